This design comes from an exercise in tuning for small area, a short achievable clock period and few clock cycles on the open sky130 flow, not from production work. Where RTL was checked, it was by simulation tests only, not by an equivalence proof against the original. Runs are listed by start time; runs that overlapped did not see each other's results, and the first one shown may already differ from the original design. The series may have gaps, and a smaller design here may also do less where the tests do not look. Only the layout flow was run in runs 2 to 5 and 10 to 12; the RTL was not checked for function there. Power is estimated from default activity; no workload was simulated.

[flow/design.v]
package flacmh_pkg;
  localparam int INFO_BYTES = 18;
  localparam int ADDR_W = 3;
  localparam logic [2:0] ST_OK = 3'd0;
  localparam logic [2:0] ST_BAD_MARKER = 3'd1;
  localparam logic [2:0] ST_TRUNCATED = 3'd2;
  localparam logic [2:0] ST_SKIP_EOF = 3'd3;
  localparam logic [2:0] ST_NO_INFO = 3'd4;
  localparam logic [6:0] KIND_STREAMINFO = 7'd0;
  localparam logic [6:0] KIND_SEEKTABLE = 7'd3;
  localparam logic [7:0] MARKER_0 = 8'h66;
  localparam logic [7:0] MARKER_1 = 8'h4C;
  localparam logic [7:0] MARKER_2 = 8'h61;
  localparam logic [7:0] MARKER_3 = 8'h43;
endpackage
module flacmh_div
(
  input  logic [25:0] rem,
  input  logic        bit_in,
  input  logic [25:0] divisor,
  output logic [25:0] rem_next,
  output logic        q
);
  logic [26:0] shifted;
  logic [27:0] diff;
  always_comb begin
    shifted = {rem, bit_in};
    diff = {1'b0, shifted} - {2'b0, divisor};
    q = ~diff[27];
    rem_next = q ? diff[25:0] : shifted[25:0];
  end
endmodule
import flacmh_pkg::*;
module flac_metadata_header_parser
(
  input  logic              clk,
  input  logic              rst,
  input  logic              psel,
  input  logic              penable,
  input  logic              pwrite,
  input  logic [ADDR_W-1:0] paddr,
  input  logic [31:0]       pwdata,
  output logic [31:0]       prdata,
  output logic              pready,
  input  logic              in_valid,
  output logic              in_stall,
  input  logic [7:0]        data_byte,
  input  logic              end_of_file,
  input  logic              restart,
  output logic              out_valid,
  input  logic              out_stall,
  output logic [2:0]        status,
  output logic [19:0]       sample_rate,
  output logic [3:0]        channel_count,
  output logic [5:0]        bits_per_sample,
  output logic [15:0]       min_block_size,
  output logic [15:0]       max_block_size,
  output logic [23:0]       min_frame_size,
  output logic [23:0]       max_frame_size,
  output logic [31:0]       total_samples,
  output logic [31:0]       metadata_length,
  output logic [31:0]       bitrate_kbps
);
  localparam logic [1:0] PH_MARKER = 2'd0;
  localparam logic [1:0] PH_HEADER = 2'd1;
  localparam logic [1:0] PH_BODY = 2'd2;
  localparam logic [1:0] PH_DONE = 2'd3;
  localparam logic [1:0] DV_IDLE = 2'd0;
  localparam logic [1:0] DV_DIV1 = 2'd1;
  localparam logic [1:0] DV_DIV2 = 2'd2;
  logic [31:0] file_size;
  logic [1:0]  phase;
  logic [1:0]  idx;           
  logic [23:0] cnt;           
  logic        blk_last;
  logic        blk_info;
  logic        seen;
  logic [31:0] meta;
  logic [4:0]  capn;          
  logic [7:0]  info [INFO_BYTES];
  logic        pend;          
  logic [2:0]  pstat;
  logic [1:0]  dstate;
  logic [4:0]  step;
  logic [25:0] rem;
  logic [6:0]  rem125;
  logic [25:0] secs;
  logic        big;
  logic        secs_ok;
  logic [25:0] quo;
  assign pready = 1'b1;
  assign prdata = paddr[2] ? 32'd0 : file_size;
  logic ok_p;
  logic snap_free;
  logic handoff;
  logic acc;
  assign ok_p = (pstat == ST_OK);
  assign snap_free = !out_valid && (dstate != DV_DIV2);
  assign handoff = pend && snap_free && (!ok_p || secs_ok);
  assign in_stall = pend && !handoff;
  assign acc = in_valid && !in_stall;
  logic [7:0]  marker_exp;
  always_comb begin
    unique case (idx)
      2'd0: marker_exp = MARKER_0;
      2'd1: marker_exp = MARKER_1;
      2'd2: marker_exp = MARKER_2;
      default: marker_exp = MARKER_3;
    endcase
  end
  logic [23:0] len;
  logic [6:0]  kind;
  logic        k_info;
  logic        k_skip;
  logic        len_zero;
  logic [32:0] sum;
  logic        wrap;
  logic        past_eof;
  always_comb begin
    len = {cnt[15:0], data_byte};
    kind = cnt[22:16];
    k_info = (kind == KIND_STREAMINFO);
    k_skip = !k_info && (kind != KIND_SEEKTABLE);
    len_zero = (cnt[15:0] == 16'd0) && (data_byte == 8'd0);
    sum = {1'b0, meta} + {9'd0, len} + 33'd4;
    wrap = &meta[31:2];
    past_eof = (sum[32] && !wrap) || (sum[31:0] >= file_size);
  end
  logic [1:0]  phase_n;
  logic [1:0]  idx_n;
  logic [23:0] cnt_n;
  logic        last_n;
  logic        binfo_n;
  logic        seen_n;
  logic [31:0] meta_n;
  logic [4:0]  capn_n;
  logic        cap_we;
  logic        info_hdr;
  logic        end_go;
  logic [2:0]  end_st;
  logic        fin;
  always_comb begin
    phase_n = phase;
    idx_n = idx;
    cnt_n = cnt;
    last_n = blk_last;
    binfo_n = blk_info;
    seen_n = seen;
    meta_n = meta;
    capn_n = capn;
    cap_we = 1'b0;
    info_hdr = 1'b0;
    end_go = 1'b0;
    end_st = ST_OK;
    fin = 1'b0;
    if (acc) begin
      if (restart) begin
        phase_n = PH_MARKER;
        idx_n = 2'd0;
        seen_n = 1'b0;
      end else if (phase != PH_DONE) begin
        if (end_of_file) begin
          end_go = 1'b1;
          end_st = ST_TRUNCATED;
        end else begin
          unique case (phase)
            PH_MARKER: begin
              idx_n = idx + 2'd1;
              if (data_byte != marker_exp) begin
                end_go = 1'b1;
                end_st = ST_BAD_MARKER;
              end else if (idx == 2'd3) begin
                meta_n = 32'd4;
                phase_n = PH_HEADER;
              end
            end
            PH_HEADER: begin
              idx_n = idx + 2'd1;
              cnt_n = {cnt[15:0], data_byte};
              if (idx == 2'd3) begin
                meta_n = sum[31:0];
                last_n = cnt[23];
                binfo_n = k_info;
                if (k_info && len_zero) begin
                  end_go = 1'b1;
                  end_st = ST_TRUNCATED;
                end else if (k_skip && past_eof) begin
                  end_go = 1'b1;
                  end_st = ST_SKIP_EOF;
                end else begin
                  if (k_info) begin
                    info_hdr = 1'b1;
                    seen_n = 1'b1;
                    capn_n = 5'd0;
                  end
                  if (len_zero) begin
                    fin = cnt[23];
                  end else begin
                    phase_n = PH_BODY;
                  end
                end
              end
            end
            PH_BODY: begin
              cnt_n = cnt - 24'd1;
              if (blk_info && capn != 5'(INFO_BYTES)) begin
                cap_we = 1'b1;
                capn_n = capn + 5'd1;
              end
              if (cnt == 24'd1) begin
                if (blk_last) begin
                  fin = 1'b1;
                end else begin
                  phase_n = PH_HEADER;
                end
              end
            end
            default: begin
            end
          endcase
        end
      end
    end
    if (fin) begin
      end_go = 1'b1;
      end_st = seen ? ST_OK : ST_NO_INFO;
    end
    if (end_go) begin
      phase_n = PH_DONE;
    end
  end
  logic [7:0] sv [INFO_BYTES];
  always_comb begin
    for (int i = 0; i < INFO_BYTES; i++) begin
      sv[i] = (capn > 5'(i)) ? info[i] : 8'd0;
    end
  end
  logic [19:0] f_rate;
  logic [31:0] f_total;
  assign f_rate = {sv[10], sv[11], sv[12][7:4]};
  assign f_total = {sv[14], sv[15], sv[16], sv[17]};
  logic        kill;
  logic        info_done;
  logic        d1_go;
  logic [32:0] dsub;
  logic        kb_zero;
  logic        d2_go;
  assign kill = acc && (restart || info_hdr);
  assign info_done = !(phase == PH_BODY && blk_info && capn != 5'(INFO_BYTES));
  assign d1_go = (dstate == DV_IDLE) && seen && !secs_ok && info_done && !kill;
  assign dsub = {1'b0, file_size} - {1'b0, meta};
  assign kb_zero = !ok_p || dsub[32] || big || (secs == 26'd0);
  assign d2_go = handoff && !kb_zero;
  logic [7:0]  t125;
  logic        a_bit;
  logic [6:0]  rem125_n;
  logic        s_bit;
  logic [25:0] s_div;
  logic [25:0] rem_n;
  logic        q_bit;
  always_comb begin
    t125 = {rem125, quo[25]};
    a_bit = (t125 >= 8'd125);
    rem125_n = a_bit ? 7'(t125 - 8'd125) : t125[6:0];
    if (dstate == DV_DIV1) begin
      s_bit = f_total[step];
      s_div = {6'd0, f_rate};
    end else begin
      s_bit = a_bit;
      s_div = secs;
    end
  end
  flacmh_div u_div (
    .rem      (rem),
    .bit_in   (s_bit),
    .divisor  (s_div),
    .rem_next (rem_n),
    .q        (q_bit)
  );
  always_ff @(posedge clk) begin
    if (rst) begin
      file_size <= '0;
      phase <= PH_MARKER;
      idx <= '0;
      seen <= 1'b0;
      pend <= 1'b0;
      dstate <= DV_IDLE;
      secs_ok <= 1'b0;
      out_valid <= 1'b0;
    end else begin
      if (psel && penable && pwrite && !paddr[2]) begin
        file_size <= pwdata;
      end
      phase <= phase_n;
      idx <= idx_n;
      seen <= seen_n;
      if (end_go) begin
        pend <= 1'b1;
      end else if (handoff) begin
        pend <= 1'b0;
      end
      unique case (dstate)
        DV_IDLE: begin
          if (d2_go) begin
            dstate <= DV_DIV2;
          end else if (d1_go) begin
            dstate <= DV_DIV1;
          end
        end
        DV_DIV1: begin
          if (kill || step == 5'd0) begin
            dstate <= DV_IDLE;
          end
        end
        default: begin
          if (step == 5'd0) begin
            dstate <= DV_IDLE;
          end
        end
      endcase
      if (kill) begin
        secs_ok <= 1'b0;
      end else if (dstate == DV_DIV1 && step == 5'd0) begin
        secs_ok <= 1'b1;
      end
      if (handoff && kb_zero) begin
        out_valid <= 1'b1;
      end else if (dstate == DV_DIV2 && step == 5'd0) begin
        out_valid <= 1'b1;
      end else if (!out_stall) begin
        out_valid <= 1'b0;
      end
    end
  end
  always_ff @(posedge clk) begin
    cnt <= cnt_n;
    blk_last <= last_n;
    blk_info <= binfo_n;
    meta <= meta_n;
    capn <= capn_n;
    if (end_go) begin
      pstat <= end_st;
    end
    for (int i = 0; i < INFO_BYTES; i++) begin
      if (cap_we && capn == 5'(i)) begin
        info[i] <= data_byte;
      end
    end
    if (dstate == DV_IDLE) begin
      if (d2_go) begin
        step <= 5'd25;
        rem <= '0;
        rem125 <= dsub[31:26];
        quo <= dsub[25:0];
      end else if (d1_go) begin
        step <= 5'd31;
        rem <= '0;
        big <= 1'b0;
      end
    end else begin
      step <= step - 5'd1;
      rem <= rem_n;
      if (dstate == DV_DIV1) begin
        secs <= {secs[24:0], q_bit};
        if (step >= 5'd26 && q_bit) begin
          big <= 1'b1;
        end
      end else begin
        rem125 <= rem125_n;
        quo <= {quo[24:0], q_bit};
      end
    end
    if (handoff && kb_zero) begin
      quo <= '0;
    end
    if (handoff) begin
      status <= pstat;
      if (ok_p) begin
        sample_rate <= f_rate;
        channel_count <= {1'b0, sv[12][3:1]} + 4'd1;
        bits_per_sample <= {1'b0, sv[12][0], sv[13][7:4]} + 6'd1;
        min_block_size <= {sv[0], sv[1]};
        max_block_size <= {sv[2], sv[3]};
        min_frame_size <= {sv[4], sv[5], sv[6]};
        max_frame_size <= {sv[7], sv[8], sv[9]};
        total_samples <= f_total;
        metadata_length <= meta;
      end else begin
        sample_rate <= '0;
        channel_count <= '0;
        bits_per_sample <= '0;
        min_block_size <= '0;
        max_block_size <= '0;
        min_frame_size <= '0;
        max_frame_size <= '0;
        total_samples <= '0;
        metadata_length <= '0;
      end
    end
  end
  assign bitrate_kbps = {6'd0, quo};
endmodule
[flow/run.sh]
#!/bin/bash
# synth_recipe.tcl (not shown) runs the flow's synth.tcl, then flattens the netlist and writes it again
# the make line also repeats each setting of config.mk as NAME=value (left out here)
make -C /OpenROAD-flow-scripts/flow DESIGN_CONFIG=/design/flow/config.mk WORK_HOME=/design/flow/orfs CLKGATE_MAP_FILE= SYNTH_SCRIPT=/design/flow/synth_recipe.tcl finish
[flow/config.mk]
export PLATFORM = sky130hd
export DESIGN_NAME = flac_metadata_header_parser
export DESIGN_NICKNAME = flac_metadata_header_parser
export VERILOG_FILES = /design/flow/design.v
export SDC_FILE = /design/flow/constraint.sdc
export NUM_CORES = 4
export LEC_CHECK = 0
export CAP_MARGIN = 20
export CORE_MARGIN = 2
export CORE_UTILIZATION = 40
export SLEW_MARGIN = 20
[flow/constraint.sdc]
create_clock -name core_clock -period 10.0 [get_ports {clk}]
set_input_delay 2.0000 -clock core_clock [delete_from_list [all_inputs] [get_ports {clk}]]
set_output_delay 2.0000 -clock core_clock [all_outputs]
set_load 0.01 [all_outputs]
==> flow_metrics.tcl, run 1 <==
set metrics [dict create \
    critical_path.top_delay_family "compound AO/OA/AOI/OAI gates" \
    cts_hold_buf 0 \
    drc 0 \
    cts_tree "done" \
    max_stage_delay_ns 0.53 \
    cts_buffers 54 \
    crit_buf_inv 2 \
    dpl_worst_slack_ns 1.634 \
    drt-initial-drc-count 1586 \
    synth-main-ff-cell "edfxtp_1" \
    cts.path.max_buffers 3 \
    clock.fmax_mhz 128.1 \
    rsz0062_at_grt "false" \
    clock_latency_ns 0.65 \
    antenna_found_initial 0 \
    yosys-top-cells-count "448 x edfxtp_1, 237 x nor2_1, 194 x a21oi_1, 178 x nand2_1, 161 x ha_1" \
    hold_viol 0 \
    path_class "primary input to register" \
    wl_um 73880 \
    worst_slew_pin_slew_ns 1.015 \
    final-setup-viol-count 0 \
    synth_cells 2325 \
    cts_resized 0 \
    netlist.area_leader.share_pct 51.30 \
    via_count 19086 \
    grt_pass1_wl_um 110900 \
    syn_avg_cell_area_um2 11.28 \
    ys_async_sr_fraction_pct 0 \
    maxSlewHeadroom_pct 32.32 \
    post-place-cells 3415 \
    root_buffer "clkbuf_16" \
    final.setup.tns_ns 0 \
    dp_hpwl_um 53780 \
    grt-ovfl-total 0 \
    crit_slowest_cell "nor4_1" \
    path_common_cell "ha_1" \
    fin_skew_ns 0.06845 \
    die_w_um 260.0 \
    drtPass1Iterations 7 \
    ys_top_cells_by_area "edfxtp_1 51%, ha_1 7.7%, dfxtp_1 5.2%" \
    grt_max_degree 75 \
    drive_gt1_share_pct 6.011 \
    start_util_pct 40.60 \
    ys_warn_count 4 \
    wl_per_cell_um 21.01 \
    fin_crit_sh_pct 78.09 \
    status "finished clean" \
    start_kind "primary input" \
    pin_count 296 \
    nFillCells 5774 \
    cts_sinks 516 \
    hold_path.class "register to register" \
    place_congestion 0.9298 \
    postCtsSetupBuffers 0 \
    synth_edf_count 448 \
    fin_cells 3517 \
    portBuffers 286 \
    leakagePower_uw 0.01177 \
    crit_required_ns 10.42 \
    diodes 0 \
    grt_pass1_vias 18575 \
    die_h_um 260.0 \
    fp-row-count 93 \
    area_growth_pct 21.54 \
    synth.most_common_cell "edfxtp_1" \
    endpoint_kind "register" \
    nets 2832 \
    ir_drop_mv 0.09736 \
    ys_ff_latch 516 \
    ant_nets 0 \
    power_density_nw_per_um2 150.5 \
    clkTransAtPathRegs_ns 0.06 \
    synthDistinctLibCells 90 \
    yosysSeqAreaShare_pct 56.49 \
    finalCriticalPeriod_ns 7.809 \
    crit_fanout 22 \
    grt_use_total_pct 21.43 \
    cp.arrival_ns 8.23 \
    synth_area_leader_cell "edfxtp_1" \
    core-area_um2 64580 \
    design.die.area_um2 67620 \
    max_cap_violations 0 \
    cts_max_level 2 \
    fin_ws_ns 2.191 \
    viasPerCell 5.427 \
    synth_area_um2 26220 \
    placed_area_um2 30040 \
    drv_slew 0 \
    post-route-cell-area_um2 31870 \
    crit_chain "clkdlybuf4s50_1 > buf_4 > ha_1 > ha_1 > fa_1 > a211oi_1 > o21a_1 > o31ai_1 > o31ai_1 > a21oi_1 > a31oi_1 > nor3_1 > xnor2_1 > ha_1 > nand4_1 > nor4_1 > a22oi_1 > o211ai_1 > a31oi_1 > a21oi_1 > o21a_1 > nor2_1 > nor4b_1" \
]
final timing paths:
check / startpoint / end / slack [ns] / cells past startpoint
max: data_byte[0] / pstat[1] / 2.19 / 23
min: secs[10] / secs[11] / 0.43 / 0
max reg2reg: meta[1] / pstat[1] / 3.69 / 21
min reg2reg: secs[10] / secs[11] / 0.43 / 0
cell usage in the layout, fill, tap and decap left out, types with 55 or more instances in the layout:
master             n
inv_1            119
ha_1             160
o21ai_0           64
nand2_1          178
and2_1           157
clkdlybuf4s50_1  285
nor2_1           235
dfxtp_1           68
and3_1            58
clkbuf_16         55
xnor2_1           70
a21oi_1          194
edfxtp_1         448
area by class of cell:
cell class	instances	area, um^2	area share, %
inverters	120	455.4	1.429
repair buffers	312	3053	9.579
well taps	855	1070	3.357
multi-input cells	1612	10660	33.45
clock inverters	38	386.6	1.213
flip-flops and latches	516	14810	46.48
clock buffers	64	1430	4.487
report_power, final:
group	internal, uW	switching, uW	leakage [uW]	total [uW]
Combinational	155	193	0.00623	348
Clock	1140	895	0.000884	2030
Sequential	2380	35.2	0.00466	2410
metal layers:
metal | vias to the layer above | track usage [%] | wire length (um)
met2 | 651 | 35.34 | 34870
met5 | - | 0 | 0
met3 | 111 | 2.953 | 4652
met4 | 0 | 6.322 | 1960
li1 | 9056 | - | -
met1 | 9268 | 29.39 | 32390
cell families after synthesis:
| kind of cell | synth area share, % |
|---|---|
| AND/OR/NAND/NOR | 15.95 |
| flip-flops | 56.49 |
| AO/OA/AOI/OAI | 11.67 |
| buffers and inverters | 3.068 |
| adder cells (fa/ha/maj) | 7.911 |
| XOR/XNOR | 3.273 |
| multiplexers | 1.603 |
| other | 0.02864 |
state kept, by name (all words and copies together) (netlist names), 5 cells and up:
| signal | flops |
|---|---|
| min_block_size | 16 |
| bits_per_sample | 6 |
| cnt | 24 |
| rem | 26 |
| file_size | 32 |
| info | 140 |
| secs | 26 |
| total_samples | 32 |
| rem125 | 7 |
| max_block_size | 16 |
| step | 5 |
| sample_rate | 20 |
| min_frame_size | 24 |
| capn | 5 |
| metadata_length | 32 |
| quo | 26 |
| max_frame_size | 24 |
| meta | 32 |
stage by stage:
step           power (uW)  utilization, %  hold WS [ns]
2_1_floorplan        2631               -        0.4502
5_1_grt              4961           49.35        0.4480
3_3_place_gp         2803           46.52        0.4572
4_1_cts              4839           49.33        0.4243
3_5_place_dp         2808           46.52        0.4629
6_report             4797           49.35        0.4265
Testbench counts, summed over its fixed seeds: cycles 39,030.
==> run 2, diff against run 1 <==
--- a/flow/design.v
+++ b/flow/design.v
@@ -80,2 +80,7 @@
   logic [7:0]  info [INFO_BYTES];
+  logic        meta_upd;      
+  logic        cmp_gt;        
+  logic        cmp_eq;        
+  logic        room_le0;
+  logic        room_big;
   logic        pend;          
@@ -90,2 +95,5 @@
   logic [25:0] quo;
+  logic        bit_q;         
+  logic        abit_q;        
+  logic        kz;            
   assign pready = 1'b1;
@@ -98,3 +106,3 @@
   assign snap_free = !out_valid && (dstate != DV_DIV2);
-  assign handoff = pend && snap_free && (!ok_p || secs_ok);
+  assign handoff = pend && snap_free && !meta_upd && (!ok_p || secs_ok);
   assign in_stall = pend && !handoff;
@@ -115,4 +123,4 @@
   logic        len_zero;
-  logic [32:0] sum;
-  logic        wrap;
+  logic [31:0] hpos;
+  logic [32:0] room;
   logic        past_eof;
@@ -124,5 +132,5 @@
     len_zero = (cnt[15:0] == 16'd0) && (data_byte == 8'd0);
-    sum = {1'b0, meta} + {9'd0, len} + 33'd4;
-    wrap = &meta[31:2];
-    past_eof = (sum[32] && !wrap) || (sum[31:0] >= file_size);
+    hpos = meta + 32'd4;
+    room = {1'b0, file_size} - {1'b0, hpos};
+    past_eof = room_le0 || (!room_big && (cmp_gt || (cmp_eq && data_byte >= room[7:0])));
   end
@@ -134,3 +142,6 @@
   logic        seen_n;
-  logic [31:0] meta_n;
+  logic        meta_set;
+  logic        hdr_end;
+  logic        hdr_b1;
+  logic        hdr_b2;
   logic [4:0]  capn_n;
@@ -148,3 +159,6 @@
     seen_n = seen;
-    meta_n = meta;
+    meta_set = 1'b0;
+    hdr_end = 1'b0;
+    hdr_b1 = 1'b0;
+    hdr_b2 = 1'b0;
     capn_n = capn;
@@ -172,3 +186,3 @@
               end else if (idx == 2'd3) begin
-                meta_n = 32'd4;
+                meta_set = 1'b1;
                 phase_n = PH_HEADER;
@@ -179,4 +193,6 @@
               cnt_n = {cnt[15:0], data_byte};
+              hdr_b1 = (idx == 2'd1);
+              hdr_b2 = (idx == 2'd2);
               if (idx == 2'd3) begin
-                meta_n = sum[31:0];
+                hdr_end = 1'b1;
                 last_n = cnt[23];
@@ -244,4 +260,5 @@
   logic        d1_go;
+  logic        d1_last;
+  logic        d2_last;
   logic [32:0] dsub;
-  logic        kb_zero;
   logic        d2_go;
@@ -250,5 +267,6 @@
   assign d1_go = (dstate == DV_IDLE) && seen && !secs_ok && info_done && !kill;
+  assign d1_last = (dstate == DV_DIV1) && (step == 5'd31);
+  assign d2_last = (dstate == DV_DIV2) && (step == 5'd0);
   assign dsub = {1'b0, file_size} - {1'b0, meta};
-  assign kb_zero = !ok_p || dsub[32] || big || (secs == 26'd0);
-  assign d2_go = handoff && !kb_zero;
+  assign d2_go = handoff && ok_p;
   logic [7:0]  t125;
@@ -256,3 +274,2 @@
   logic [6:0]  rem125_n;
-  logic        s_bit;
   logic [25:0] s_div;
@@ -264,9 +281,3 @@
     rem125_n = a_bit ? 7'(t125 - 8'd125) : t125[6:0];
-    if (dstate == DV_DIV1) begin
-      s_bit = f_total[step];
-      s_div = {6'd0, f_rate};
-    end else begin
-      s_bit = a_bit;
-      s_div = secs;
-    end
+    s_div = (dstate == DV_DIV1) ? {6'd0, f_rate} : secs;
   end
@@ -274,3 +285,3 @@
     .rem      (rem),
-    .bit_in   (s_bit),
+    .bit_in   ((dstate == DV_DIV1) ? bit_q : abit_q),
     .divisor  (s_div),
@@ -286,2 +297,3 @@
       pend <= 1'b0;
+      meta_upd <= 1'b0;
       dstate <= DV_IDLE;
@@ -296,2 +308,3 @@
       seen <= seen_n;
+      meta_upd <= hdr_end;
       if (end_go) begin
@@ -310,3 +323,3 @@
         DV_DIV1: begin
-          if (kill || step == 5'd0) begin
+          if (kill || d1_last) begin
             dstate <= DV_IDLE;
@@ -315,3 +328,3 @@
         default: begin
-          if (step == 5'd0) begin
+          if (d2_last) begin
             dstate <= DV_IDLE;
@@ -322,8 +335,8 @@
         secs_ok <= 1'b0;
-      end else if (dstate == DV_DIV1 && step == 5'd0) begin
+      end else if (d1_last) begin
         secs_ok <= 1'b1;
       end
-      if (handoff && kb_zero) begin
+      if (handoff && !ok_p) begin
         out_valid <= 1'b1;
-      end else if (dstate == DV_DIV2 && step == 5'd0) begin
+      end else if (d2_last) begin
         out_valid <= 1'b1;
@@ -338,4 +351,17 @@
     blk_info <= binfo_n;
-    meta <= meta_n;
     capn <= capn_n;
+    if (meta_set) begin
+      meta <= 32'd4;
+    end else if (meta_upd) begin
+      meta <= meta + {8'd0, cnt} + 32'd4;
+    end
+    if (hdr_b1) begin
+      cmp_gt <= (data_byte > room[23:16]);
+      cmp_eq <= (data_byte == room[23:16]);
+    end else if (hdr_b2) begin
+      cmp_gt <= cmp_gt || (cmp_eq && data_byte > room[15:8]);
+      cmp_eq <= cmp_eq && (data_byte == room[15:8]);
+    end
+    room_le0 <= room[32] || (room == 33'd0);
+    room_big <= !room[32] && (room[31:24] != 8'd0);
     if (end_go) begin
@@ -349,11 +375,15 @@
     if (dstate == DV_IDLE) begin
+      bit_q <= f_total[31];
+      abit_q <= 1'b0;
+      rem <= '0;
       if (d2_go) begin
-        step <= 5'd25;
-        rem <= '0;
+        step <= 5'd26;
         rem125 <= dsub[31:26];
         quo <= dsub[25:0];
-      end else if (d1_go) begin
-        step <= 5'd31;
-        rem <= '0;
-        big <= 1'b0;
+        kz <= dsub[32] || big || (secs == 26'd0);
+      end else begin
+        step <= 5'd30;
+        if (d1_go) begin
+          big <= 1'b0;
+        end
       end
@@ -363,4 +393,5 @@
       if (dstate == DV_DIV1) begin
+        bit_q <= f_total[step];
         secs <= {secs[24:0], q_bit};
-        if (step >= 5'd26 && q_bit) begin
+        if (step >= 5'd25 && step != 5'd31 && q_bit) begin
           big <= 1'b1;
@@ -368,7 +399,8 @@
       end else begin
+        abit_q <= a_bit;
         rem125 <= rem125_n;
-        quo <= {quo[24:0], q_bit};
+        quo <= {quo[24:0], q_bit && !kz};
       end
     end
-    if (handoff && kb_zero) begin
+    if (handoff && !ok_p) begin
       quo <= '0;
==> flow_metrics.tcl, run 2 <==
set metrics [dict create \
    status "finished clean" \
    largest_register_ffs 140 \
    grt_pass1_vias 20200 \
    crit_required_ns 8.00 \
    finalCriticalPeriod_ns 5.474 \
    fin_crit_sh_pct 54.74 \
    regMostFlops "info" \
    synth_area_um2 27630 \
    reg2reg_to "cmp_gt" \
    cts_sinks 524 \
    synth-simple-area-share_pct 16.63 \
    drc 0 \
    yosysSeqAreaShare_pct 52.07 \
    maxSlewHeadroom_pct 32.95 \
    final-setup-viol-count 0 \
    hold_viol 0 \
    nets 3127 \
    netlist.area_leader.share_pct 42.28 \
    top_usage_layer "met2" \
    cts_tree "done" \
    area_growth_pct 20.96 \
    use_met2_pct 36.32 \
    synth_compound_area_share_pct 13.04 \
    drt-initial-drc-count 1628 \
    use_met3_pct 2.832 \
    clkTransAtPathRegs_ns 0.06 \
    antenna_found_initial 2 \
    grt-ovfl-total 0 \
    ys_warn_count 4 \
    place_congestion 0.9011 \
    wl_um 78530 \
    yosys-top-cells-count "389 x edfxtp_1, 248 x nor2_1, 223 x a21oi_1, 204 x nand2_1, 186 x ha_1" \
    dp_hpwl_um 57910 \
    pin_count 296 \
    grt_pass1_wl_um 118700 \
    die_h_um 266.8 \
    max_stage_delay_ns 0.49 \
    path_class "primary input to output pin" \
    nFillCells 6250 \
    final.setup.tns_ns 0 \
    die_w_um 266.8 \
    portBuffers 286 \
    synthAdderAreaFrac_pct 8.642 \
    synth_area_leader_cell "edfxtp_1" \
    leakagePower_uw 0.01294 \
    cts_resized 0 \
    clock.fmax_mhz 182.7 \
    synth-xor-area-share_pct 4.819 \
    cts_hold_buf 0 \
    worst_slew_pin_slew_ns 1.006 \
    max_cap_violations 0 \
    path_common_cell "clkdlybuf4s50_1" \
    ys_ff_latch 524 \
    power_density_nw_per_um2 143.6 \
    design.die.area_um2 71180 \
    cts_max_level 2 \
    synth-main-ff-cell "edfxtp_1" \
    drtPass1Iterations 5 \
    crit_slowest_cell "clkdlybuf4s50_1" \
    clock_latency_ns 0.65 \
    cts_buffers 57 \
    grt_use_total_pct 21.76 \
    cp.arrival_ns 3.47 \
    endpoint_kind "output pin" \
    cts.path.max_buffers 3 \
    critical_path.endpoint "prdata[3]" \
    rsz0062_at_grt "false" \
    viasPerCell 5.419 \
    r2r_slack_ns 4.55 \
    synth.most_common_cell "edfxtp_1" \
    crit_chain "clkdlybuf4s50_1 > buf_4 > nor2b_1 > clkdlybuf4s50_1" \
    startpoint "paddr[2]" \
    gr-usage-met1_pct 28.82 \
    root_buffer "clkbuf_16" \
    post-place-cells 3708 \
    drive_gt1_share_pct 5.896 \
    grt_max_degree 90 \
    r2r_start "meta[9]" \
    crit_fanout 34 \
    start_util_pct 40.35 \
    fin_cells 3816 \
    synth_cells 2601 \
    ant_nets 0 \
    ys_top_cells_by_area "edfxtp_1 42%, dfxtp_1 9.8%, ha_1 8.4%" \
    ys_async_sr_fraction_pct 0 \
    hold_path.class "register to register" \
    diodes 0 \
    mostFrequentLayoutCell "edfxtp_1" \
    synth_comb_area_leader "simple AND/OR/NAND/NOR gates" \
    drv_slew 0 \
    fp-row-count 96 \
    via_count 20678 \
    core-area_um2 68470 \
    synth_edf_count 389 \
    synth.mux.area_fraction_pct 1.785 \
    layout_common_cells "389 x edfxtp_1, 285 x clkdlybuf4s50_1, 247 x nor2_1" \
    syn_avg_cell_area_um2 10.62 \
    start_kind "primary input" \
    postCtsSetupBuffers 0 \
    synthDistinctLibCells 89 \
    r2r_cells 23 \
    fin_skew_ns 0.04477 \
    wl_per_cell_um 20.58 \
    ir_drop_mv 0.1317 \
]
run 2: cell types whose count changed after synthesis, sizes merged, moves of 26 or more:
| cell | change |
|---|---|
| dfxtp | +67 |
| edfxtp | -59 |
| and2 | -36 |
| o21ai | +36 |
| nor2b | +34 |
| a21oi | +30 |
| xnor2 | +29 |
| nand2 | +26 |
run 2: critical path, delay by kind of cell:
| kind | cells | cell delay (ns) |
|---|---|---|
| simple gates | 1 | 0.11 |
| buf+inv | 3 | 1.34 |
run 2: cells by family after synthesis:
group	count (synthesis)
and+or+nand+nor	924
buffers and inverters	205
adders and majority gates	189
other	2
AOI/OAI and AO/OA	566
muxes	39
DFF	524
xor gates and xnor gates	152
run 2: metal layers:
| metal | share of wire (%) | up-vias |
|---|---|---|
| met4 | 3.4 | 0 |
| li1 | - | 10032 |
| met2 | 48 | 567 |
| met3 | 4.5 | 137 |
| met1 | 44 | 9942 |
| met5 | 0 | - |
run 2: how the worst min path moves through the flow:
| stage | end | slack (ns) | cells past startpoint | start |
|---|---|---|---|---|
| global placement | file_size[0] | 0.45 | 2 | file_size[0] |
| floorplan | rem[15] | 0.44 | 2 | rem[14] |
| CTS | rem[15] | 0.46 | 2 | rem[14] |
| finish | rem[15] | 0.46 | 2 | rem[14] |
| detailed placement | rem[15] | 0.45 | 2 | rem[14] |
| global route | rem[15] | 0.48 | 2 | rem[14] |
run 2: area by class of cell:
cell class / instances / area (um^2) / area share, %
inverter: 107 / 401.6 / 1.202
sequential: 524 / 14380 / 43.05
multi-input combinational: 1877 / 12470 / 37.31
timing repair buffer: 319 / 3117 / 9.328
clock inverter: 38 / 420.4 / 1.258
tap: 882 / 1104 / 3.303
clock buffer: 69 / 1523 / 4.557
run 2: power by group:
part	internal (uW)	total, uW	switching, uW
Clock	1250	2160	909
Combinational	108	258	150
Sequential	2360	2380	21.8
Total	3720	4800	1080
run 2: metrics by stage:
stage	total power (uW)	area [um^2]	setup slack [ns]	util [%]	hold WS, ns
2_1_floorplan	2554	27650	1.696	-	0.4362
5_1_grt	4952	33410	4.015	48.80	0.4798
6_report	4798	33410	4.526	48.80	0.4602
3_5_place_dp	2687	31450	4.515	45.94	0.4527
3_3_place_gp	2682	31450	4.535	45.94	0.4469
4_1_cts	4847	33400	4.515	48.78	0.4591
==> run 3, diff against run 2 <==
--- a/flow/config.mk
+++ b/flow/config.mk
@@ -10,2 +10,3 @@
 export CORE_UTILIZATION = 40
+export SETUP_SLACK_MARGIN = 5
 export SLEW_MARGIN = 20
==> flow_metrics.tcl, run 3 <==
set metrics [dict create \
    viasPerCell 5.461 \
    final-setup-viol-count 0 \
    die_w_um 266.8 \
    max_cap_violations 0 \
    drv_slew 0 \
    via_count 20879 \
    min_path_cells 2 \
    regMostFlops "info" \
    maxSlewHeadroom_pct 32.77 \
    r2r_start "meta[11]" \
    ys_warn_count 4 \
    drtPass1Iterations 6 \
    area_growth_pct 21.31 \
    place_congestion 0.9109 \
    ir_drop_mv 0.1122 \
    core-area_um2 68470 \
    cts_hold_buf 0 \
    r2r_slack_ns 5.07 \
    syn_avg_cell_area_um2 10.62 \
    clock.fmax_mhz 202.7 \
    synth_edf_count 389 \
    cts_tree "done" \
    cts.path.max_buffers 3 \
    combPwrFrac_pct 5.4 \
    ys_async_sr_fraction_pct 0 \
    wl_um 79670 \
    pin_count 296 \
    start_kind "register" \
    hold_viol 0 \
    layout_common_cells "389 x edfxtp_1, 252 x clkdlybuf4s50_1, 244 x nor2_1" \
    r2r_cells 22 \
    synth_area_um2 27630 \
    seqCellArea_um2 14390 \
    ys_ff_latch 524 \
    multiInputGateArea_um2 12580 \
    design.die.area_um2 71180 \
    clock_power_share_pct 44.6 \
    switching_share_pct 22.54 \
    mostFrequentLayoutCell "edfxtp_1" \
    largest_register_ffs 140 \
    rsz0062_at_grt "true" \
    path_class "register to register" \
    switchingPower_uw 1076 \
    finalCriticalPeriod_ns 4.933 \
    drt-initial-drc-count 1618 \
    synthDistinctLibCells 89 \
    power_density_nw_per_um2 142.5 \
    nets 3137 \
    reg2reg_to "cmp_gt" \
    netlist.area_leader.share_pct 42.28 \
    endpoint_kind "register" \
    ys_top_cells_by_area "edfxtp_1 42%, dfxtp_1 9.8%, ha_1 8.4%" \
    cts_max_level 2 \
    use_met2_pct 37.39 \
    ant_nets 0 \
    holdCritStartpoint "file_size[0]" \
    cts_sinks 524 \
    top_usage_layer "met2" \
    synth-main-ff-cell "edfxtp_1" \
    grt_pass1_wl_um 121600 \
    wl_per_cell_um 20.84 \
    grt-ovfl-total 0 \
    status "finished clean" \
    grt_max_degree 71 \
    synth.most_common_cell "edfxtp_1" \
    yosys-top-cells-count "389 x edfxtp_1, 248 x nor2_1, 223 x a21oi_1, 204 x nand2_1, 186 x ha_1" \
    grt_pass1_vias 20545 \
    synth_area_leader_cell "edfxtp_1" \
    pwr-share-seq_pct 49.9 \
    drc 0 \
    worst_slew_pin_slew_ns 1.008 \
    nFillCells 6200 \
    start_util_pct 40.35 \
    holdWs_ns 0.4762 \
    use_met3_pct 2.556 \
    cts_buffers 56 \
    gr-usage-met1_pct 29.64 \
    clkTransAtPathRegs_ns 0.06 \
    hold_path_end "file_size[0]" \
    synth_cells 2601 \
    die_h_um 266.8 \
    antenna_found_initial 1 \
    crit_fanout 7 \
    cp.arrival_ns 5.29 \
    drive_gt1_share_pct 7.310 \
    dp_hpwl_um 57960 \
    final.setup.tns_ns 0 \
    fin_skew_ns 0.04580 \
    clock_latency_ns 0.65 \
    p_int_uw 3698 \
    crit_required_ns 10.36 \
    leakagePower_uw 0.01312 \
    yosysSeqAreaShare_pct 52.07 \
    hold_path.class "register to register" \
    root_buffer "clkbuf_16" \
    fin_crit_sh_pct 49.33 \
    grt_use_total_pct 22.13 \
    portBuffers 286 \
    fp-row-count 96 \
    diodes 0 \
]
==> run 3: critical path, cell delays in order, from the launching register on <==
cell,delay (ns)
dfxtp_1,0.42
inv_1,0.21
nor4_4,0.33
and2_2,0.26
xnor2_1,0.08
ha_1,0.42
nand2_1,0.16
or4_1,0.53
o211ai_1,0.11
a41oi_1,0.14
o21bai_1,0.30
xnor2_1,0.18
ha_1,0.28
nor2b_1,0.13
o21a_1,0.15
o21ai_0,0.19
nand2b_1,0.08
a21oi_1,0.15
nor2b_1,0.05
o21ai_0,0.14
nand2b_1,0.07
a21oi_1,0.17
o31ai_1,0.08
==> run 3: per-stage QoR <==
stage	total power (uW)	std cells	util, %	worst slack (ns)	cell area, um^2
floorplan	2551	2606	-	4.498	27670
global placement	2683	3711	46.00	4.535	31490
detailed placement	2687	3711	46.00	4.518	31490
CTS	4813	3816	48.90	5.003	33480
global route	4919	3823	48.95	4.688	33510
finish	4775	3823	48.95	5.067	33510
==> run 3: routing by layer <==
metal / wire [um] / part of all wire, % / vias up
met4: 2445 / 3.1 / 0
met1: 35040 / 44 / 10091
met2: 38190 / 48 / 627
li1: - / - / 10047
met3: 3992 / 5.0 / 114
met5: 0 / 0 / -
==> run 3: repair_timing <==
action                     in CTS  in global routing
setup endpoints to repair      55                 39
resized for setup              61                 29
cloned                          1                  0
setup buffers                   1                  7
pin swaps                       1                  4
hold endpoints to repair        0                  0
==> run 3: power by group through the flow <==
stage | combinational, uW | sequential, uW | clock [uW]
6_report | 260 | 2380 | 2130
5_1_grt | 283 | 2380 | 2250
4_1_cts | 261 | 2380 | 2170
3_5_place_dp | 257 | 2430 | 0
3_3_place_gp | 253 | 2430 | 0
2_1_floorplan | 117 | 2430 | 0
==> run 3: cell families (layout without fill, tap and decap cells) <==
kind of cell,after synthesis,count (layout),synth area share (%)
AO/OA/AOI/OAI,566,566,13.04
buffers and inverters,205,540,2.994
multiplexers,39,39,1.784
flip-flops,524,524,52.07
XOR/XNOR,152,152,4.819
AND/OR/NAND/NOR,924,924,16.63
adder cells (fa/ha/maj),189,189,8.642
other,2,7,0.02719
==> run 3: cell type report <==
cell class                      count  share of cell area [%]
Tap cell                          882                   3.293
Clock inverter                     35                   1.314
Sequential cell                   524                   42.94
Multi-Input combinational cell   1877                   37.55
Clock buffer                       68                   4.346
Inverter                          107                   1.210
Timing Repair Buffer              330                   9.345
==> run 3: worst max-delay path by stage <==
stage | startpoint | to | slack [ns] | cells past startpoint
after floorplan | dstate[0] | bits_per_sample[0] | 4.50 | 3
after global placement | paddr[2] | prdata[2] | 4.53 | 4
after detailed placement | paddr[2] | prdata[2] | 4.52 | 4
after CTS | paddr[2] | prdata[11] | 5.00 | 4
after global routing | meta[11] | cmp_gt | 4.69 | 23
final | meta[11] | cmp_gt | 5.07 | 22
==> run 4, diff against run 3 <==
--- a/flow/design.v
+++ b/flow/design.v
@@ -123,4 +123,3 @@
   logic        len_zero;
-  logic [31:0] hpos;
-  logic [32:0] room;
+  logic [33:0] room;
   logic        past_eof;
@@ -132,4 +131,3 @@
     len_zero = (cnt[15:0] == 16'd0) && (data_byte == 8'd0);
-    hpos = meta + 32'd4;
-    room = {1'b0, file_size} - {1'b0, hpos};
+    room = {2'b0, file_size} - {2'b0, meta} - 34'd4;
     past_eof = room_le0 || (!room_big && (cmp_gt || (cmp_eq && data_byte >= room[7:0])));
@@ -174,2 +172,3 @@
         seen_n = 1'b0;
+        capn_n = 5'd0;
       end else if (phase != PH_DONE) begin
@@ -245,2 +244,5 @@
       phase_n = PH_DONE;
+      if (end_st != ST_OK) begin
+        capn_n = 5'd0;
+      end
     end
@@ -351,3 +353,7 @@
     blk_info <= binfo_n;
-    capn <= capn_n;
+    if (rst) begin
+      capn <= 5'd0;
+    end else begin
+      capn <= capn_n;
+    end
     if (meta_set) begin
@@ -364,4 +370,4 @@
     end
-    room_le0 <= room[32] || (room == 33'd0);
-    room_big <= !room[32] && (room[31:24] != 8'd0);
+    room_le0 <= room[33] || (room == 34'd0);
+    room_big <= !room[33] && (room[32:24] != 9'd0);
     if (end_go) begin
@@ -409,21 +415,15 @@
       status <= pstat;
+      sample_rate <= f_rate;
+      min_block_size <= {sv[0], sv[1]};
+      max_block_size <= {sv[2], sv[3]};
+      min_frame_size <= {sv[4], sv[5], sv[6]};
+      max_frame_size <= {sv[7], sv[8], sv[9]};
+      total_samples <= f_total;
       if (ok_p) begin
-        sample_rate <= f_rate;
         channel_count <= {1'b0, sv[12][3:1]} + 4'd1;
         bits_per_sample <= {1'b0, sv[12][0], sv[13][7:4]} + 6'd1;
-        min_block_size <= {sv[0], sv[1]};
-        max_block_size <= {sv[2], sv[3]};
-        min_frame_size <= {sv[4], sv[5], sv[6]};
-        max_frame_size <= {sv[7], sv[8], sv[9]};
-        total_samples <= f_total;
         metadata_length <= meta;
       end else begin
-        sample_rate <= '0;
         channel_count <= '0;
         bits_per_sample <= '0;
-        min_block_size <= '0;
-        max_block_size <= '0;
-        min_frame_size <= '0;
-        max_frame_size <= '0;
-        total_samples <= '0;
         metadata_length <= '0;
==> flow/flow/run.sh (new file) <==
#!/bin/bash
set -uo pipefail
export BUFFER_PORTS_ARGS="-buffer_cell sky130_fd_sc_hd__buf_1"
bash standard.sh SETUP_SLACK_MARGIN=5 finish > make.log 2>&1
==> flow/standard.sh (new file) <==
#!/bin/bash
# synth_recipe.tcl (not shown) runs the flow's synth.tcl, then flattens the netlist and writes it again
# the make line also repeats each setting of config.mk as NAME=value (left out here)
make -C /OpenROAD-flow-scripts/flow DESIGN_CONFIG=/design/flow/config.mk WORK_HOME=/design/flow/orfs CLKGATE_MAP_FILE= SYNTH_SCRIPT=/design/flow/synth_recipe.tcl "${@:-finish}"
--- a/flow/config.mk
+++ b/flow/config.mk
@@ -10,3 +10,2 @@
 export CORE_UTILIZATION = 40
-export SETUP_SLACK_MARGIN = 5
 export SLEW_MARGIN = 20
removed: flow/run.sh
==> flow_metrics.tcl, run 4 <==
set metrics [dict create \
    cts_tree "done" \
    largest_register_ffs 140 \
    grt_pass1_vias 18990 \
    ys_warn_count 4 \
    start_util_pct 40.53 \
    via_count 19796 \
    synth_area_leader_cell "edfxtp_1" \
    leakagePower_uw 0.01146 \
    crit_buf_inv 3 \
    netlist.area_leader.share_pct 43.19 \
    r2r_start "meta[7]" \
    maxSlewHeadroom_pct 30.54 \
    ys_top_cells_by_area "edfxtp_1 43%, dfxtp_1 10%, ha_1 7.4%" \
    regMostFlops "info" \
    max_stage_delay_ns 0.59 \
    dp_hpwl_um 50790 \
    hold_path_end "file_size[0]" \
    critical_path.top_delay_family "simple AND/OR/NAND/NOR gates" \
    fin_ws_ns 5.111 \
    finalPower_uw 4791 \
    synth_area_um2 26700 \
    hold_viol 0 \
    drtPass1Iterations 9 \
    max_cap_violations 0 \
    drt-initial-drc-count 1468 \
    ys_async_sr_fraction_pct 0 \
    status "finished clean" \
    syn_avg_cell_area_um2 10.80 \
    r2r_slack_ns 5.26 \
    cts_sinks 524 \
    nets 2982 \
    drc 0 \
    r2r_cells 22 \
    crit_slowest_cell "nor4b_4" \
    pin_count 296 \
    finalCriticalPeriod_ns 4.889 \
    yosys-top-cells-count "384 x edfxtp_1, 290 x nor2_1, 202 x nand2_1, 178 x a21oi_1, 157 x ha_1" \
    power_density_nw_per_um2 154.6 \
    fp-row-count 94 \
    synth-main-ff-cell "edfxtp_1" \
    holdCritStartpoint "file_size[0]" \
    place_congestion 0.8889 \
    cts.path.max_buffers 3 \
    post-place-cells 3561 \
    fin_crit_sh_pct 48.89 \
    ys_ff_latch 524 \
    crit_required_ns 8.00 \
    clock.fmax_mhz 204.5 \
    crit_chain "buf_4 > nor2b_1 > nor4b_4 > o21a_4 > nand2b_1 > inv_1 > buf_1" \
    core-area_um2 65860 \
    synth.most_common_cell "edfxtp_1" \
    die_w_um 262.3 \
    synth_edf_count 384 \
    final.setup.tns_ns 0 \
    portBuffers 286 \
    worst_slew_pin_slew_ns 1.042 \
    drv_slew 0 \
    cts_buffers 56 \
    reg2reg_to "cmp_gt" \
    fin_cells 3682 \
    synthDistinctLibCells 90 \
    final-setup-viol-count 0 \
    dpl_worst_slack_ns 4.009 \
    clock_latency_ns 0.62 \
    grt-ovfl-total 0 \
    viasPerCell 5.376 \
    clkTransAtPathRegs_ns 0.06 \
    nFillCells 6135 \
    start_kind "register" \
    fin_skew_ns 0.01888 \
    rsz0062_at_grt "true" \
    crit_fanout 36 \
    area_growth_pct 16.09 \
    ant_nets 0 \
    mostFrequentLayoutCell "edfxtp_1" \
    grt_pass1_wl_um 109600 \
    antenna_found_initial 2 \
    min_path_cells 2 \
    utilization_pct 47.05 \
    grt_use_total_pct 20.12 \
    wl_um 71970 \
    cts_hold_buf 0 \
    yosysSeqAreaShare_pct 53.69 \
    path_class "register to output pin" \
    ir_drop_mv 0.1338 \
    wl_per_cell_um 19.55 \
    hold_path.class "register to register" \
    design.die.area_um2 68820 \
    layout_common_cells "384 x edfxtp_1, 286 x nor2_1, 285 x buf_1" \
    cp.arrival_ns 2.89 \
    cts_max_level 2 \
    grt_max_degree 70 \
    drive_gt1_share_pct 7.244 \
    endpoint_kind "output pin" \
    synth_cells 2472 \
    root_buffer "clkbuf_16" \
    die_h_um 262.3 \
]
[run 4: changes by cell type after synthesis, moves of 25 or more]
| cell | previous run | this run |
|---|---|---|
| nor2b_1 | 54 | 90 |
| a21oi_1 | 223 | 178 |
| ha_1 | 186 | 157 |
| and3_1 | 60 | 18 |
| mux2i_1 | 29 | 61 |
| o21ai_0 | 99 | 74 |
| nor2_1 | 248 | 290 |
[run 4: how the worst max path moves through the flow]
stage / to / slack (ns) / depth (start not counted) / from
finish: in_stall / 5.11 / 7 / dstate[1]
global route: big / 4.94 / 17 / dstate[0]
CTS: big / 4.93 / 8 / dstate[1]
detailed placement: capn[3] / 4.01 / 15 / data_byte[0]
global placement: capn[3] / 3.95 / 15 / data_byte[0]
floorplan: pstat[0] / 5.03 / 13 / data_byte[0]
[run 4: cells by family after synthesis]
logic type,share of synthesized area [%]
multiplexers,3.257
AND/OR/NAND/NOR,17.72
adder cells (fa/ha/maj),7.583
XOR/XNOR,3.900
other,0.02813
buffers and inverters,2.714
flip-flops,53.69
AO/OA/AOI/OAI,11.11
[run 4: worst register-to-register path, cell delays in order, from the launching register on]
cell and delay [ns]:
dfxtp_1 0.37, inv_1 0.14, ha_4 0.36, and4_1 0.28, o21ai_1 0.14, o2111a_1 0.26
or4_4 0.58, or2_4 0.29, nor4_4 0.21, nand3b_4 0.13, xor2_2 0.16, ha_1 0.31
nor2b_1 0.14, o21ai_0 0.16, nand2b_1 0.08, a21oi_1 0.16, nor2b_1 0.07, o21ai_0 0.14
nand2b_1 0.07, a21oi_1 0.14, nor2b_1 0.06, o22ai_1 0.13, o21ai_0 0.10
[run 4: repair_timing]
item                       in CTS  in global routing
gates cloned                    1                  1
gates resized for setup        28                 38
setup buffers                   2                 11
setup endpoints to repair      38                 46
pin swaps                       4                  8
[run 4: routing by layer]
layer  routed length (um)  global-route usage (%)  share of wire [%]
met1                31790                   27.77                 44
met2                34020                   32.80                 47
met3                 4780                   3.757                6.6
met4                 1367                   4.745                1.9
met5                    0                       0                  0
[run 4: power breakdown]
group	internal, uW	switching (uW)
sequential	2370	23.0
clock	1220	879
combinational	100	198
[run 4: stage by stage]
stage               hold slack (ns)  area (um^2)
floorplan                    0.4363        26720
global placement             0.4437        28680
detailed placement           0.4486        28680
CTS                          0.4687        30720
global route                 0.4867        30990
finish                       0.4666        30990
[run 4: area by class of cell]
| type | instances | area, um^2 | area share (%) |
|---|---|---|---|
| Clock buffer | 71 | 1458 | 4.704 |
| Sequential cell | 524 | 14340 | 46.29 |
| Inverter | 98 | 375.4 | 1.211 |
| Timing Repair Buffer | 319 | 1343 | 4.332 |
| Antenna cell | 2 | 5.005 | 0.01615 |
| Clock inverter | 33 | 401.6 | 1.296 |
| Multi-Input combinational cell | 1771 | 11980 | 38.67 |
| Tap cell | 864 | 1081 | 3.488 |
==> run 5, diff against run 4 <==
==> flow/flow/run.sh (replaced) <==
#!/bin/bash
set -uo pipefail
export BUFFER_PORTS_ARGS="-buffer_cell sky130_fd_sc_hd__buf_1"
bash standard.sh SETUP_SLACK_MARGIN=6 finish > make.log 2>&1
==> flow_metrics.tcl, run 5 <==
set metrics [dict create \
    path_common_cell "o21ai_1" \
    regMostFlops "info" \
    mostFrequentLayoutCell "edfxtp_1" \
    grt_use_total_pct 21.35 \
    path_depth 24 \
    synthDistinctLibCells 90 \
    cts_max_level 2 \
    final.setup.tns_ns 0 \
    nFillCells 5966 \
    dp_hpwl_um 51450 \
    yosys-top-cells-count "384 x edfxtp_1, 290 x nor2_1, 202 x nand2_1, 178 x a21oi_1, 157 x ha_1" \
    seqCellArea_um2 14360 \
    netlist.area_leader.share_pct 43.19 \
    grt_pass1_wl_um 116100 \
    rsz0062_at_grt "true" \
    hold_path_end "rem[24]" \
    drv_slew 0 \
    ant_nets 0 \
    synth_area_um2 26700 \
    synth.mux.area_fraction_pct 3.257 \
    antenna_found_initial 2 \
    start_util_pct 40.53 \
    max_cap_violations 0 \
    synth_comb_area_leader "simple AND/OR/NAND/NOR gates" \
    fp-row-count 94 \
    nets 3060 \
    portBuffers 286 \
    crit_slowest_cell "or4_4" \
    ir_drop_mv 0.1371 \
    critical_path.top_delay_family "simple AND/OR/NAND/NOR gates" \
    fin_skew_ns 0.02857 \
    die_w_um 262.3 \
    design.die.area_um2 68820 \
    r2r_start "file_size[0]" \
    ys_async_sr_fraction_pct 0 \
    hold_viol 0 \
    viasPerCell 5.405 \
    ys_warn_count 4 \
    area_growth_pct 23.52 \
    maxSlewHeadroom_pct 26.03 \
    synth_compound_area_share_pct 11.11 \
    drtPass1Iterations 5 \
    grt_max_degree 70 \
    grt_pass1_vias 19954 \
    synth.most_common_cell "edfxtp_1" \
    synth-xor-area-share_pct 3.900 \
    grt-ovfl-total 0 \
    placed_area_um2 29160 \
    post-place-cells 3561 \
    multiInputGateArea_um2 12840 \
    cp.arrival_ns 5.00 \
    endpoint_kind "register" \
    holdCritStartpoint "rem[23]" \
    syn_avg_cell_area_um2 10.80 \
    root_buffer "clkbuf_16" \
    via_count 20311 \
    pin_count 296 \
    post-route-cell-area_um2 32980 \
    leakagePower_uw 0.01223 \
    fin_crit_sh_pct 46.29 \
    crit_fanout 4 \
    synthAdderAreaFrac_pct 7.583 \
    final-setup-viol-count 0 \
    die_h_um 262.3 \
    cts.path.max_buffers 3 \
    wl_per_cell_um 20.39 \
    largest_register_ffs 140 \
    utilization_pct 50.07 \
    synth_edf_count 384 \
    drc 0 \
    place_congestion 0.9093 \
    clock_latency_ns 0.63 \
    finalCriticalPeriod_ns 4.629 \
    cts_tree "done" \
    status "finished clean" \
    fin_cells 3758 \
    clkTransAtPathRegs_ns 0.07 \
    wl_um 76630 \
    ys_top_cells_by_area "edfxtp_1 43%, dfxtp_1 10%, ha_1 7.4%" \
    core-area_um2 65860 \
    drive_gt1_share_pct 15.59 \
    drt-initial-drc-count 1460 \
    max_stage_delay_ns 0.57 \
    path_class "register to register" \
    synth_area_leader_cell "edfxtp_1" \
    synth-main-ff-cell "edfxtp_1" \
    finalPower_uw 4804 \
    power_density_nw_per_um2 145.7 \
    ys_ff_latch 524 \
    cts_sinks 524 \
    yosysSeqAreaShare_pct 53.69 \
    min_path_cells 2 \
    r2r_cells 24 \
    reg2reg_to "cmp_gt" \
    clock.fmax_mhz 216.0 \
    start_kind "register" \
    synth-simple-area-share_pct 17.72 \
    r2r_slack_ns 5.37 \
    crit_required_ns 10.37 \
    crit_chain "inv_4 > ha_4 > inv_2 > fa_2 > a21o_4 > a31oi_4 > nor3_2 > or4_4 > or2_4 > buf_6 > nor4_4 > nand2_2 > xor2_2 > ha_1 > o21ai_1 > nand2b_1 > a21oi_2 > nor2b_1 > o21ai_1 > nand2b_1 > a21oi_2 > nor2b_1 > o22ai_1 > o21ai_1" \
    layout_common_cells "384 x edfxtp_1, 269 x nor2_1, 249 x buf_1" \
    cts_buffers 55 \
    worst_slew_pin_slew_ns 1.110 \
    hold_path.class "register to register" \
    synth_cells 2472 \
    crit_buf_inv 3 \
]
[run 5: worst reg2reg max path: cells and delay by family (launching register included)]
kind	cells	cell delay, ns
AND/OR/NAND/NOR	9	1.65
AO/OA/AOI/OAI	8	1.10
adder cells (fa/ha/maj)	3	0.85
flip-flops	1	0.33
buffers and inverters	3	0.26
XOR/XNOR	1	0.19
[run 5: layout make-up]
class	count	share of cell area [%]
diodes	1	0.007589
clock buffers	67	4.341
clock inverters	35	1.172
inverters	98	1.248
multi-input cells	1771	38.94
flip-flops and latches	524	43.56
well taps	864	3.278
repair buffers	397	7.426
repair inverters	1	0.02656
[run 5: power breakdown]
| group | switching, uW | internal (uW) | leakage, uW |
|---|---|---|---|
| sequential | 23.0 | 2370 | 0.00467 |
| combinational | 217 | 131 | 0.00668 |
| clock | 882 | 1180 | 0.000878 |
| total | 1120 | 3680 | 0.0122 |
[run 5: per-layer routing]
layer	up-vias	track usage (%)	routed length, um
met3	97	3.861	4508
met4	0	4.760	1440
met5	-	0	0
met2	599	36.19	37080
li1	9689	-	-
met1	9926	28.46	33600
[run 5: what timing repair did]
action,CTS,global route
hold buffers,0,0
pin swaps,33,46
setup buffers,31,52
setup endpoints to repair,172,85
gates resized for setup,187,73
gates cloned,10,1
[run 5: cells by family after synthesis]
group                      count (synthesis)
DFF                                      524
muxes                                     74
and+or+nand+nor                          947
other                                      2
buffers and inverters                    184
xor gates and xnor gates                 118
AOI/OAI and AO/OA                        463
adders and majority gates                160
[run 5: worst max path at each step]
| stage | start | endpoint | slack [ns] |
|---|---|---|---|
| floorplan | dstate[1] | in_stall | 5.42 |
| global placement | capn[0] | rem[0] | 4.41 |
| detailed placement | dstate[0] | rem[0] | 4.29 |
| CTS | file_size[0] | cmp_gt | 5.37 |
| global route | file_size[0] | cmp_gt | 5.24 |
| finish | file_size[0] | cmp_gt | 5.37 |
[run 5: per-stage QoR]
stage               hold slack [ns]  setup slack, ns
global route                 0.4921            5.238
CTS                          0.4742            5.369
global placement             0.4505            4.407
floorplan                    0.4363            5.422
detailed placement           0.4551            4.292
finish                       0.4741            5.371
==> run 6, diff against run 5 <==
--- a/flow/design.v
+++ b/flow/design.v
@@ -266,2 +266,3 @@
   logic        d2_go;
+  logic        short1;
   assign kill = acc && (restart || info_hdr);
@@ -273,2 +274,3 @@
   assign d2_go = handoff && ok_p;
+  assign short1 = (f_rate[19:16] != 4'd0) || (f_total[31:16] < f_rate[15:0]);
   logic [7:0]  t125;
@@ -381,7 +383,15 @@
     if (dstate == DV_IDLE) begin
-      bit_q <= f_total[31];
       abit_q <= 1'b0;
-      rem <= '0;
+      bit_q <= short1 ? f_total[15] : f_total[25];
       if (d2_go) begin
         step <= 5'd26;
+        rem <= '0;
+      end else if (short1) begin
+        step <= 5'd14;
+        rem <= {10'd0, f_total[31:16]};
+      end else begin
+        step <= 5'd24;
+        rem <= {20'd0, f_total[31:26]};
+      end
+      if (d2_go) begin
         rem125 <= dsub[31:26];
@@ -389,7 +399,8 @@
         kz <= dsub[32] || big || (secs == 26'd0);
-      end else begin
-        step <= 5'd30;
-        if (d1_go) begin
-          big <= 1'b0;
+      end
+      if (d1_go) begin
+        if (short1) begin
+          secs <= '0;
         end
+        big <= !short1 && (f_rate[19:6] == 14'd0) && (f_total[31:26] >= f_rate[5:0]);
       end
@@ -401,5 +412,2 @@
         secs <= {secs[24:0], q_bit};
-        if (step >= 5'd25 && step != 5'd31 && q_bit) begin
-          big <= 1'b1;
-        end
       end else begin
==> flow/flow/run.sh (replaced) <==
#!/bin/bash
set -uo pipefail
export BUFFER_PORTS_ARGS="-buffer_cell sky130_fd_sc_hd__buf_1"
bash standard.sh SETUP_SLACK_MARGIN=5 finish > make.log 2>&1
==> flow_metrics.tcl, run 6 <==
set metrics [dict create \
    status "finished clean" \
    ys_ff_latch 524 \
    r2r_start "meta[4]" \
    max_stage_delay_ns 0.45 \
    synth-main-ff-cell "edfxtp_1" \
    reg2reg_to "cmp_gt" \
    fp-row-count 96 \
    clock.fmax_mhz 207.0 \
    synth_cells 2631 \
    antenna_found_initial 0 \
    crit_chain "inv_1 > ha_1 > a21oi_1 > nand2_1 > o21a_1 > or3_1 > a2111oi_4 > o2111ai_1 > nor3_2 > xor2_1 > ha_1 > nor2b_1 > o21ai_0 > nand2b_1 > a21oi_1 > nor2b_1 > o21ai_0 > nand2b_1 > a21oi_1 > nor2b_1 > o22ai_1 > o21ai_0" \
    dp_hpwl_um 55740 \
    root_buffer "clkbuf_16" \
    fin_skew_ns 0.04393 \
    grt_use_total_pct 21.33 \
    synth.most_common_cell "edfxtp_1" \
    yosys-top-cells-count "384 x edfxtp_1, 245 x nor2_1, 239 x nand2_1, 195 x a21oi_1, 178 x ha_1" \
    grt_pass1_vias 20618 \
    die_h_um 267.0 \
    synthDistinctLibCells 96 \
    leakagePower_uw 0.01209 \
    drive_gt1_share_pct 6.813 \
    ant_nets 0 \
    nets 3149 \
    start_kind "register" \
    final.setup.tns_ns 0 \
    startpoint "meta[4]" \
    utilization_pct 46.62 \
    hold_path_end "rem[22]" \
    cts_hold_buf 0 \
    mostFrequentLayoutCell "edfxtp_1" \
    yosysSeqAreaShare_pct 51.80 \
    regMostFlops "info" \
    grt_pass1_wl_um 118100 \
    synth_edf_count 384 \
    cts_tree "done" \
    ys_async_sr_fraction_pct 0 \
    maxSlewHeadroom_pct 26.55 \
    ys_top_cells_by_area "edfxtp_1 42%, dfxtp_1 10%, ha_1 8.0%" \
    crit_fanout 10 \
    drc 0 \
    drv_slew 0 \
    clkTransAtPathRegs_ns 0.06 \
    syn_avg_cell_area_um2 10.52 \
    place_congestion 0.8863 \
    die_w_um 267.0 \
    fin_crit_sh_pct 48.31 \
    holdCritStartpoint "rem[21]" \
    path_class "register to register" \
    wl_per_cell_um 19.90 \
    viasPerCell 5.419 \
    final-setup-viol-count 0 \
    area_growth_pct 15.55 \
    max_cap_violations 0 \
    hold_viol 0 \
    synth_area_um2 27670 \
    pin_count 296 \
    layout_common_cells "384 x edfxtp_1, 284 x buf_1, 242 x nor2_1" \
    min_path_cells 2 \
    via_count 21122 \
    cts_sinks 524 \
    cp.arrival_ns 5.19 \
    worst_slew_pin_slew_ns 1.102 \
    grt_max_degree 82 \
    power_density_nw_per_um2 154.4 \
    design.die.area_um2 71300 \
    clock_latency_ns 0.65 \
    cts_max_level 2 \
    grt-ovfl-total 0 \
    ys_warn_count 4 \
    rsz0062_at_grt "true" \
    cts.path.max_buffers 3 \
    r2r_cells 22 \
    endpoint_kind "register" \
    crit_slowest_cell "a2111oi_4" \
    r2r_slack_ns 5.17 \
    wl_um 77580 \
    drtPass1Iterations 5 \
    start_util_pct 40.35 \
    cts_buffers 57 \
    crit_required_ns 10.36 \
    finalCriticalPeriod_ns 4.831 \
    drt-initial-drc-count 1816 \
    largest_register_ffs 140 \
    ir_drop_mv 0.1043 \
    synth_area_leader_cell "edfxtp_1" \
    hold_path.class "register to register" \
    portBuffers 286 \
    core-area_um2 68590 \
    netlist.area_leader.share_pct 41.67 \
]
## run 6: how the worst max path moves through the flow
stage | endpoint | slack, ns | cells past startpoint
6_report | cmp_gt | 5.17 | 22
2_1_floorplan | capn[2] | 5.11 | 13
4_1_cts | rem[0] | 5.01 | 16
3_5_place_dp | capn[3] | 3.88 | 15
3_3_place_gp | capn[3] | 3.90 | 15
5_1_grt | cmp_gt | 4.77 | 22
## run 6: cells by family after synthesis
| family | share of synthesized area (%) |
|---|---|
| adders and majority gates | 8.266 |
| AOI/OAI and AO/OA | 12.94 |
| xor gates and xnor gates | 3.545 |
| buffers and inverters | 3.183 |
| DFF | 51.80 |
| and+or+nand+nor | 17.60 |
| muxes | 2.636 |
| other | 0.02714 |
## run 6: repair_timing
action / in CTS / in global routing
resized for setup: 21 / 22
setup endpoints to repair: 40 / 110
pin swaps: 1 / 5
setup buffers: 2 / 1
## run 6: where the power goes
part / switching (uW) / internal, uW
Sequential: 29.9 / 2400
Combinational: 224 / 101
Clock: 922 / 1260
## run 6: metal layers
metal	vias to the layer above	share of wire, %	GRT usage, %	wire length (um)
met5	-	0	0	0
met4	0	2.7	6.180	2096
met3	120	6.3	3.284	4882
met2	673	47	36.25	36670
met1	10230	44	28.11	33930
li1	10099	-	-	-
## run 6: worst max-delay path: cells and delay by family (launching register included)
family / cells / cell delay, ns
flip-flops: 1 / 0.36
AND/OR/NAND/NOR: 8 / 1.19
AO/OA/AOI/OAI: 10 / 1.94
buffers and inverters: 1 / 0.10
adder cells (fa/ha/maj): 2 / 0.70
XOR/XNOR: 1 / 0.25
## run 6: area by class of cell
type                    instances  area (um^2)
diodes                          2        5.005
clock buffers                  71         1541
well taps                     931         1165
inverters                     124        474.2
repair buffers                319         1334
multi-input cells            1890        12690
flip-flops and latches        524        14340
clock inverters                37        427.9
fillers                      6335        36610
## run 6: metrics by stage
step / instance area (um^2) / total power (uW) / instances / setup WS (ns) / hold slack (ns)
5_1_grt: 31970 / 5101 / 3896 / 4.770 / 0.4940
3_5_place_dp: 29760 / 2793 / 3785 / 3.885 / 0.4632
2_1_floorplan: 27700 / 2668 / 2636 / 5.112 / 0.4363
4_1_cts: 31870 / 4981 / 3895 / 5.012 / 0.4757
6_report: 31970 / 4936 / 3898 / 5.169 / 0.4759
3_3_place_gp: 29760 / 2784 / 3785 / 3.902 / 0.4505
Testbench counts for the RTL of run 6, summed over its fixed seeds: cycles 37,000.
==> run 7, diff against run 6 <==
==> flow/flow/run.sh (replaced) <==
#!/bin/bash
set -uo pipefail
export BUFFER_PORTS_ARGS="-buffer_cell sky130_fd_sc_hd__buf_1"
bash standard.sh SETUP_SLACK_MARGIN=4.5 finish > make.log 2>&1
==> flow_metrics.tcl, run 7 <==
set metrics [dict create \
    cts_max_level 2 \
    root_buffer "clkbuf_16" \
    path_common_cell "a21o_1" \
    fin_cells 3891 \
    grt_pass1_wl_um 117500 \
    fp-row-count 96 \
    use_met2_pct 35.60 \
    clock.fmax_mhz 189.9 \
    maxSlewHeadroom_pct 29.07 \
    leakagePower_uw 0.01204 \
    die_w_um 267.0 \
    max_cap_violations 0 \
    r2r_cells 20 \
    drive_gt1_share_pct 6.083 \
    layout_common_cells "384 x edfxtp_1, 284 x buf_1, 243 x nor2_1" \
    drv_slew 0 \
    cts_buffers 57 \
    synth_area_leader_cell "edfxtp_1" \
    design.die.area_um2 71300 \
    start_util_pct 40.35 \
    worst_slew_pin_slew_ns 1.060 \
    netlist.area_leader.share_pct 41.67 \
    ys_ff_latch 524 \
    post-place-cells 3782 \
    endpoint_kind "register" \
    final.setup.tns_ns 0 \
    grt_pass1_vias 20553 \
    ir_drop_mv 0.1096 \
    synth.most_common_cell "edfxtp_1" \
    cts_tree "done" \
    start_kind "primary input" \
    die_h_um 267.0 \
    portBuffers 286 \
    final-setup-viol-count 0 \
    utilization_pct 46.37 \
    status "finished clean" \
    crit_slowest_cell "a2111oi_1" \
    regMostFlops "info" \
    fin_skew_ns 0.03916 \
    switching_share_pct 23.52 \
    area_growth_pct 14.93 \
    top_usage_layer "met2" \
    nets 3144 \
    grt_max_degree 110 \
    pwr-share-seq_pct 49.2 \
    ys_top_cells_by_area "edfxtp_1 42%, dfxtp_1 10%, ha_1 8.0%" \
    cts_sinks 524 \
    cts.path.max_buffers 3 \
    ys_async_sr_fraction_pct 0 \
    synth_edf_count 384 \
    synth_cells 2631 \
    drc 0 \
    clkTransAtPathRegs_ns 0.06 \
    hold_viol 0 \
    min_path_cells 0 \
    wl_per_cell_um 19.94 \
    gr-usage-met1_pct 28.32 \
    hold_path.class "register to register" \
    synth-main-ff-cell "edfxtp_1" \
    largest_register_ffs 140 \
    mostFrequentLayoutCell "edfxtp_1" \
    power_density_nw_per_um2 155.2 \
    grt-ovfl-total 0 \
    synthDistinctLibCells 96 \
    seqCellArea_um2 14340 \
    crit_fanout 21 \
    postCtsSetupBuffers 0 \
    max_stage_delay_ns 0.66 \
    ys_warn_count 4 \
    cts_hold_buf 0 \
    yosys-top-cells-count "384 x edfxtp_1, 245 x nor2_1, 239 x nand2_1, 195 x a21oi_1, 178 x ha_1" \
    finalCriticalPeriod_ns 5.267 \
    ant_nets 0 \
    yosysSeqAreaShare_pct 51.80 \
    synth_area_um2 27670 \
    clock_latency_ns 0.64 \
    use_met3_pct 3.091 \
    multiInputGateArea_um2 12570 \
    syn_avg_cell_area_um2 10.52 \
    dpl_worst_slack_ns 3.918 \
    drtPass1Iterations 6 \
    rsz0062_at_grt "false" \
    via_count 21053 \
    switchingPower_uw 1160 \
    dp_hpwl_um 55610 \
    viasPerCell 5.411 \
    grt_use_total_pct 21.18 \
    p_int_uw 3774 \
    crit_required_ns 10.53 \
    wl_um 77580 \
    core-area_um2 68590 \
    antenna_found_initial 2 \
    fin_crit_sh_pct 52.67 \
    pin_count 296 \
    cp.arrival_ns 5.80 \
    crit_chain "buf_1 > buf_4 > inv_1 > ha_1 > nand2b_1 > a21o_1 > a21o_1 > a21o_1 > a21o_1 > a2111oi_1 > o211ai_1 > a21o_1 > a211oi_2 > a21oi_1 > nor4_1" \
    drt-initial-drc-count 1739 \
    clock_power_share_pct 44.3 \
    nFillCells 6315 \
    combPwrFrac_pct 6.5 \
    place_congestion 0.9109 \
    path_class "primary input to register" \
    fin_ws_ns 4.733 \
]
-- run 7: per-layer routing --
layer / routed length (um) / up-vias
met5: 0 / -
met4: 1963 / 0
met3: 4128 / 129
met2: 36980 / 615
met1: 34510 / 10217
li1: - / 10092
-- run 7: repair_timing --
item	4_1_cts	5_1_grt
endpoints found under the hold margin	0	0
endpoints found under the setup margin	26	23
cloned	0	0
pin swaps	0	0
gates resized for setup	3	10
-- run 7: worst paths after layout --
kind | from | to | slack, ns
min reg2reg | pstat[0] | status[0] | 0.46
max reg2reg | file_size[0] | cmp_gt | 4.85
max | data_byte[0] | capn[2] | 4.73
min | pstat[0] | status[0] | 0.46
-- run 7: cell type report --
cell class | count | share of cell area, %
Antenna cell | 1 | 0.007869
Sequential cell | 524 | 45.08
Tap cell | 931 | 3.663
Multi-Input combinational cell | 1890 | 39.51
Clock buffer | 77 | 4.879
Inverter | 124 | 1.491
Clock inverter | 30 | 1.255
Timing Repair Buffer | 314 | 4.107
-- run 7: kinds of logic after synthesis --
logic type                 Yosys count  share of synthesized area (%)
and+or+nand+nor                    972                          17.60
AOI/OAI and AO/OA                  552                          12.94
DFF                                524                          51.80
buffers and inverters              222                          3.183
adders and majority gates          181                          8.266
xor gates and xnor gates           112                          3.545
muxes                               66                          2.636
other                                2                        0.02714
-- run 7: through the flow --
step	total power (uW)	hold WS, ns	instance area [um^2]
final	4934	0.4573	31800
after global routing	5096	0.4643	31800
after detailed placement	2792	0.4501	29760
after global placement	2785	0.4491	29750
after CTS	4974	0.4459	31730
after floorplan	2671	0.4363	27690
-- run 7: critical path, delay by kind of cell --
| kind | cells | cell delay, ns |
|---|---|---|
| compound gates | 9 | 2.40 |
| buf+inv | 3 | 0.61 |
| simple gates | 2 | 0.43 |
| fa+ha+maj | 1 | 0.32 |
-- run 7: power groups by stage --
stage	sequential (uW)	clock, uW	combinational (uW)
3_5_place_dp	2470	0	317
3_3_place_gp	2470	0	310
4_1_cts	2430	2230	319
5_1_grt	2430	2310	356
6_report	2430	2190	321
2_1_floorplan	2500	0	171
==> run 8, diff against run 7 <==
--- a/flow/design.v
+++ b/flow/design.v
@@ -81,6 +81,4 @@
   logic        meta_upd;      
-  logic        cmp_gt;        
-  logic        cmp_eq;        
-  logic        room_le0;
-  logic        room_big;
+  logic        blk_chk;       
+  logic        clr_done;      
   logic        pend;          
@@ -106,4 +104,4 @@
   assign snap_free = !out_valid && (dstate != DV_DIV2);
-  assign handoff = pend && snap_free && !meta_upd && (!ok_p || secs_ok);
-  assign in_stall = pend && !handoff;
+  assign handoff = pend && snap_free && !meta_upd && (ok_p ? secs_ok : clr_done);
+  assign in_stall = (pend && !handoff) || (meta_upd && blk_chk && blk_last && (cnt == 24'd0));
   assign acc = in_valid && !in_stall;
@@ -123,4 +121,7 @@
   logic        len_zero;
-  logic [33:0] room;
-  logic        past_eof;
+  logic [32:0] meta_new;
+  logic        chk;
+  logic        skip_now;
+  logic        zfin;
+  logic        end2;
   always_comb begin
@@ -131,4 +132,7 @@
     len_zero = (cnt[15:0] == 16'd0) && (data_byte == 8'd0);
-    room = {2'b0, file_size} - {2'b0, meta} - 34'd4;
-    past_eof = room_le0 || (!room_big && (cmp_gt || (cmp_eq && data_byte >= room[7:0])));
+    meta_new = {1'b0, meta} + {9'd0, cnt} + 33'd4;
+    chk = meta_upd && blk_chk;
+    skip_now = chk && (meta_new >= {1'b0, file_size});
+    zfin = chk && blk_last && (cnt == 24'd0);
+    end2 = skip_now || zfin;
   end
@@ -138,2 +142,3 @@
   logic        last_n;
+  logic        chk_n;
   logic        binfo_n;
@@ -142,4 +147,2 @@
   logic        hdr_end;
-  logic        hdr_b1;
-  logic        hdr_b2;
   logic [4:0]  capn_n;
@@ -155,2 +158,3 @@
     last_n = blk_last;
+    chk_n = blk_chk;
     binfo_n = blk_info;
@@ -159,4 +163,2 @@
     hdr_end = 1'b0;
-    hdr_b1 = 1'b0;
-    hdr_b2 = 1'b0;
     capn_n = capn;
@@ -172,3 +174,2 @@
         seen_n = 1'b0;
-        capn_n = 5'd0;
       end else if (phase != PH_DONE) begin
@@ -192,4 +193,2 @@
               cnt_n = {cnt[15:0], data_byte};
-              hdr_b1 = (idx == 2'd1);
-              hdr_b2 = (idx == 2'd2);
               if (idx == 2'd3) begin
@@ -198,2 +197,3 @@
                 binfo_n = k_info;
+                chk_n = k_skip;
                 if (k_info && len_zero) begin
@@ -201,5 +201,2 @@
                   end_st = ST_TRUNCATED;
-                end else if (k_skip && past_eof) begin
-                  end_go = 1'b1;
-                  end_st = ST_SKIP_EOF;
                 end else begin
@@ -211,3 +208,3 @@
                   if (len_zero) begin
-                    fin = cnt[23];
+                    fin = cnt[23] && !k_skip;
                   end else begin
@@ -238,3 +235,3 @@
     end
-    if (fin) begin
+    if (fin || zfin) begin
       end_go = 1'b1;
@@ -242,13 +239,18 @@
     end
+    if (skip_now) begin
+      end_go = 1'b1;
+      end_st = ST_SKIP_EOF;
+    end
     if (end_go) begin
-      phase_n = PH_DONE;
-      if (end_st != ST_OK) begin
-        capn_n = 5'd0;
-      end
+      phase_n = (end2 && acc && restart) ? PH_MARKER : PH_DONE;
     end
   end
+  logic       info_clr;
+  logic [7:0] info_d;
   logic [7:0] sv [INFO_BYTES];
+  assign info_clr = info_hdr || (pend && !ok_p);
+  assign info_d = info_clr ? 8'd0 : data_byte;
   always_comb begin
     for (int i = 0; i < INFO_BYTES; i++) begin
-      sv[i] = (capn > 5'(i)) ? info[i] : 8'd0;
+      sv[i] = info[i];
     end
@@ -355,7 +357,5 @@
     blk_info <= binfo_n;
-    if (rst) begin
-      capn <= 5'd0;
-    end else begin
-      capn <= capn_n;
-    end
+    capn <= capn_n;
+    blk_chk <= chk_n;
+    clr_done <= pend && !ok_p;
     if (meta_set) begin
@@ -363,13 +363,4 @@
     end else if (meta_upd) begin
-      meta <= meta + {8'd0, cnt} + 32'd4;
-    end
-    if (hdr_b1) begin
-      cmp_gt <= (data_byte > room[23:16]);
-      cmp_eq <= (data_byte == room[23:16]);
-    end else if (hdr_b2) begin
-      cmp_gt <= cmp_gt || (cmp_eq && data_byte > room[15:8]);
-      cmp_eq <= cmp_eq && (data_byte == room[15:8]);
+      meta <= meta_new[31:0];
     end
-    room_le0 <= room[33] || (room == 34'd0);
-    room_big <= !room[33] && (room[32:24] != 9'd0);
     if (end_go) begin
@@ -378,4 +369,4 @@
     for (int i = 0; i < INFO_BYTES; i++) begin
-      if (cap_we && capn == 5'(i)) begin
-        info[i] <= data_byte;
+      if (info_clr || (cap_we && capn == 5'(i))) begin
+        info[i] <= info_d;
       end
==> flow/flow/run.sh (replaced) <==
#!/bin/bash
set -uo pipefail
export BUFFER_PORTS_ARGS="-buffer_cell sky130_fd_sc_hd__buf_1"
bash standard.sh SETUP_SLACK_MARGIN=5 finish > make.log 2>&1
==> flow_metrics.tcl, run 8 <==
set metrics [dict create \
    start_util_pct 40.26 \
    core-area_um2 64230 \
    max_cap_violations 0 \
    fin_cells 3507 \
    cts_max_level 2 \
    synth.most_common_cell "edfxtp_1" \
    synth_area_um2 25860 \
    synth_area_leader_cell "edfxtp_1" \
    wl_per_cell_um 20.17 \
    nets 2842 \
    fin_crit_sh_pct 48.42 \
    viasPerCell 5.334 \
    synth_edf_count 388 \
    met3_length_um 3752 \
    layout_common_cells "388 x edfxtp_1, 285 x buf_1, 222 x nand2_1" \
    ys_async_sr_fraction_pct 0 \
    ant_nets 0 \
    crit_fanout 6 \
    finalPower_uw 5025 \
    die_w_um 258.3 \
    largest_register_ffs 140 \
    clkTransAtPathRegs_ns 0.06 \
    reg2reg_to "pstat[0]" \
    yosys-top-cells-count "388 x edfxtp_1, 222 x nand2_1, 222 x nor2_1, 183 x ha_1, 158 x a21oi_1" \
    hold_viol 0 \
    place_congestion 0.9197 \
    maxSlewHeadroom_pct 25.93 \
    rsz0062_at_grt "true" \
    r2r_start "meta[2]" \
    grt-ovfl-total 0 \
    r2r_cells 22 \
    finalCriticalPeriod_ns 4.842 \
    clock_latency_ns 0.65 \
    design.die.area_um2 66690 \
    ir_drop_mv 0.1414 \
    power_density_nw_per_um2 167.1 \
    final-setup-viol-count 0 \
    crit_required_ns 8.00 \
    root_buffer "clkbuf_16" \
    via_count 18706 \
    holdWs_ns 0.4118 \
    top_layer "met4" \
    leakagePower_uw 0.01128 \
    diodes 0 \
    antenna_found_initial 1 \
    synth-main-ff-cell "edfxtp_1" \
    drtPass1Iterations 5 \
    portBuffers 286 \
    cts_sinks 522 \
    clock.fmax_mhz 206.5 \
    hold_path.class "register to register" \
    yosysSeqAreaShare_pct 55.43 \
    min_path_cells 0 \
    syn_avg_cell_area_um2 11.21 \
    start_kind "register" \
    dpl_worst_slack_ns 4.511 \
    regMostFlops "info" \
    cp.arrival_ns 2.84 \
    cts.path.max_buffers 3 \
    drive_gt1_share_pct 7.014 \
    wl_met2_um 34140 \
    ys_warn_count 4 \
    die_h_um 258.3 \
    fin_skew_ns 0.05600 \
    grt_pass1_vias 18206 \
    nFillCells 5987 \
    netlist.area_leader.share_pct 45.06 \
    cts_tree "done" \
    cts_buffers 56 \
    synth_cells 2306 \
    worst_slew_pin_slew_ns 1.109 \
    fp-row-count 93 \
    grt_pass1_wl_um 106600 \
    synthDistinctLibCells 83 \
    area_growth_pct 16.27 \
    grt_use_total_pct 20.62 \
    grt_max_degree 81 \
    drc 0 \
    fin_ws_ns 5.158 \
    drv_slew 0 \
    wl_um 70740 \
    path_class "register to output pin" \
    drt-initial-drc-count 1334 \
    startpoint "cnt[1]" \
    final.setup.tns_ns 0 \
    post-place-cells 3389 \
    endpoint_kind "output pin" \
    ys_top_cells_by_area "edfxtp_1 45%, dfxtp_1 10%, ha_1 8.9%" \
    holdCritStartpoint "info[0][6]" \
    mostFrequentLayoutCell "edfxtp_1" \
    ys_ff_latch 522 \
    pin_count 296 \
    hold_path_end "min_block_size[14]" \
    status "finished clean" \
    dp_hpwl_um 51190 \
    m1WireLength_um 30550 \
    r2r_slack_ns 5.18 \
]
run 8: changes by cell type in the layout (fill, tap and decap cells not counted), moves of 15 or more:
cell	change
nor2b_1	-70
nand2_1	-17
a21oi_1	-42
nor2_1	-22
and2_1	-80
a211oi_1	-15
o211ai_1	-16
run 8: cell families (layout without fill, tap and decap cells):
| kind of cell | Yosys count | after routing | synth area share [%] |
|---|---|---|---|
| other | 2 | 7 | 0.02904 |
| XOR/XNOR | 104 | 104 | 3.523 |
| buffers and inverters | 219 | 560 | 3.310 |
| AO/OA/AOI/OAI | 464 | 464 | 11.65 |
| adder cells (fa/ha/maj) | 186 | 186 | 9.087 |
| flip-flops | 522 | 522 | 55.43 |
| AND/OR/NAND/NOR | 728 | 728 | 13.33 |
| multiplexers | 81 | 81 | 3.639 |
run 8: area by class of cell:
class | instances | area (um^2) | share of cell area, %
flip-flops and latches | 522 | 14340 | 47.68
multi-input cells | 1570 | 10870 | 36.14
clock buffers | 71 | 1519 | 5.052
repair buffers | 317 | 1308 | 4.349
well taps | 855 | 1070 | 3.558
inverters | 137 | 524.3 | 1.744
clock inverters | 35 | 442.9 | 1.473
run 8: worst max-delay path by stage:
stage / slack (ns) / endpoint / cells after the start
2_1_floorplan: 4.69 / quo[8] / 9
3_3_place_gp: 4.58 / pstat[1] / 20
3_5_place_dp: 4.51 / pstat[1] / 20
4_1_cts: 5.00 / pstat[1] / 21
5_1_grt: 4.96 / in_stall / 8
6_report: 5.16 / in_stall / 8
run 8: timing repair:
| action | CTS | global route |
|---|---|---|
| setup endpoints to repair | 22 | 29 |
| hold buffers | 0 | 0 |
| pin swaps | 2 | 6 |
| setup buffers | 4 | 8 |
| resized for setup | 7 | 24 |
run 8: critical path: stages, from the launching register on:
cell	delay (ns)
edfxtp_1	0.43
buf_4	0.17
inv_1	0.07
ha_1	0.18
or3b_1	0.50
nor4_4	0.36
nand2_1	0.13
nand2_1	0.19
buf_1	0.18
run 8: power breakdown:
group          switching (uW)  total (uW)  internal (uW)
registers                64.1        2490           2430
logic                     230         360            129
clock network             905        2170           1270
total                    1200        5030           3830
run 8: per-layer routing:
| metal | global-route usage, % | vias up |
|---|---|---|
| met3 | 3.120 | 122 |
| met2 | 35.15 | 564 |
| met5 | 0 | - |
| li1 | - | 8974 |
| met1 | 26.87 | 9046 |
| met4 | 6.969 | 0 |
run 8: stage by stage:
step | utilization [%] | area (um^2)
after CTS | 46.52 | 29880
after detailed placement | 43.36 | 27850
final | 46.81 | 30070
after global routing | 46.81 | 30070
after floorplan | - | 25920
after global placement | 43.36 | 27850
Testbench counts for the RTL of run 8, summed over its fixed seeds: cycles 37,000.
==> run 9, diff against run 8 <==
==> flow/flow/run.sh (replaced) <==
#!/bin/bash
set -uo pipefail
export BUFFER_PORTS_ARGS="-buffer_cell sky130_fd_sc_hd__buf_1"
bash standard.sh SETUP_SLACK_MARGIN=5.5 finish > make.log 2>&1
==> flow_metrics.tcl, run 9 <==
set metrics [dict create \
    hold_viol 0 \
    rsz0062_at_grt "true" \
    pin_count 296 \
    antenna_found_initial 2 \
    grt_pass1_wl_um 107200 \
    utilization_pct 48.17 \
    drc 0 \
    layout_common_cells "388 x edfxtp_1, 251 x buf_1, 219 x nand2_1" \
    finalCriticalPeriod_ns 4.591 \
    syn_avg_cell_area_um2 11.21 \
    cts.path.max_buffers 3 \
    ys_warn_count 4 \
    core-area_um2 64230 \
    drv_slew 0 \
    synthDistinctLibCells 83 \
    finalPower_uw 4991 \
    via_count 18946 \
    clock_latency_ns 0.65 \
    ys_async_sr_fraction_pct 0 \
    fin_crit_sh_pct 45.91 \
    viasPerCell 5.360 \
    hold_path.class "register to register" \
    endpoint_kind "output pin" \
    synth_cells 2306 \
    ys_ff_latch 522 \
    path_class "register to output pin" \
    synth_area_um2 25860 \
    wl_per_cell_um 20.31 \
    drt-initial-drc-count 1302 \
    start_kind "register" \
    fin_skew_ns 0.05146 \
    root_buffer "clkbuf_16" \
    final.setup.tns_ns 0 \
    area_growth_pct 19.65 \
    leakagePower_uw 0.01163 \
    ys_top_cells_by_area "edfxtp_1 45%, dfxtp_1 10%, ha_1 8.9%" \
    drtPass1Iterations 6 \
    synth_edf_count 388 \
    max_cap_violations 0 \
    cts_sinks 522 \
    power_density_nw_per_um2 161.3 \
    cts_max_level 2 \
    design.die.area_um2 66690 \
    placed_area_um2 27850 \
    largest_register_ffs 140 \
    grt-ovfl-total 0 \
    cts_buffers 55 \
    diodes 0 \
    worst_slew_pin_slew_ns 1.142 \
    crit_required_ns 8.00 \
    regMostFlops "info" \
    crit_fanout 2 \
    nFillCells 5817 \
    portBuffers 286 \
    maxSlewHeadroom_pct 23.87 \
    die_h_um 258.3 \
    fp-row-count 93 \
    fin_ws_ns 5.409 \
    grt_use_total_pct 20.72 \
    grt_max_degree 80 \
    mostFrequentLayoutCell "edfxtp_1" \
    synth.most_common_cell "edfxtp_1" \
    clkTransAtPathRegs_ns 0.06 \
    clock.fmax_mhz 217.8 \
    dp_hpwl_um 50740 \
    dpl_worst_slack_ns 4.466 \
    cp.arrival_ns 2.59 \
    cts_tree "done" \
    yosys-top-cells-count "388 x edfxtp_1, 222 x nand2_1, 222 x nor2_1, 183 x ha_1, 158 x a21oi_1" \
    grt_pass1_vias 18327 \
    status "finished clean" \
    netlist.area_leader.share_pct 45.06 \
    drive_gt1_share_pct 11.60 \
    place_congestion 0.9151 \
    final-setup-viol-count 0 \
    synth_area_leader_cell "edfxtp_1" \
    post-route-cell-area_um2 30940 \
    yosysSeqAreaShare_pct 55.43 \
    ant_nets 0 \
    nets 2873 \
    die_w_um 258.3 \
    ir_drop_mv 0.1516 \
    synth-main-ff-cell "edfxtp_1" \
    wl_um 71800 \
    cts_hold_buf 0 \
    start_util_pct 40.26 \
]
[run 9: kinds of logic after synthesis]
group | after synthesis | synth area share [%]
AND/OR/NAND/NOR | 728 | 13.33
flip-flops | 522 | 55.43
AO/OA/AOI/OAI | 464 | 11.65
buffers and inverters | 219 | 3.310
adder cells (fa/ha/maj) | 186 | 9.087
XOR/XNOR | 104 | 3.523
multiplexers | 81 | 3.639
other | 2 | 0.02904
[run 9: timing repair]
action                                  CTS  global route
setup buffers                            22            18
gates cloned                              4             1
endpoints found under the setup margin   65            51
resized for setup                       121            86
pin swaps                                20            32
[run 9: stage by stage]
step | hold WS (ns) | cells
global placement | 0.4006 | 3388
floorplan | 0.4003 | 2311
CTS | 0.3756 | 3516
finish | 0.3754 | 3535
global route | 0.3925 | 3535
detailed placement | 0.4045 | 3388
[run 9: worst paths after layout]
path / startpoint / to / slack [ns] / depth (start not counted)
worst max-delay path: cnt[1] / in_stall / 5.41 / 9
worst max register to register: cnt[5] / pstat[0] / 5.53 / 19
worst min register to register: info[3][7] / max_block_size[7] / 0.38 / 0
worst min-delay path: info[3][7] / max_block_size[7] / 0.38 / 0
[run 9: final cells by class]
class	instances	area, um^2	area share, %
clock buffers	66	1438	4.647
flip-flops and latches	522	14340	46.35
clock inverters	36	441.7	1.428
inverters	137	526.8	1.703
multi-input cells	1570	11210	36.22
repair buffers	349	1916	6.192
well taps	855	1070	3.458
[run 9: worst max-delay path, cell delays in order, from the launching register on]
cell      delay (ns)
edfxtp_1        0.43
buf_6           0.15
buf_6           0.11
inv_4           0.05
ha_4            0.12
or3b_4          0.40
nor4_4          0.35
nand2_1         0.14
nand2_2         0.14
buf_6           0.12
[run 9: power breakdown]
| group | leakage (uW) | switching, uW | internal [uW] |
|---|---|---|---|
| clock | 0.000886 | 897 | 1220 |
| sequential | 0.00464 | 65.2 | 2430 |
| combinational | 0.00610 | 242 | 143 |
| total | 0.0116 | 1200 | 3790 |
[run 9: routing by layer]
layer / part of all wire [%] / GRT usage [%] / routed length (um) / vias to the layer above
met5: 0.013 / 0 / 9 / -
met2: 49 / 35.39 / 35070 / 594
met1: 43 / 27.08 / 30530 / 9194
li1: - / - / - / 9026
met4: 3.0 / 6.888 / 2171 / 2
met3: 5.6 / 3.003 / 4010 / 130
==> run 10, diff against run 9 <==
--- a/flow/design.v
+++ b/flow/design.v
@@ -93,3 +93,2 @@
   logic [25:0] quo;
-  logic        bit_q;         
   logic        abit_q;        
@@ -291,3 +290,3 @@
     .rem      (rem),
-    .bit_in   ((dstate == DV_DIV1) ? bit_q : abit_q),
+    .bit_in   ((dstate == DV_DIV1) ? secs[25] : abit_q),
     .divisor  (s_div),
@@ -375,3 +374,2 @@
       abit_q <= 1'b0;
-      bit_q <= short1 ? f_total[15] : f_total[25];
       if (d2_go) begin
@@ -392,5 +390,3 @@
       if (d1_go) begin
-        if (short1) begin
-          secs <= '0;
-        end
+        secs <= short1 ? {f_total[15:0], 10'd0} : f_total[25:0];
         big <= !short1 && (f_rate[19:6] == 14'd0) && (f_total[31:26] >= f_rate[5:0]);
@@ -401,3 +397,2 @@
       if (dstate == DV_DIV1) begin
-        bit_q <= f_total[step];
         secs <= {secs[24:0], q_bit};
--- a/flow/config.mk
+++ b/flow/config.mk
@@ -10,2 +10,3 @@
 export CORE_UTILIZATION = 40
+export CTS_BUF_LIST = sky130_fd_sc_hd__clkbuf_4
 export SLEW_MARGIN = 20
==> flow_metrics.tcl, run 10 <==
set metrics [dict create \
    status "finished clean" \
    cp.arrival_ns 2.72 \
    final-setup-viol-count 0 \
    start_kind "register" \
    synth_edf_count 387 \
    wl_um 77810 \
    syn_avg_cell_area_um2 11.02 \
    drc 0 \
    synth-main-ff-cell "edfxtp_1" \
    finalCriticalPeriod_ns 4.718 \
    fin_crit_sh_pct 47.18 \
    ys_ff_latch 521 \
    r2r_slack_ns 5.29 \
    cts.path.max_buffers 3 \
    synth_cells 2338 \
    wl_per_cell_um 20.93 \
    worst_slew_pin_slew_ns 1.115 \
    cts_tree "done" \
    p_int_uw 3531 \
    layout_common_cells "387 x edfxtp_1, 251 x buf_1, 210 x nor2_1" \
    finalPower_uw 4836 \
    pin_count 296 \
    holdCritStartpoint "info[6][3]" \
    placed_area_um2 27740 \
    crit_fanout 4 \
    ys_top_cells_by_area "edfxtp_1 45%, dfxtp_1 10%, ha_1 8.9%" \
    max_cap_violations 0 \
    reg2reg_to "pstat[1]" \
    hold_path.class "register to register" \
    synth_area_leader_cell "edfxtp_1" \
    area_growth_pct 19.86 \
    final.setup.tns_ns 0 \
    ys_async_sr_fraction_pct 0 \
    crit_required_ns 8.00 \
    post-route-cell-area_um2 30890 \
    cts_buffers 141 \
    grt_max_degree 88 \
    maxSlewHeadroom_pct 25.68 \
    regMostFlops "info" \
    combPwrFrac_pct 8.6 \
    rsz0062_at_grt "true" \
    grt-ovfl-total 0 \
    cts_max_level 4 \
    ir_drop_mv 0.09319 \
    hold_viol 0 \
    ant_nets 0 \
    viasPerCell 5.411 \
    fp-row-count 93 \
    place_congestion 0.9472 \
    dp_hpwl_um 54470 \
    grt_pass1_vias 19982 \
    yosysSeqAreaShare_pct 55.51 \
    cts_hold_buf 0 \
    leakagePower_uw 0.01193 \
    synth.most_common_cell "edfxtp_1" \
    cts_sinks 521 \
    r2r_start "cnt[1]" \
    fin_ws_ns 5.282 \
    grt_use_total_pct 23.10 \
    drt-initial-drc-count 1376 \
    dpl_worst_slack_ns 4.280 \
    grt_pass1_wl_um 117600 \
    endpoint_kind "output pin" \
    r2r_cells 20 \
    die_w_um 257.8 \
    clock.fmax_mhz 211.9 \
    drv_slew 0 \
    drtPass1Iterations 5 \
    min_path_cells 0 \
    netlist.area_leader.share_pct 45.10 \
    synthDistinctLibCells 83 \
    root_buffer "clkbuf_4" \
    switchingPower_uw 1305 \
    via_count 20113 \
    clkTransAtPathRegs_ns 0.07 \
    core-area_um2 64120 \
    mostFrequentLayoutCell "edfxtp_1" \
    clock_power_share_pct 40.1 \
    holdWs_ns 0.3931 \
    die_h_um 257.8 \
    hold_path_end "min_frame_size[3]" \
    nFillCells 5889 \
    portBuffers 286 \
    yosys-top-cells-count "387 x edfxtp_1, 243 x nor2_1, 201 x nand2_1, 183 x ha_1, 165 x a21oi_1" \
    clock_latency_ns 1.02 \
    synth_area_um2 25770 \
    fin_skew_ns 0.08477 \
    pwr-share-seq_pct 51.3 \
    power_density_nw_per_um2 156.6 \
    design.die.area_um2 66470 \
    antenna_found_initial 2 \
    largest_register_ffs 140 \
    start_util_pct 40.19 \
    drive_gt1_share_pct 15.60 \
    switching_share_pct 26.98 \
    ys_warn_count 4 \
    nets 2986 \
    path_class "register to output pin" \
]
[run 10: cell count changes in the layout (fill, tap and decap cells not counted), moves of 10 or more]
cell	previous run	this run
o21a_1	25	12
nand2_1	219	198
a21oi_1	151	161
o21ai_0	72	93
mux4_2	10	0
and2_1	43	29
clkbuf_4	0	203
a211oi_1	9	20
nand4_1	16	26
a21o_1	46	56
nor2_1	189	210
clkbuf_16	56	0
clkinv_1	11	29
[run 10: worst max-delay path by stage]
stage,start,to,cells past startpoint
2_1_floorplan,paddr[2],prdata[10],3
3_3_place_gp,cnt[2],pstat[0],20
3_5_place_dp,cnt[2],pstat[2],20
4_1_cts,cnt[1],pstat[0],20
5_1_grt,cnt[1],pstat[0],20
6_report,cnt[0],in_stall,8
[run 10: final cells by class]
class	count	area, um^2	share of cell area, %
antenna	3	7.507	0.02431
clock buffer	203	1524	4.934
clock inverter	51	314.1	1.017
inverter	134	509.2	1.649
multi-input combinational	1599	11200	36.26
sequential	521	14310	46.33
tap	855	1070	3.464
timing repair buffer	351	1952	6.319
[run 10: worst max-delay path: stages (launching register included)]
cell and delay [ns]:
edfxtp_1 0.47, buf_4 0.18, inv_2 0.07, ha_4 0.12, or3b_4 0.40, nor2_4 0.10, nand4_1 0.15, nand2_4 0.13
buf_6 0.11
[run 10: cells by family after synthesis]
logic type,count (synthesis),share of synthesized area [%]
fa+ha+maj,186,9.119
xor+xnor,103,3.501
buf+inv,223,3.409
other cells,2,0.02914
compound gates,513,12.68
mux,74,2.899
flops,521,55.51
simple gates,716,12.85
[run 10: per-layer routing]
layer  routed length [um]  global-route usage [%]  vias up
met5                    0                       0        -
met4                 2587                   9.457        0
met3                 5050                   4.505      154
met2                37930                   39.14      735
met1                32240                   28.95     9774
li1                     -                       -     9450
[run 10: timing repair]
action,in CTS,in global routing
cloned,5,0
setup buffers,32,10
resized for setup,161,55
pin swaps,28,24
setup endpoints to repair,70,69
[run 10: through the flow]
step | util, % | instances
after floorplan | - | 2343
after global placement | 43.26 | 3413
after detailed placement | 43.26 | 3413
after CTS | 47.58 | 3704
after global routing | 48.17 | 3717
final | 48.17 | 3717
[run 10: power groups by stage]
stage          logic, uW  clock network (uW)  registers (uW)
3_5_place_dp         373                   0            2530
2_1_floorplan        232                   0            2510
3_3_place_gp         365                   0            2520
5_1_grt              459                2100            2490
6_report             416                1940            2480
4_1_cts              406                1990            2480
==> run 11, diff against run 10 <==
--- a/flow/config.mk
+++ b/flow/config.mk
@@ -10,3 +10,4 @@
 export CORE_UTILIZATION = 40
-export CTS_BUF_LIST = sky130_fd_sc_hd__clkbuf_4
+export CTS_BUF_LIST = sky130_fd_sc_hd__clkbuf_8
+export CTS_CLUSTER_SIZE = 30
 export SLEW_MARGIN = 20
==> flow_metrics.tcl, run 11 <==
set metrics [dict create \
    status "finished clean" \
    start_kind "register" \
    ant_nets 0 \
    synth_area_um2 25770 \
    final-setup-viol-count 0 \
    synth_area_leader_cell "edfxtp_1" \
    cts.path.max_buffers 3 \
    mostFrequentLayoutCell "edfxtp_1" \
    worst_slew_pin_slew_ns 1.111 \
    syn_avg_cell_area_um2 11.02 \
    drtPass1Iterations 7 \
    area_growth_pct 19.95 \
    path_class "register to register" \
    utilization_pct 48.21 \
    grt_pass1_wl_um 115900 \
    clock_latency_ns 0.71 \
    die_h_um 257.8 \
    cts_buffers 89 \
    design.die.area_um2 66470 \
    leakagePower_uw 0.01188 \
    core-area_um2 64120 \
    drt-initial-drc-count 1488 \
    fp-row-count 93 \
    endpoint_kind "register" \
    grt-ovfl-total 0 \
    synth_cells 2338 \
    ir_drop_mv 0.09383 \
    place_congestion 0.9472 \
    largest_register_ffs 140 \
    synth.most_common_cell "edfxtp_1" \
    portBuffers 286 \
    ys_async_sr_fraction_pct 0 \
    finalPower_uw 4841 \
    ys_top_cells_by_area "edfxtp_1 45%, dfxtp_1 10%, ha_1 8.9%" \
    fin_crit_sh_pct 45.94 \
    dp_hpwl_um 54470 \
    yosys-top-cells-count "387 x edfxtp_1, 243 x nor2_1, 201 x nand2_1, 183 x ha_1, 165 x a21oi_1" \
    clock.fmax_mhz 217.7 \
    clkTransAtPathRegs_ns 0.06 \
    layout_common_cells "387 x edfxtp_1, 251 x buf_1, 210 x nor2_1" \
    antenna_found_initial 1 \
    drive_gt1_share_pct 12.70 \
    cts_hold_buf 0 \
    netlist.area_leader.share_pct 45.10 \
    crit_required_ns 10.41 \
    grt_pass1_vias 19443 \
    die_w_um 257.8 \
    cts_max_level 3 \
    cts_sinks 521 \
    drv_slew 0 \
    wl_um 77010 \
    crit_fanout 4 \
    hold_viol 0 \
    ys_warn_count 4 \
    nets 2939 \
    dpl_worst_slack_ns 4.280 \
    final.setup.tns_ns 0 \
    start_util_pct 40.19 \
    fin_skew_ns 0.05150 \
    cp.arrival_ns 5.00 \
    synth-main-ff-cell "edfxtp_1" \
    drc 0 \
    max_cap_violations 0 \
    root_buffer "clkbuf_8" \
    viasPerCell 5.408 \
    yosysSeqAreaShare_pct 55.51 \
    synth_edf_count 387 \
    synthDistinctLibCells 83 \
    power_density_nw_per_um2 156.6 \
    finalCriticalPeriod_ns 4.594 \
    wl_per_cell_um 21.23 \
    via_count 19622 \
    maxSlewHeadroom_pct 25.92 \
    regMostFlops "info" \
    fin_ws_ns 5.406 \
    holdWs_ns 0.4072 \
    cts_tree "done" \
    grt_use_total_pct 22.61 \
    pin_count 296 \
    grt_max_degree 88 \
    rsz0062_at_grt "true" \
    ys_ff_latch 521 \
    hold_path.class "register to register" \
]
-- run 11: cell counts after synthesis --
No cell type changed its count.
-- run 11: final timing paths --
check,to,from,cells past startpoint,slack (ns)
setup reg to reg,pstat[2],cnt[1],20,5.41
hold / removal,max_frame_size[4],info[9][4],0,0.41
setup / recovery,pstat[2],cnt[1],20,5.41
hold reg to reg,max_frame_size[4],info[9][4],0,0.41
-- run 11: area by class of cell --
cell class / count / area, um^2
clock buffers: 99 / 1363
diodes: 1 / 2.502
well taps: 855 / 1070
fillers: 5840 / 33210
clock inverters: 63 / 422.9
inverters: 134 / 509.2
multi-input cells: 1599 / 11250
flip-flops and latches: 521 / 14310
repair buffers: 356 / 1979
-- run 11: kinds of logic after synthesis --
group | synth area share [%]
and+or+nand+nor | 12.85
adders and majority gates | 9.119
AOI/OAI and AO/OA | 12.68
xor gates and xnor gates | 3.501
muxes | 2.899
DFF | 55.51
other | 0.02914
buffers and inverters | 3.409
-- run 11: through the flow --
stage          cells  area (um^2)
2_1_floorplan   2343        25810
3_3_place_gp    3413        27740
3_5_place_dp    3413        27740
4_1_cts         3600        30310
5_1_grt         3628        30910
6_report        3628        30910
-- run 11: worst max-delay path, stage by stage, from the launching register on --
cell,delay [ns]
edfxtp_1,0.45
ha_4,0.28
ha_4,0.16
fa_2,0.34
a21o_1,0.19
a21oi_2,0.17
o21ai_2,0.09
a31oi_4,0.22
o2111ai_2,0.16
buf_4,0.20
nand3_1,0.11
nand4_1,0.12
and2_4,0.19
ha_1,0.28
nand4_1,0.08
or2_4,0.27
a211o_1,0.24
o21ai_2,0.19
a41o_4,0.28
a31oi_4,0.14
inv_2,0.13
-- run 11: metal layers --
| layer | GRT usage (%) | up-vias | wire length [um] |
|---|---|---|---|
| li1 | - | 9262 | - |
| met1 | 28.96 | 9555 | 32260 |
| met2 | 38.63 | 664 | 37530 |
| met3 | 4.005 | 141 | 4929 |
| met4 | 7.675 | 0 | 2290 |
| met5 | 0 | - | 0 |
-- run 11: what timing repair did --
| action | CTS | global route |
|---|---|---|
| setup buffers | 20 | 27 |
| pin swaps | 25 | 36 |
| hold endpoints to repair | 0 | 0 |
| setup endpoints to repair | 70 | 66 |
| gates cloned | 5 | 0 |
| gates resized for setup | 148 | 72 |
-- run 11: power breakdown --
group	leakage, uW	switching (uW)	total, uW	internal [uW]
Sequential	0.00461	64.8	2480	2420
Clock	0.00102	933	1940	1010
Combinational	0.00626	267	418	151
==> run 12, diff against run 11 <==
--- a/flow/design.v
+++ b/flow/design.v
@@ -83,2 +83,3 @@
   logic        clr_done;      
+  logic        zstall;        
   logic        pend;          
@@ -104,3 +105,3 @@
   assign handoff = pend && snap_free && !meta_upd && (ok_p ? secs_ok : clr_done);
-  assign in_stall = (pend && !handoff) || (meta_upd && blk_chk && blk_last && (cnt == 24'd0));
+  assign in_stall = (pend && !handoff) || zstall;
   assign acc = in_valid && !in_stall;
@@ -134,3 +135,3 @@
     skip_now = chk && (meta_new >= {1'b0, file_size});
-    zfin = chk && blk_last && (cnt == 24'd0);
+    zfin = zstall;
     end2 = skip_now || zfin;
@@ -358,2 +359,3 @@
     blk_chk <= chk_n;
+    zstall <= hdr_end && chk_n && len_zero && cnt[23] && !rst;
     clr_done <= pend && !ok_p;
--- a/flow/config.mk
+++ b/flow/config.mk
@@ -9,5 +9,3 @@
 export CORE_MARGIN = 2
-export CORE_UTILIZATION = 40
-export CTS_BUF_LIST = sky130_fd_sc_hd__clkbuf_8
-export CTS_CLUSTER_SIZE = 30
+export CORE_UTILIZATION = 60
 export SLEW_MARGIN = 20
==> flow_metrics.tcl, run 12 <==
set metrics [dict create \
    nets 2925 \
    cts_hold_buf 0 \
    crit_fanout 5 \
    placed_area_um2 27360 \
    endpoint_kind "register" \
    yosysSeqAreaShare_pct 55.53 \
    r2r_slack_ns 5.17 \
    startpoint "cnt[1]" \
    place_congestion 0.9412 \
    synth_area_um2 25770 \
    die_h_um 211.3 \
    synth_cells 2380 \
    synthDistinctLibCells 85 \
    reg2reg_to "pstat[1]" \
    grt_pass1_vias 19260 \
    layout_common_cells "386 x edfxtp_1, 251 x buf_1, 243 x nand2_1" \
    wl_um 73990 \
    post-route-cell-area_um2 30170 \
    final-setup-viol-count 0 \
    critical_path.endpoint "pstat[1]" \
    antenna_found_initial 4 \
    power_density_nw_per_um2 166.2 \
    cts_buffers 53 \
    worst_slew_pin_slew_ns 1.164 \
    grt_use_total_pct 32.63 \
    dp_hpwl_um 51210 \
    hold_viol 0 \
    netlist.area_leader.share_pct 44.97 \
    rsz0062_at_grt "true" \
    drt-initial-drc-count 1823 \
    clock_latency_ns 0.62 \
    ys_top_cells_by_area "edfxtp_1 45%, dfxtp_1 11%, ha_1 8.8%" \
    seqCellArea_um2 14320 \
    drive_gt1_share_pct 9.813 \
    syn_avg_cell_area_um2 10.83 \
    maxSlewHeadroom_pct 22.39 \
    final.setup.tns_ns 0 \
    drv_slew 0 \
    ir_drop_mv 0.2033 \
    finalCriticalPeriod_ns 4.828 \
    ys_ff_latch 522 \
    fin_skew_ns 0.02087 \
    pin_count 296 \
    clkTransAtPathRegs_ns 0.06 \
    design.die.area_um2 44630 \
    synth_area_leader_cell "edfxtp_1" \
    regMostFlops "info" \
    core-area_um2 42130 \
    portBuffers 286 \
    crit_required_ns 10.33 \
    grt_pass1_wl_um 110300 \
    cp.arrival_ns 5.15 \
    die_w_um 211.3 \
    viasPerCell 6.092 \
    drtPass1Iterations 6 \
    root_buffer "clkbuf_16" \
    yosys-top-cells-count "386 x edfxtp_1, 245 x nand2_1, 224 x nor2_1, 182 x ha_1, 176 x a21oi_1" \
    cts_sinks 522 \
    max_cap_violations 0 \
    cts_tree "done" \
    nFillCells 3116 \
    via_count 19940 \
    ys_async_sr_fraction_pct 0 \
    drc 0 \
    synth.most_common_cell "edfxtp_1" \
    mostFrequentLayoutCell "edfxtp_1" \
    cts_max_level 2 \
    area_growth_pct 17.06 \
    multiInputGateArea_um2 11070 \
    fp-row-count 75 \
    clock.fmax_mhz 207.1 \
    holdCritStartpoint "info[8][2]" \
    r2r_start "cnt[1]" \
    fin_crit_sh_pct 48.28 \
    status "finished clean" \
    largest_register_ffs 140 \
    path_class "register to register" \
    leakagePower_uw 0.01163 \
    ys_warn_count 4 \
    grt_max_degree 178 \
    start_kind "register" \
    ant_nets 0 \
    hold_path.class "register to register" \
    synth_edf_count 386 \
    cts.path.max_buffers 3 \
    r2r_cells 23 \
    synth-main-ff-cell "edfxtp_1" \
    start_util_pct 61.17 \
    grt-ovfl-total 0 \
    wl_per_cell_um 22.61 \
]
-- run 12: cell count changes after synthesis, sizes merged, moves of 11 or more --
cell	before	now
a21o	56	43
and2	32	21
inv	134	150
mux2i	69	40
nand2	201	246
nor2	243	224
nor3	52	72
-- run 12: layout make-up --
type	count	area share, %
diodes	3	0.02488
clock buffers	64	4.632
clock inverters	34	1.232
inverters	150	1.866
multi-input cells	1622	36.69
flip-flops and latches	522	47.45
well taps	539	2.235
repair buffers	339	5.876
-- run 12: worst min path at each step --
stage,end,depth (start not counted)
CTS,max_frame_size[10],0
global placement,max_frame_size[23],0
global route,max_frame_size[21],0
finish,max_frame_size[10],0
floorplan,max_block_size[0],0
detailed placement,max_block_size[6],0
-- run 12: per-layer routing --
metal,up-vias,wire (um),global-route usage (%)
met1,9646,28440,40.08
met4,2,3708,16.54
met3,193,5471,6.155
met2,819,36360,55.23
met5,-,11,0
li1,9280,-,-
-- run 12: cells by family (layout without fill, tap and decap cells) --
family / Yosys count / after routing / share of synthesized area (%)
other cells: 2 / 10 / 0.02914
simple gates: 774 / 774 / 13.98
compound gates: 515 / 516 / 12.73
xor+xnor: 98 / 98 / 3.330
flops: 522 / 522 / 55.53
buf+inv: 242 / 587 / 3.689
fa+ha+maj: 185 / 185 / 9.068
mux: 42 / 42 / 1.641
-- run 12: through the flow --
step                setup WS [ns]  power (uW)  hold WS [ns]  util, %  std cells
global route                4.997        5161        0.4214    71.60       3271
global placement            4.605        2992        0.4011    64.91       3135
floorplan                   5.429        2841        0.4003        -       2385
CTS                         5.080        5019        0.4140    70.39       3255
finish                      5.172        5016        0.4104    71.61       3273
detailed placement          4.481        3010        0.4045    64.93       3135
-- run 12: worst max-delay path: stages, from the launching register on --
cell      delay [ns]
edfxtp_1        0.50
ha_4            0.32
ha_4            0.13
inv_2           0.03
fa_2            0.34
nor2b_2         0.14
o31a_1          0.17
o21ai_2         0.08
a211o_1         0.35
nand3_2         0.14
a31oi_4         0.10
a21o_1          0.24
buf_4           0.15
xnor2_1         0.13
ha_1            0.28
nand4_1         0.15
nor4_4          0.24
nand3_1         0.16
o211ai_1        0.13
a21oi_2         0.06
o221ai_2        0.19
a32o_2          0.31
nor3_4          0.07
inv_2           0.09
-- run 12: repair_timing --
item,4_1_cts,5_1_grt
endpoints found under the setup margin,56,58
resized for setup,97,86
setup buffers,17,15
gates cloned,5,0
pin swaps,22,17
-- run 12: power breakdown --
group | total, uW | switching, uW | internal [uW]
Sequential | 2540 | 84.6 | 2450
Combinational | 465 | 294 | 171
Clock | 2010 | 858 | 1160
Total | 5020 | 1240 | 3780
==> run 13, diff against run 12 <==
--- a/flow/design.v
+++ b/flow/design.v
@@ -77,2 +77,3 @@
   logic        seen;
+  logic        first;         
   logic [31:0] meta;
@@ -86,2 +87,4 @@
   logic [2:0]  pstat;
+  logic        pend2;         
+  logic [2:0]  pstat2;
   logic [1:0]  dstate;
@@ -92,3 +95,6 @@
   logic        big;
-  logic        secs_ok;
+  logic        sneed;         
+  logic        secs_ok;       
+  logic        lastd;         
+  logic        kb_ok;         
   logic [25:0] quo;
@@ -99,3 +105,2 @@
   logic ok_p;
-  logic snap_free;
   logic handoff;
@@ -103,5 +108,5 @@
   assign ok_p = (pstat == ST_OK);
-  assign snap_free = !out_valid && (dstate != DV_DIV2);
-  assign handoff = pend && snap_free && !meta_upd && (ok_p ? secs_ok : clr_done);
-  assign in_stall = (pend && !handoff) || zstall;
+  assign handoff = pend && !out_valid && !meta_upd && (ok_p ? kb_ok : clr_done);
+  assign in_stall = pend2 || zstall ||
+                    ((pend || out_valid) && phase == PH_HEADER && idx == 2'd3);
   assign acc = in_valid && !in_stall;
@@ -132,3 +137,3 @@
     len_zero = (cnt[15:0] == 16'd0) && (data_byte == 8'd0);
-    meta_new = {1'b0, meta} + {9'd0, cnt} + 33'd4;
+    meta_new = {1'b0, first ? 32'd4 : meta} + {9'd0, cnt} + 33'd4;
     chk = meta_upd && blk_chk;
@@ -248,18 +253,16 @@
   logic       info_clr;
+  logic       fail_clr;
   logic [7:0] info_d;
-  logic [7:0] sv [INFO_BYTES];
-  assign info_clr = info_hdr || (pend && !ok_p);
+  assign fail_clr = pend && !ok_p && !out_valid;
+  assign info_clr = info_hdr || fail_clr;
   assign info_d = info_clr ? 8'd0 : data_byte;
-  always_comb begin
-    for (int i = 0; i < INFO_BYTES; i++) begin
-      sv[i] = info[i];
-    end
-  end
   logic [19:0] f_rate;
   logic [31:0] f_total;
-  assign f_rate = {sv[10], sv[11], sv[12][7:4]};
-  assign f_total = {sv[14], sv[15], sv[16], sv[17]};
-  logic        kill;
+  assign f_rate = {info[10], info[11], info[12][7:4]};
+  assign f_total = {info[14], info[15], info[16], info[17]};
+  logic        abandon;
+  logic        kill1;
   logic        info_done;
   logic        d1_go;
+  logic        d2_go;
   logic        d1_last;
@@ -267,7 +270,9 @@
   logic [32:0] dsub;
-  logic        d2_go;
   logic        short1;
-  assign kill = acc && (restart || info_hdr);
+  assign abandon = acc && restart && !pend;
+  assign kill1 = abandon || info_hdr || handoff;
   assign info_done = !(phase == PH_BODY && blk_info && capn != 5'(INFO_BYTES));
-  assign d1_go = (dstate == DV_IDLE) && seen && !secs_ok && info_done && !kill;
+  assign d1_go = (dstate == DV_IDLE) && sneed && !secs_ok && info_done && !kill1;
+  assign d2_go = (dstate == DV_IDLE) && lastd && secs_ok && !kb_ok && !out_valid &&
+                 !abandon && !handoff;
   assign d1_last = (dstate == DV_DIV1) && (step == 5'd31);
@@ -275,3 +280,2 @@
   assign dsub = {1'b0, file_size} - {1'b0, meta};
-  assign d2_go = handoff && ok_p;
   assign short1 = (f_rate[19:16] != 4'd0) || (f_total[31:16] < f_rate[15:0]);
@@ -303,5 +307,10 @@
       pend <= 1'b0;
+      pend2 <= 1'b0;
       meta_upd <= 1'b0;
+      zstall <= 1'b0;
       dstate <= DV_IDLE;
+      sneed <= 1'b0;
       secs_ok <= 1'b0;
+      lastd <= 1'b0;
+      kb_ok <= 1'b0;
       out_valid <= 1'b0;
@@ -315,6 +324,19 @@
       meta_upd <= hdr_end;
-      if (end_go) begin
-        pend <= 1'b1;
-      end else if (handoff) begin
-        pend <= 1'b0;
+      zstall <= hdr_end && chk_n && len_zero && cnt[23];
+      if (handoff) begin
+        if (end_go) begin
+          pstat <= end_st;
+        end else begin
+          pend <= pend2;
+          pstat <= pstat2;
+        end
+        pend2 <= 1'b0;
+      end else if (end_go) begin
+        if (pend) begin
+          pend2 <= 1'b1;
+          pstat2 <= end_st;
+        end else begin
+          pend <= 1'b1;
+          pstat <= end_st;
+        end
       end
@@ -329,3 +351,3 @@
         DV_DIV1: begin
-          if (kill || d1_last) begin
+          if (kill1 || d1_last) begin
             dstate <= DV_IDLE;
@@ -334,3 +356,3 @@
         default: begin
-          if (d2_last) begin
+          if (abandon || handoff || d2_last) begin
             dstate <= DV_IDLE;
@@ -339,3 +361,8 @@
       endcase
-      if (kill) begin
+      if (abandon || handoff) begin
+        sneed <= 1'b0;
+      end else if (acc && info_hdr) begin
+        sneed <= 1'b1;
+      end
+      if (kill1) begin
         secs_ok <= 1'b0;
@@ -344,5 +371,13 @@
       end
-      if (handoff && !ok_p) begin
-        out_valid <= 1'b1;
+      if (abandon || handoff) begin
+        lastd <= 1'b0;
+      end else if (meta_upd && blk_last) begin
+        lastd <= 1'b1;
+      end
+      if (abandon || handoff) begin
+        kb_ok <= 1'b0;
       end else if (d2_last) begin
+        kb_ok <= 1'b1;
+      end
+      if (handoff) begin
         out_valid <= 1'b1;
@@ -357,14 +392,11 @@
     blk_info <= binfo_n;
-    capn <= capn_n;
     blk_chk <= chk_n;
-    zstall <= hdr_end && chk_n && len_zero && cnt[23] && !rst;
-    clr_done <= pend && !ok_p;
+    capn <= capn_n;
+    clr_done <= fail_clr;
     if (meta_set) begin
-      meta <= 32'd4;
+      first <= 1'b1;
     end else if (meta_upd) begin
+      first <= 1'b0;
       meta <= meta_new[31:0];
     end
-    if (end_go) begin
-      pstat <= end_st;
-    end
     for (int i = 0; i < INFO_BYTES; i++) begin
@@ -406,21 +438,6 @@
     end
-    if (handoff && !ok_p) begin
-      quo <= '0;
-    end
     if (handoff) begin
       status <= pstat;
-      sample_rate <= f_rate;
-      min_block_size <= {sv[0], sv[1]};
-      max_block_size <= {sv[2], sv[3]};
-      min_frame_size <= {sv[4], sv[5], sv[6]};
-      max_frame_size <= {sv[7], sv[8], sv[9]};
-      total_samples <= f_total;
-      if (ok_p) begin
-        channel_count <= {1'b0, sv[12][3:1]} + 4'd1;
-        bits_per_sample <= {1'b0, sv[12][0], sv[13][7:4]} + 6'd1;
-        metadata_length <= meta;
-      end else begin
-        channel_count <= '0;
-        bits_per_sample <= '0;
-        metadata_length <= '0;
+      if (!ok_p) begin
+        quo <= '0;
       end
@@ -428,2 +445,13 @@
   end
+  logic ok_o;
+  assign ok_o = (status == ST_OK);
+  assign sample_rate = f_rate;
+  assign channel_count = ok_o ? ({1'b0, info[12][3:1]} + 4'd1) : 4'd0;
+  assign bits_per_sample = ok_o ? ({1'b0, info[12][0], info[13][7:4]} + 6'd1) : 6'd0;
+  assign min_block_size = {info[0], info[1]};
+  assign max_block_size = {info[2], info[3]};
+  assign min_frame_size = {info[4], info[5], info[6]};
+  assign max_frame_size = {info[7], info[8], info[9]};
+  assign total_samples = f_total;
+  assign metadata_length = ok_o ? meta : 32'd0;
   assign bitrate_kbps = {6'd0, quo};
--- a/flow/config.mk
+++ b/flow/config.mk
@@ -9,3 +9,3 @@
 export CORE_MARGIN = 2
-export CORE_UTILIZATION = 60
+export CORE_UTILIZATION = 40
 export SLEW_MARGIN = 20
==> flow_metrics.tcl, run 13 <==
set metrics [dict create \
    path_common_cell "ha_1" \
    top_regs "info: 140 flops, file_size: 32 flops, meta: 32 flops" \
    regMostFlops "info" \
    synth.mux.area_fraction_pct 2.556 \
    placed_area_um2 22470 \
    diodes 0 \
    yosysSeqAreaShare_pct 46.26 \
    start_kind "register" \
    synth_comb_area_leader "simple AND/OR/NAND/NOR gates" \
    synth_compound_area_share_pct 14.58 \
    yosys-top-cells-count "247 x edfxtp_1, 237 x nand2_1, 219 x nor2_1, 183 x ha_1, 177 x a21oi_1" \
    grt_use_total_pct 23.78 \
    worst_slew_pin_slew_ns 1.114 \
    synth-simple-area-share_pct 16.24 \
    crit_buf_inv 2 \
    drv_slew 0 \
    ys_warn_count 3 \
    ant_nets 0 \
    drc 0 \
    synth.most_common_cell "edfxtp_1" \
    clock.fmax_mhz 183.8 \
    synth-main-ff-cell "edfxtp_1" \
    final-setup-viol-count 0 \
    place_congestion 0.9739 \
    ys_async_sr_fraction_pct 0 \
    final.setup.tns_ns 0 \
    fin_ws_ns 4.559 \
    die_h_um 231.8 \
    start_util_pct 40.45 \
    mostFrequentLayoutCell "buf_1" \
    fin_crit_sh_pct 54.41 \
    layout_common_cells "252 x buf_1, 247 x edfxtp_1, 234 x nand2_1" \
    portBuffers 286 \
    synth-xor-area-share_pct 4.305 \
    met3_length_um 3510 \
    antenna_found_initial 2 \
    clkTransAtPathRegs_ns 0.06 \
    fin_skew_ns 0.03394 \
    viasPerCell 5.468 \
    crit_slowest_cell "a2111o_1" \
    leakagePower_uw 0.009604 \
    critical_path.top_delay_family "compound AO/OA/AOI/OAI gates" \
    wl_met2_um 31240 \
    drive_gt1_share_pct 10.58 \
    cts_tree "done" \
    area_growth_pct 20.38 \
    fp-row-count 83 \
    nets 2672 \
    cts_max_level 2 \
    max_cap_violations 0 \
    finalCriticalPeriod_ns 5.441 \
    syn_avg_cell_area_um2 9.697 \
    design.die.area_um2 53720 \
    m1WireLength_um 28820 \
    max_stage_delay_ns 0.40 \
    crit_required_ns 10.25 \
    synth_area_um2 20750 \
    wl_um 65640 \
    crit_fanout 11 \
    cts_buffers 43 \
    finalPower_uw 3620 \
    pin_count 296 \
    post-route-cell-area_um2 24980 \
    grt-ovfl-total 0 \
    cts_hold_buf 0 \
    path_class "register to register" \
    synthDistinctLibCells 92 \
    netlist.area_leader.share_pct 35.74 \
    cts_sinks 356 \
    maxSlewHeadroom_pct 25.48 \
    die_w_um 231.8 \
    ys_ff_latch 356 \
    hold_path.class "register to register" \
    synthAdderAreaFrac_pct 11.32 \
    cts.path.max_buffers 3 \
    endpoint_kind "register" \
    holdWs_ns 0.4651 \
    wl_per_cell_um 20.86 \
    grt_pass1_vias 16515 \
    drtPass1Iterations 6 \
    root_buffer "clkbuf_16" \
    cp.arrival_ns 5.70 \
    dp_hpwl_um 47710 \
    synth_area_leader_cell "edfxtp_1" \
    largest_register_ffs 140 \
    grt_max_degree 56 \
    rsz0062_at_grt "true" \
    clock_latency_ns 0.59 \
    via_count 17207 \
    ys_top_cells_by_area "edfxtp_1 36%, ha_1 11%, dfxtp_1 11%" \
    synth_cells 2140 \
    ir_drop_mv 0.1467 \
    power_density_nw_per_um2 144.9 \
    status "finished clean" \
    core-area_um2 51300 \
    r2r_slack_ns 4.56 \
    top_layer "met5" \
    grt_pass1_wl_um 97950 \
    hold_viol 0 \
    synth_edf_count 247 \
    drt-initial-drc-count 1457 \
    dpl_worst_slack_ns 3.651 \
]
run 13: changes by cell type in the layout (fill, tap and decap cells not counted), moves of 16 or more:
cell,change
edfxtp_1,-139
nor3_1,-30
o21ai_1,-20
dfxtp_1,-26
o21ai_0,+33
nand4_1,-16
run 13: worst register-to-register path, stage by stage, from the launching register on:
cell and delay [ns]:
dfxtp_2 0.35, buf_12 0.13, buf_4 0.19, nor2_1 0.07, ha_1 0.27, ha_1 0.35
o21a_1 0.20, o21a_1 0.23, a32oi_2 0.30, a31o_2 0.25, a211oi_2 0.08, a2111o_1 0.40
a21oi_4 0.19, nor3_2 0.07, xnor2_1 0.15, nor2_1 0.08, ha_1 0.29, nand4_1 0.17
o311a_1 0.33, o21ai_1 0.09, a21oi_1 0.06, o21ai_1 0.19, o211ai_1 0.16, and2_4 0.19
ha_4 0.15, a211oi_4 0.21
run 13: where the power goes:
group	internal (uW)	switching [uW]	total, uW
Sequential	1650	47.9	1700
Combinational	119	223	342
Clock	939	641	1580
run 13: final cells by class:
class | count | area, um^2
sequential | 356 | 9600
clock buffer | 60 | 1190
timing repair buffer | 332 | 1834
multi-input combinational | 1556 | 10740
clock inverter | 18 | 217.7
inverter | 145 | 548.0
tap | 680 | 850.8
fill | 4818 | 26320
run 13: metal layers:
metal / vias up / track usage [%]
met4: 2 / 7.993
met3: 142 / 3.573
met1: 8294 / 32.35
met2: 514 / 38.74
met5: - / 0
li1: 8255 / -
run 13: cell families after synthesis:
group / count (synthesis)
multiplexers: 53
flip-flops: 356
XOR/XNOR: 102
AND/OR/NAND/NOR: 720
adder cells (fa/ha/maj): 186
other: 2
AO/OA/AOI/OAI: 487
buffers and inverters: 234
run 13: worst paths after layout:
check                   to  depth (start not counted)     from
hold / removal     step[0]                          1  step[0]
setup reg to reg  pstat[0]                         25    first
hold reg to reg    step[0]                          1  step[0]
setup / recovery  pstat[0]                         25    first
run 13: per-stage QoR:
step	instances	utilization, %
2_1_floorplan	2145	-
3_3_place_gp	3036	43.81
3_5_place_dp	3036	43.81
4_1_cts	3135	47.95
5_1_grt	3147	48.70
6_report	3147	48.70
run 13: repair_timing:
item                       CTS  global route
gates resized for setup    133            63
setup buffers               15            11
setup endpoints to repair  207           149
pin swaps                   17            15
cloned                       6             1
Testbench counts for the RTL of run 13, summed over its fixed seeds: cycles 41,852.
==> run 14, diff against run 13 <==
==> flow/flow/run.sh (replaced) <==
#!/bin/bash
set -uo pipefail
export BUFFER_PORTS_ARGS="-buffer_cell sky130_fd_sc_hd__buf_1"
bash standard.sh SETUP_SLACK_MARGIN=6 finish > make.log 2>&1
==> flow_metrics.tcl, run 14 <==
set metrics [dict create \
    status "finished clean" \
    switchingPower_uw 914.6 \
    path_class "register to register" \
    endpoint_kind "register" \
    combPwrFrac_pct 9.7 \
    power_density_nw_per_um2 142.5 \
    synth.most_common_cell "edfxtp_1" \
    place_congestion 0.9436 \
    top_regs "info: 140 flops, file_size: 32 flops, meta: 32 flops" \
    grt_use_total_pct 24.06 \
    holdWs_ns 0.4694 \
    clock_latency_ns 0.58 \
    fp-row-count 83 \
    area_growth_pct 22.37 \
    synth_area_leader_cell "edfxtp_1" \
    critical_path.endpoint "pstat[0]" \
    ys_ff_latch 356 \
    nets 2681 \
    seqCellArea_um2 9603 \
    grt_pass1_wl_um 99440 \
    leakagePower_uw 0.009735 \
    multiInputGateArea_um2 11000 \
    start_kind "register" \
    drv_slew 0 \
    ant_nets 0 \
    final-setup-viol-count 0 \
    pwr-share-seq_pct 46.9 \
    regMostFlops "info" \
    fin_crit_sh_pct 53.52 \
    dp_hpwl_um 48280 \
    grt_pass1_vias 16763 \
    fin_cells 3155 \
    start_util_pct 40.45 \
    clock_power_share_pct 43.5 \
    finalCriticalPeriod_ns 5.352 \
    drc 0 \
    ys_top_cells_by_area "edfxtp_1 36%, ha_1 11%, dfxtp_1 11%" \
    grt_max_degree 59 \
    cts_max_level 2 \
    hold_path.class "register to register" \
    yosysSeqAreaShare_pct 46.26 \
    synthDistinctLibCells 92 \
    final.setup.tns_ns 0 \
    grt-ovfl-total 0 \
    post-place-cells 3036 \
    reg2reg_to "pstat[0]" \
    root_buffer "clkbuf_16" \
    crit_required_ns 10.26 \
    diodes 0 \
    startpoint "first" \
    syn_avg_cell_area_um2 9.697 \
    antenna_found_initial 1 \
    synth_cells 2140 \
    die_w_um 231.8 \
    fin_skew_ns 0.02219 \
    core-area_um2 51300 \
    yosys-top-cells-count "247 x edfxtp_1, 237 x nand2_1, 219 x nor2_1, 183 x ha_1, 177 x a21oi_1" \
    worst_slew_pin_slew_ns 1.004 \
    hold_viol 0 \
    r2r_start "first" \
    synth_edf_count 247 \
    drive_gt1_share_pct 13.13 \
    drt-initial-drc-count 1160 \
    cts_buffers 40 \
    crit_fanout 7 \
    design.die.area_um2 53720 \
    switching_share_pct 25.28 \
    max_cap_violations 0 \
    cts_sinks 356 \
    netlist.area_leader.share_pct 35.74 \
    pin_count 296 \
    drtPass1Iterations 5 \
    die_h_um 231.8 \
    r2r_slack_ns 4.65 \
    nFillCells 4771 \
    wl_um 66910 \
    clock.fmax_mhz 186.9 \
    mostFrequentLayoutCell "buf_1" \
    rsz0062_at_grt "true" \
    synth_area_um2 20750 \
    clkTransAtPathRegs_ns 0.06 \
    largest_register_ffs 140 \
    p_int_uw 2704 \
    cts.path.max_buffers 3 \
    ir_drop_mv 0.1234 \
    cp.arrival_ns 5.61 \
    wl_per_cell_um 21.21 \
    ys_async_sr_fraction_pct 0 \
    cts_tree "done" \
    layout_common_cells "249 x buf_1, 247 x edfxtp_1, 221 x nand2_1" \
    r2r_cells 25 \
    maxSlewHeadroom_pct 33.09 \
    ys_warn_count 3 \
    finalPower_uw 3618 \
    synth-main-ff-cell "edfxtp_1" \
    via_count 17369 \
    viasPerCell 5.505 \
    portBuffers 286 \
]
==> run 14: stage by stage <==
stage | area, um^2 | worst slack (ns) | utilization, %
floorplan | 21210 | 4.859 | -
global placement | 22730 | 3.690 | 44.31
detailed placement | 22730 | 3.588 | 44.31
CTS | 24950 | 4.453 | 48.64
global route | 25400 | 4.406 | 49.50
finish | 25400 | 4.648 | 49.50
==> run 14: what timing repair did <==
action                                  in CTS  in global routing
gates cloned                                 8                  2
endpoints found under the setup margin     421                275
pin swaps                                   23                 24
resized for setup                          142                 54
hold buffers                                 0                  0
setup buffers                               19                 16
==> run 14: worst min path at each step <==
stage	cells past startpoint	from	end
after detailed placement	1	sneed	sneed
final	2	rem[16]	rem[17]
after global routing	2	rem[16]	rem[17]
after global placement	1	step[0]	step[0]
after floorplan	2	abit_q	abit_q
after CTS	1	sneed	sneed
==> run 14: critical path: stages (launching register included) <==
cell and delay (ns):
dfxtp_4 0.35, buf_12 0.14, nor2_4 0.11, ha_4 0.21
ha_4 0.16, fa_2 0.34, a211oi_2 0.23, o211ai_1 0.18
a32oi_2 0.27, a31o_2 0.24, a211oi_2 0.07, a2111o_1 0.35
a21oi_4 0.22, nor3_2 0.07, xnor2_1 0.16, nor2_1 0.08
ha_1 0.29, nand4_1 0.14, o311a_1 0.32, o21ai_1 0.09
a21oi_2 0.05, o21ai_2 0.18, o211ai_1 0.16, and2_4 0.20
ha_4 0.16, a211oi_4 0.26
==> run 14: logic make-up (layout without fill, tap and decap cells) <==
kind of cell	count (synthesis)	in the layout	synth area share, %
other cells	2	7	0.03619
buf+inv	234	560	4.703
fa+ha+maj	186	186	11.32
xor+xnor	102	102	4.305
flops	356	356	46.26
simple gates	720	724	16.24
mux	53	53	2.556
compound gates	487	487	14.58
==> run 14: power groups by stage <==
stage                     Sequential [uW]  Clock [uW]  Combinational (uW)
after floorplan                      1730           0                 195
after global placement               1730           0                 313
after detailed placement             1730           0                 320
after CTS                            1700        1590                 340
after global routing                 1700        1650                 382
final                                1700        1570                 349
==> run 14: layout make-up <==
class                           instances  area share (%)
Clock buffer                           51           4.424
Clock inverter                         23           1.109
Inverter                              145           2.212
Multi-Input combinational cell       1559           43.31
Sequential cell                       356           37.81
Tap cell                              680           3.350
Timing Repair Buffer                  341           7.784
==> run 14: metal layers <==
metal  vias to the layer above  track usage, %  part of all wire, %
met1                      8493           32.14                   43
met4                         2           6.831                  2.5
li1                       8277               -                    -
met3                       102           3.721                  5.0
met2                       495           40.39                   49
met5                         -               0                0.019

-- separate check: timing with driven ports --
No port has a modelled driver above. Below, the same layouts with a new extraction and two added sets of constraints.
Step 1 assumes that a clkbuf_16 drives the clock port and a buf_2 every other input.
Step 2 moves the port delays by t, midway between the first and last clock arrival at a register: inputs arrive t later, outputs are due t later. That takes back most of the time a late clock gives input paths.
Three values: no drivers, after step 1, after step 2; two values: the first two.
| run | t, ns | setup slack, ns | hold slack, ns |
|---|---|---|---|
| run 1 | 0.681 | 2.191 / 2.219 / 1.538 | 0.426 / 0.426 / 0.426 |
| run 2 | 0.686 | 4.526 / 4.502 / 4.502 | 0.460 / 0.460 / 0.460 |
| run 3 | 0.683 | 5.067 / 5.063 / 4.806 | 0.476 / 0.476 / 0.476 |
| run 4 | 0.672 | 5.111 / 5.050 / 4.506 | 0.467 / 0.467 / 0.467 |
| run 5 | 0.681 | 5.371 / 5.349 / 5.068 | 0.474 / 0.474 / 0.474 |
| run 6 | 0.689 | 5.169 / 5.169 / 4.542 | 0.476 / 0.476 / 0.476 |
| run 7 | 0.683 | 4.733 / 4.745 / 4.077 | 0.457 / 0.457 / 0.457 |
| run 8 | 0.680 | 5.158 / 5.099 / 5.091 | 0.412 / 0.412 / 0.412 |
| run 9 | 0.688 | 5.409 / 5.346 / 5.089 | 0.375 / 0.375 / 0.375 |
| run 10 | 1.033 | 5.282 / 5.223 / 4.977 | 0.393 / 0.393 / 0.393 |
| run 11 | 0.748 | 5.406 / 5.363 / 5.009 | 0.407 / 0.407 / 0.407 |
| run 12 | 0.672 | 5.172 / 5.172 / 5.172 | 0.410 / 0.410 / 0.410 |
| run 13 | 0.625 | 4.559 / 4.559 / 4.559 | 0.465 / 0.465 / 0.465 |
| run 14 | 0.619 | 4.648 / 4.648 / 4.648 | 0.469 / 0.469 / 0.469 |
After both steps setup and hold are still met in every run listed. The setup slack of run 7, which loses most, moves by +0.012 ns with the drivers and by -0.656 ns with both steps.
